Background: an optimization exercise with open tools, aiming at small area, a short achievable clock period and few clock cycles. Do not read the settings as production practice. At most, simulation tests tie the RTL to the original design; equivalence was not proved. Runs are listed by start time; runs that overlapped did not see each other's results, and the first one shown may already differ from the original design. The series may have gaps, and a smaller design here may also do less where the tests do not look. Only the layout flow was run in run 3; the RTL was not checked for function there. Power and IR drop assume default switching activity.

**flow/design.v**
```verilog
package lpf_pkg;
  localparam int VALUE_WIDTH = 64;
  localparam int OUT_WIDTH   = 64;
  localparam int CNT_W       = $clog2(VALUE_WIDTH + 1);
  localparam logic [VALUE_WIDTH-1:0] FACTOR_TWO   = VALUE_WIDTH'(2);
  localparam logic [VALUE_WIDTH-1:0] FACTOR_THREE = VALUE_WIDTH'(3);
  localparam logic [VALUE_WIDTH-1:0] VAL_ONE      = VALUE_WIDTH'(1);
  localparam logic STATUS_OK   = 1'b0;
  localparam logic STATUS_ZERO = 1'b1;
  typedef enum logic [1:0] {
    ST_IDLE,
    ST_STRIP,
    ST_DIV,
    ST_DONE
  } lpf_state_t;
  typedef struct packed {
    logic                   start;
    logic [VALUE_WIDTH-1:0] dividend;
    logic [VALUE_WIDTH-1:0] divisor;
  } div_req_t;
  typedef struct packed {
    logic                   done;
    logic [VALUE_WIDTH-1:0] quot;
    logic [VALUE_WIDTH-1:0] rem;
  } div_rsp_t;
endpackage
module lpf_div (
  input  logic              clk,
  input  logic              rst_n,
  input  lpf_pkg::div_req_t req,
  output lpf_pkg::div_rsp_t rsp
);
  logic [lpf_pkg::VALUE_WIDTH-1:0] quo_r, quo_nxt;
  logic [lpf_pkg::VALUE_WIDTH-1:0] rem_r, rem_nxt;
  logic [lpf_pkg::VALUE_WIDTH-1:0] divisor_r, divisor_nxt;
  logic [lpf_pkg::CNT_W-1:0]       cnt_r, cnt_nxt;
  logic                            busy_r, busy_nxt;
  logic                            done_r, done_nxt;
  logic [lpf_pkg::VALUE_WIDTH:0]   shifted;
  logic [lpf_pkg::VALUE_WIDTH:0]   diff;
  always_comb begin
    shifted     = {rem_r, quo_r[lpf_pkg::VALUE_WIDTH-1]};
    diff        = shifted - {1'b0, divisor_r};
    quo_nxt     = quo_r;
    rem_nxt     = rem_r;
    divisor_nxt = divisor_r;
    cnt_nxt     = cnt_r;
    busy_nxt    = busy_r;
    done_nxt    = 1'b0;
    if (req.start) begin
      quo_nxt     = req.dividend;
      rem_nxt     = '0;
      divisor_nxt = req.divisor;
      cnt_nxt     = lpf_pkg::CNT_W'(lpf_pkg::VALUE_WIDTH);
      busy_nxt    = 1'b1;
    end else if (busy_r) begin
      if (!diff[lpf_pkg::VALUE_WIDTH]) begin
        rem_nxt = diff[lpf_pkg::VALUE_WIDTH-1:0];
        quo_nxt = {quo_r[lpf_pkg::VALUE_WIDTH-2:0], 1'b1};
      end else begin
        rem_nxt = shifted[lpf_pkg::VALUE_WIDTH-1:0];
        quo_nxt = {quo_r[lpf_pkg::VALUE_WIDTH-2:0], 1'b0};
      end
      cnt_nxt = cnt_r - lpf_pkg::CNT_W'(1);
      if (cnt_r == lpf_pkg::CNT_W'(1)) begin
        busy_nxt = 1'b0;
        done_nxt = 1'b1;
      end
    end
  end
  always_ff @(posedge clk) begin
    if (!rst_n) begin
      busy_r <= 1'b0;
      done_r <= 1'b0;
      cnt_r  <= '0;
    end else begin
      busy_r <= busy_nxt;
      done_r <= done_nxt;
      cnt_r  <= cnt_nxt;
    end
  end
  always_ff @(posedge clk) begin
    quo_r     <= quo_nxt;
    rem_r     <= rem_nxt;
    divisor_r <= divisor_nxt;
  end
  assign rsp.done = done_r;
  assign rsp.quot = quo_r;
  assign rsp.rem  = rem_r;
endmodule
module largest_prime_factor (
  input  logic                          clk,
  input  logic                          rst_n,
  input  logic                          in_valid,
  output logic                          in_stall,
  input  logic [lpf_pkg::OUT_WIDTH-1:0] in_value,
  output logic                          out_valid,
  input  logic                          out_stall,
  output logic [lpf_pkg::OUT_WIDTH-1:0] out_largest_factor,
  output logic                          out_status
);
  lpf_pkg::lpf_state_t             state_r, state_nxt;
  logic [lpf_pkg::VALUE_WIDTH-1:0] q_r, q_nxt;
  logic [lpf_pkg::VALUE_WIDTH-1:0] d_r, d_nxt;
  logic [lpf_pkg::VALUE_WIDTH-1:0] best_r, best_nxt;
  logic                            err_r, err_nxt;
  logic [lpf_pkg::VALUE_WIDTH-1:0] out_factor_r, out_factor_nxt;
  logic                            out_status_r, out_status_nxt;
  logic                            out_valid_r, out_valid_nxt;
  logic [lpf_pkg::VALUE_WIDTH-1:0] in_masked;
  lpf_pkg::div_req_t               div_req;
  lpf_pkg::div_rsp_t               div_rsp;
  lpf_div u_div (
    .clk   (clk),
    .rst_n (rst_n),
    .req   (div_req),
    .rsp   (div_rsp)
  );
  assign in_masked = in_value[lpf_pkg::VALUE_WIDTH-1:0];
  assign in_stall  = (state_r != lpf_pkg::ST_IDLE);
  always_comb begin
    state_nxt        = state_r;
    q_nxt            = q_r;
    d_nxt            = d_r;
    best_nxt         = best_r;
    err_nxt          = err_r;
    out_factor_nxt   = out_factor_r;
    out_status_nxt   = out_status_r;
    out_valid_nxt    = out_valid_r && out_stall;
    div_req.start    = 1'b0;
    div_req.dividend = q_r;
    div_req.divisor  = d_r;
    case (state_r)
      lpf_pkg::ST_IDLE: begin
        if (in_valid) begin
          best_nxt = '0;
          if (in_masked == '0) begin
            err_nxt   = lpf_pkg::STATUS_ZERO;
            state_nxt = lpf_pkg::ST_DONE;
          end else begin
            err_nxt   = lpf_pkg::STATUS_OK;
            q_nxt     = in_masked;
            state_nxt = lpf_pkg::ST_STRIP;
          end
        end
      end
      lpf_pkg::ST_STRIP: begin
        if (!q_r[0]) begin
          q_nxt    = q_r >> 1;
          best_nxt = lpf_pkg::FACTOR_TWO;
        end else if (q_r == lpf_pkg::VAL_ONE) begin
          state_nxt = lpf_pkg::ST_DONE;
        end else begin
          d_nxt            = lpf_pkg::FACTOR_THREE;
          div_req.start    = 1'b1;
          div_req.divisor  = lpf_pkg::FACTOR_THREE;
          state_nxt        = lpf_pkg::ST_DIV;
        end
      end
      lpf_pkg::ST_DIV: begin
        if (div_rsp.done) begin
          if (div_rsp.rem == '0) begin
            q_nxt    = div_rsp.quot;
            best_nxt = d_r;
            if (div_rsp.quot == lpf_pkg::VAL_ONE) begin
              state_nxt = lpf_pkg::ST_DONE;
            end else begin
              div_req.start    = 1'b1;
              div_req.dividend = div_rsp.quot;
            end
          end else if (div_rsp.quot < d_r) begin
            best_nxt  = q_r;
            state_nxt = lpf_pkg::ST_DONE;
          end else begin
            d_nxt           = d_r + lpf_pkg::FACTOR_TWO;
            div_req.start   = 1'b1;
            div_req.divisor = d_r + lpf_pkg::FACTOR_TWO;
          end
        end
      end
      lpf_pkg::ST_DONE: begin
        if (!out_valid_r || !out_stall) begin
          out_factor_nxt = best_r;
          out_status_nxt = err_r;
          out_valid_nxt  = 1'b1;
          state_nxt      = lpf_pkg::ST_IDLE;
        end
      end
      default: begin
        state_nxt = lpf_pkg::ST_IDLE;
      end
    endcase
  end
  always_ff @(posedge clk) begin
    if (!rst_n) begin
      state_r     <= lpf_pkg::ST_IDLE;
      out_valid_r <= 1'b0;
    end else begin
      state_r     <= state_nxt;
      out_valid_r <= out_valid_nxt;
    end
  end
  always_ff @(posedge clk) begin
    q_r          <= q_nxt;
    d_r          <= d_nxt;
    best_r       <= best_nxt;
    err_r        <= err_nxt;
    out_factor_r <= out_factor_nxt;
    out_status_r <= out_status_nxt;
  end
  assign out_valid          = out_valid_r;
  assign out_largest_factor = lpf_pkg::OUT_WIDTH'(out_factor_r);
  assign out_status         = out_status_r;
endmodule
```
**flow/run.sh**
```bash
#!/bin/bash
# synth_recipe.tcl (not shown) runs the flow's synth.tcl, then flattens the netlist and writes it again
# the make line also repeats each setting of config.mk as NAME=value (left out here)
make -C /OpenROAD-flow-scripts/flow DESIGN_CONFIG=/design/flow/config.mk WORK_HOME=/design/flow/orfs CLKGATE_MAP_FILE= SYNTH_SCRIPT=/design/flow/synth_recipe.tcl finish
```
**flow/config.mk**
```make
export PLATFORM = sky130hd
export DESIGN_NAME = largest_prime_factor
export DESIGN_NICKNAME = largest_prime_factor
export VERILOG_FILES = /design/flow/design.v
export SDC_FILE = /design/flow/constraint.sdc
export NUM_CORES = 4
export LEC_CHECK = 0
export CAP_MARGIN = 20
export CORE_MARGIN = 2
export CORE_UTILIZATION = 40
export SLEW_MARGIN = 20
```
**flow/constraint.sdc**
```tcl
create_clock -name core_clock -period 8.0 [get_ports {clk}]
set_input_delay 1.6000 -clock core_clock [delete_from_list [all_inputs] [get_ports {clk}]]
set_output_delay 1.6000 -clock core_clock [all_outputs]
set_load 0.01 [all_outputs]
```
==> results of run 1 <==
critical path, stage by stage, from the launching register on:
cell      delay (ns)
edfxtp_1        0.62
ha_1            0.41
nand4_1         0.18
nor4_2          0.51
and2_1          0.27
nand4_1         0.16
a311o_1         0.37
a21oi_2         0.88
a21oi_1         0.37
o21a_4          0.51
inv_4           0.43
buf_4           0.64
nand2_1         0.13
nand2_1         0.11
synthesized netlist by cell type, types with 69 or more instances:
library cell	instances
edfxtp_1	386
nand2_1	360
a21oi_1	246
o21ai_0	154
inv_1	153
nor2_1	150
ha_1	135
clkbuf_1	128
mux2i_1	126
and3_1	89
dfxtp_1	76
nor4_1	76
xnor2_1	69
metal layers:
metal  part of all wire, %  vias to the layer above
met5                     0                        -
met4                   3.0                        0
met3                   7.7                      137
met2                    45                     1099
met1                    44                    11090
li1                      -                    10470
area by class of cell:
type | instances | area [um2]
tap | 873 | 1092
inverter | 156 | 588.1
clock buffer | 62 | 1370
timing repair buffer | 162 | 1564
clock inverter | 33 | 340.3
multi-input combinational | 2004 | 13000
fill | 6243 | 36320
sequential | 462 | 13120
kinds of logic (layout without fill, tap and decap cells):
family	after synthesis	count (layout)	share of synthesized area (%)
DFF	462	462	48.03
and+or+nand+nor	938	938	16.94
AOI/OAI and AO/OA	711	711	16.35
muxes	127	127	4.661
xor gates and xnor gates	92	92	3.020
adders and majority gates	136	136	6.261
buffers and inverters	325	413	4.739
per-stage QoR:
step	hold WS [ns]	utilization (%)	instance area, um2	worst slack, ns
floorplan	0.4003	-	27310	1.100
global placement	0.4034	43.57	29360	2.154
detailed placement	0.4045	43.57	29360	2.159
CTS	0.4171	46.10	31070	2.131
global route	0.4222	46.10	31070	1.974
finish	0.4179	46.10	31070	2.107
worst max path at each step:
stage / depth (start not counted) / end / slack, ns / start
after floorplan: 1 / out_factor_r[0] / 1.10 / out_stall
after global placement: 13 / u_div.quo_r[49] / 2.15 / u_div.quo_r[63]
after detailed placement: 13 / u_div.quo_r[49] / 2.16 / u_div.quo_r[63]
after CTS: 13 / u_div.quo_r[0] / 2.13 / u_div.quo_r[63]
after global routing: 13 / u_div.quo_r[43] / 1.97 / u_div.quo_r[63]
final: 13 / u_div.quo_r[62] / 2.11 / u_div.quo_r[63]
registers in the layout, indices dropped and copies added (netlist names):
signal / flops
u_div.cnt_r: 7
u_div.divisor_r: 64
err_r: 1
d_r: 64
out_factor_r: 64
best_r: 64
state_r: 2
u_div.done_r: 1
q_r: 64
out_status_r: 1
out_valid_r: 1
u_div.rem_r: 64
u_div.busy_r: 1
u_div.quo_r: 64
==> results.toml, run 1 <==
[setup_path]
crit_required_ns = 8.49
rrSetupSlack_ns = 2.11
crit_arrival_ns = 6.38
setup.worst_path.start_class = "flip-flop"
crit_path_max_fanout = 65
worstRegToRegCells = 13
end_kind = "flip-flop"
rr_startpoint = "u_div.quo_r[63]"
r2r_end = "u_div.quo_r[62]"
path_class = "reg2reg"

[clock_network]
post_cts_resize_count = 0
postCtsSetupBuffers = 0
cts_tree = "built"
clockBufferDepth = 3
ctsRootBufferMaster = "clkbuf_16"
numCtsBuffers = 52
clock_latency_ns = 0.63
clkTransAtPathRegs_ns = 0.06
cts.sinks = 462
ctsHoldBuffers = 0
ctsHtreeMaxLevel = 2

[min_path]
hold_path.startpoint = "best_r[12]"
worstHoldEndpoint = "out_factor_r[12]"
worstHoldPathType = "reg2reg"
min_delay_path_depth = 0

[drt]
routedWlPerCell_um = 23.93
drc = 0
first_pass_iters = 5
num_vias = 22800
ant_nets = 0
wl_um = 89790
drt_iter0_markers = 2503
drt-vias-per-instance = 6.075

[final_layout]
area_growth_pct = 13.82
layout.cells.most_common = "edfxtp_1"
layout_common_cells = "edfxtp_1 (386), nand2_1 (359), a21oi_1 (246)"
drive_above_1_share_pct = 5.384
fin_cells = 3752
num_antenna_cells = 0
fin_nets = 3042

[place]
port_buffers = 134
place_hpwl_um = 64320
place_congestion = 0.9214
dpl.cell_count = 3657

[sta]
slew_violations = 0
totalNegativeSetupSlack_ns = 0
fmax_mhz = 169.7
rsz0062_at_grt = "false"
hold_viol = 0
fin_skew_ns = 0.04134
period_share_pct = 73.66
final.min_clock_period_ns = 5.893
setup_viol = 0
slew_headroom_pct = 22.46
worst_slew_pin_slew_ns = 1.163

[global_routing]
antenna_found_initial = 2
grt_pass1_vias = 21830
use_met2_pct = 38.89
grt_max_degree = 94
grt_use_met3_pct = 3.351
overflow = 0
grt_pass1_wl_um = 136200
grt_usage_pct = 24.96
grt-busiest-layer = "met2"
grtUsageMet1_pct = 36.03

[floorplan]
core_area_mm2 = 0.06740
dieArea_mm2 = 0.07035
start_util_pct = 40.50
die_w_um = 265.2
boundaryPins = 135
die_h_um = 265.2
rows = 95

[logic_synthesis]
yosysTopAreaCell = "edfxtp_1"
synth_area_per_cell_um2 = 9.781
synthArstFlopShare_pct = 0
ys.flop_type = "edfxtp_1"
synth_edf_count = 386
ys_seq_area_share_pct = 48.03
synth_cell_types = 83
yosys_warnings = 2
netlist.area_leader.share_pct = 42.46
synth_cells = 2791
synthesis.nets = 2995
synth_seq_cells = 462
synth_area_leaders = "edfxtp_1 (42%), ha_1 (6.2%), dfxtp_1 (5.6%)"
syn_area_mm2 = 0.02730

[outcome]
status = "no timing/DRC/antenna violations"

[job]
maxCapViolCount = 0
Testbench counts, summed over its fixed seeds: cycles 4,991,132.
Power of run 1 is not shown: the default activity estimate is doubtful for this run.
==> run 2: changes to the inputs <==
==> flow/design.v (replaced) <==
package lpf_pkg;
  localparam int VALUE_WIDTH = 64;
  localparam int OUT_WIDTH   = 64;
  localparam int DIV_WIDTH   = 32;                     
  localparam int FAST_WIDTH  = 12;                     
  localparam int STEP_BITS   = 4;                      
  localparam int NCHUNK      = VALUE_WIDTH / STEP_BITS;
  localparam int CHUNK_W     = $clog2(NCHUNK);
  localparam int DCHUNK      = DIV_WIDTH / STEP_BITS;   
  localparam int WHEEL_LEN   = 51;
  localparam int WHEEL_LOOP  = 3;
  localparam logic [3*WHEEL_LEN-1:0] WHEEL_HALF_GAPS = 153'h14d28a65a29b2d169c45151a6532da29968a289;
endpackage
module lpf_div #(
  parameter int WIDTH = 32,
  parameter int STEPS = 1
) (
  input  logic [WIDTH-1:0] rem_in,
  input  logic [STEPS-1:0] chunk,
  input  logic [WIDTH-1:0] divisor,
  output logic [WIDTH-1:0] rem_out,
  output logic [STEPS-1:0] quot,
  output logic             rem_zero    
);
  localparam int N   = WIDTH + 1;
  localparam int LVL = $clog2(N);
  function automatic logic [N:0] borrows(input logic [N-1:0] t, input logic [N-1:0] d);
    logic [N-1:0] g, p, g2, p2;
    g = ~t & d;
    p = ~(t ^ d);
    for (int l = 0; l < LVL; l++) begin
      g2 = g;
      p2 = p;
      for (int i = 0; i < N; i++) begin
        if (i >= (1 << l)) begin
          g2[i] = g[i] | (p[i] & g[i - (1 << l)]);
          p2[i] = p[i] & p[i - (1 << l)];
        end
      end
      g = g2;
      p = p2;
    end
    borrows = {g, 1'b0};
  endfunction
  function automatic logic all_equal(input logic [N-1:0] t, input logic [N-1:0] d);
    all_equal = (t == d);
  endfunction
  always_comb begin
    logic [N-1:0]   t;
    logic [N-1:0]   d;
    logic [N:0]     b;
    logic [WIDTH-1:0] r;
    r = rem_in;
    d = {1'b0, divisor};
    for (int s = STEPS - 1; s >= 0; s--) begin
      t = {r, chunk[s]};
      b = borrows(t, d);
      quot[s] = ~b[N];
      if (s == 0) rem_zero = b[N] ? (t == '0) : all_equal(t, d);
      if (!b[N]) r = t[WIDTH-1:0] ^ d[WIDTH-1:0] ^ b[WIDTH-1:0];
      else       r = t[WIDTH-1:0];
    end
    rem_out = r;
  end
endmodule
module largest_prime_factor (
  input  logic                          clk,
  input  logic                          rst_n,
  input  logic                          in_valid,
  output logic                          in_stall,
  input  logic [lpf_pkg::OUT_WIDTH-1:0] in_value,
  output logic                          out_valid,
  input  logic                          out_stall,
  output logic [lpf_pkg::OUT_WIDTH-1:0] out_largest_factor,
  output logic                          out_status
);
  localparam int VW = lpf_pkg::VALUE_WIDTH;
  localparam int DW = lpf_pkg::DIV_WIDTH;
  localparam int FW = lpf_pkg::FAST_WIDTH;
  localparam int K  = lpf_pkg::STEP_BITS;
  localparam int CW = lpf_pkg::CHUNK_W;
  localparam int SW = $clog2(K);
  localparam int DCW = $clog2(lpf_pkg::DCHUNK);
  typedef enum logic [2:0] {
    ST_IDLE,
    ST_STRIP,
    ST_REM,
    ST_QUO,
    ST_PRE,
    ST_DONE
  } state_t;
  localparam logic [1:0] CMP_EQ = 2'd0;
  localparam logic [1:0] CMP_LT = 2'd1;
  localparam logic [1:0] CMP_GT = 2'd2;
  state_t          state_r, state_nxt;
  logic            busy_r, busy_nxt;         
  logic            ovalid_r, ovalid_nxt;     
  logic [VW-1:0]   q_r, q_nxt;               
  logic [DW-1:0]   d_r, d_nxt;               
  logic            wide_r, wide_nxt;         
  logic [DW-1:0]   w_r, w_nxt;               
  logic [CW-1:0]   j_r, j_nxt;               
  logic [K-1:0]    chunk_r, chunk_nxt;       
  logic [SW-1:0]   sb_r, sb_nxt;             
  logic [K-2:0]    qacc_r, qacc_nxt;         
  logic [CW-1:0]   tseen_r, tseen_nxt;       
  logic            seen_r, seen_nxt;
  logic [1:0]      cmp_r, cmp_nxt;           
  logic [5:0]      widx_r, widx_nxt;         
  logic [5:0]      widxp_r, widxp_nxt;       
  logic [2:0]      hgap_r, hgap_nxt;         
  logic            chk_r, chk_nxt;           
  logic            rz_r, rz_nxt;             
  logic            lt_r, lt_nxt;             
  logic            ov_r, ov_nxt;             
  logic            twos_r, twos_nxt;         
  logic            status_r, status_nxt;
  logic [K-1:0]    dchunk;
  logic [FW-1:0]   w_fast;
  logic [K-1:0]    q_fast;
  logic [DW-1:0]   w_wide;
  logic            q_wide;
  logic            z_fast, z_wide;
  logic [K-1:0]    qbits;
  logic [DW-1:0]   w_step;
  logic            chunk_end;
  logic [1:0]      cmp_step;
  logic            rem_zero;
  logic [2:0]      hgap;
  logic [DW:0]     d_inc;
  logic [DW-1:0]   d_prev;
  logic [K-1:0]    vbits;
  logic [CW-1:0]   top_pass;
  assign dchunk = (j_r < CW'(lpf_pkg::DCHUNK)) ? d_r[j_r[DCW-1:0]*K +: K] : '0;
  lpf_div #(.WIDTH(FW), .STEPS(K)) u_fast (
    .rem_in  (w_r[FW-1:0]),
    .chunk   (chunk_r),
    .divisor (d_r[FW-1:0]),
    .rem_out (w_fast),
    .quot    (q_fast),
    .rem_zero (z_fast)
  );
  lpf_div #(.WIDTH(DW), .STEPS(1)) u_wide (
    .rem_in  (w_r),
    .chunk   (chunk_r[K-1-sb_r]),
    .divisor (d_r),
    .rem_out (w_wide),
    .quot    (q_wide),
    .rem_zero (z_wide)
  );
  always_comb begin
    if (wide_r) begin
      w_step    = w_wide;
      qbits     = {qacc_r, q_wide};
      chunk_end = (sb_r == SW'(K - 1));
      rem_zero  = z_wide;
    end else begin
      w_step    = DW'(w_fast);
      qbits     = q_fast;
      chunk_end = 1'b1;
      rem_zero  = z_fast;
    end
  end
  always_comb begin
    logic [1:0] c0, c1;
    c0 = cmp_r;
    c1 = cmp_r;
    if (cmp_r == CMP_EQ) begin
      if (qbits[K-1:1] < dchunk[K-1:1])      begin c0 = CMP_LT; c1 = CMP_LT; end
      else if (qbits[K-1:1] > dchunk[K-1:1]) begin c0 = CMP_GT; c1 = CMP_GT; end
      else begin
        c0 = dchunk[0] ? CMP_LT : CMP_EQ;
        c1 = dchunk[0] ? CMP_EQ : CMP_GT;
      end
    end
    cmp_step = qbits[0] ? c1 : c0;
  end
  assign hgap     = lpf_pkg::WHEEL_HALF_GAPS[widx_r*3 +: 3];
  assign d_inc    = {1'b0, d_r} + {{(DW-3){1'b0}}, hgap, 1'b0};
  assign d_prev   = d_r - {{(DW-4){1'b0}}, hgap_r, 1'b0};
  assign vbits    = (state_r == ST_QUO) ? qbits : chunk_r;
  assign top_pass = seen_r ? tseen_r : j_r;
  logic [CW-1:0]   top_m1;
  logic [K-1:0]    q_top, q_top1, dn_top, dn_top1;
  assign top_m1  = top_pass - CW'(1);
  assign q_top   = q_r[top_pass*K +: K];
  assign q_top1  = q_r[top_m1*K +: K];
  assign dn_top  = (top_pass < CW'(lpf_pkg::DCHUNK)) ? d_inc[top_pass[DCW-1:0]*K +: K] : '0;
  assign dn_top1 = (top_m1 < CW'(lpf_pkg::DCHUNK)) ? d_inc[top_m1[DCW-1:0]*K +: K] : '0;
  always_comb begin
    state_nxt  = state_r;
    busy_nxt   = busy_r;
    ovalid_nxt = ovalid_r;
    q_nxt      = q_r;
    d_nxt      = d_r;
    wide_nxt   = wide_r;
    w_nxt      = w_r;
    j_nxt      = j_r;
    sb_nxt     = sb_r;
    qacc_nxt   = qacc_r;
    tseen_nxt  = tseen_r;
    seen_nxt   = seen_r;
    cmp_nxt    = cmp_r;
    widx_nxt   = widx_r;
    widxp_nxt  = widxp_r;
    hgap_nxt   = hgap_r;
    chk_nxt    = 1'b0;
    rz_nxt     = rz_r;
    lt_nxt     = lt_r;
    ov_nxt     = ov_r;
    twos_nxt   = twos_r;
    status_nxt = status_r;
    case (state_r)
      ST_IDLE: begin
        if (in_valid) begin
          q_nxt      = in_value[VW-1:0];
          twos_nxt   = 1'b0;
          busy_nxt   = 1'b1;
          state_nxt  = ST_STRIP;
        end
      end
      ST_STRIP: begin
        if (q_r[VW-1:1] == '0) begin
          status_nxt = ~q_r[0];
          q_nxt      = {{(VW-2){1'b0}}, twos_r, 1'b0};
          ovalid_nxt = 1'b1;
          state_nxt  = ST_DONE;
        end else if (!q_r[0]) begin
          q_nxt    = q_r >> 1;
          twos_nxt = 1'b1;
        end else begin
          status_nxt = 1'b0;
          d_nxt      = DW'(3);
          wide_nxt   = 1'b0;
          widx_nxt   = '0;
          w_nxt      = '0;
          j_nxt      = CW'(lpf_pkg::NCHUNK - 1);
          sb_nxt     = '0;
          seen_nxt   = 1'b0;
          cmp_nxt    = CMP_EQ;
          state_nxt  = ST_REM;
        end
      end
      ST_PRE: begin
        state_nxt = ST_REM;
      end
      ST_REM, ST_QUO: begin
        if (chk_r && (rz_r || lt_r || ov_r)) begin
          if (rz_r && lt_r) begin
            q_nxt      = {{(VW-DW){1'b0}}, d_prev};
            ovalid_nxt = 1'b1;
            state_nxt  = ST_DONE;
          end else if (rz_r) begin
            d_nxt     = d_prev;
            wide_nxt  = (d_prev[DW-1:FW] != '0);
            widx_nxt  = widxp_r;
            w_nxt     = '0;
            j_nxt     = top_pass;
            sb_nxt    = '0;
            seen_nxt  = 1'b0;
            cmp_nxt   = CMP_EQ;
            state_nxt = ST_QUO;
          end else begin
            ovalid_nxt = 1'b1;
            state_nxt  = ST_DONE;
          end
        end else begin
          w_nxt    = w_step;
          sb_nxt   = sb_r + SW'(1);
          qacc_nxt = {qacc_r, q_wide};
          if (chunk_end) begin
            cmp_nxt = cmp_step;
            j_nxt   = j_r - CW'(1);
            if (!seen_r && vbits != '0) begin
              seen_nxt  = 1'b1;
              tseen_nxt = j_r;
            end
            if (state_r == ST_QUO) q_nxt[j_r*K +: K] = qbits;
          end
          if (chunk_end && j_r == '0) begin
            w_nxt    = '0;
            sb_nxt   = '0;
            cmp_nxt  = CMP_EQ;
            seen_nxt = 1'b0;
            j_nxt    = top_pass;
            if (state_r == ST_QUO) begin
              state_nxt = ST_PRE;
            end else begin
              chk_nxt   = 1'b1;
              rz_nxt    = rem_zero;
              lt_nxt    = (cmp_step == CMP_LT);
              ov_nxt    = d_inc[DW];
              d_nxt     = d_inc[DW-1:0];
              wide_nxt  = (d_inc[DW-1:FW] != '0);
              hgap_nxt  = hgap;
              widxp_nxt = widx_r;
              widx_nxt  = (widx_r == 6'(lpf_pkg::WHEEL_LEN - 1)) ? 6'(lpf_pkg::WHEEL_LOOP) : widx_r + 6'd1;
              if (d_inc[DW-1:2*K] != '0) begin
                w_nxt     = DW'({q_top, q_top1});
                j_nxt     = top_pass - CW'(2);
                seen_nxt  = 1'b1;
                tseen_nxt = top_pass;
                cmp_nxt   = (dn_top != '0 || dn_top1 != '0) ? CMP_LT : CMP_EQ;
              end else if (d_inc[DW-1:K] != '0) begin
                w_nxt     = DW'(q_top);
                j_nxt     = top_pass - CW'(1);
                seen_nxt  = 1'b1;
                tseen_nxt = top_pass;
                cmp_nxt   = (dn_top != '0) ? CMP_LT : CMP_EQ;
              end
            end
          end
        end
      end
      ST_DONE: begin
        if (!out_stall) begin
          ovalid_nxt = 1'b0;
          busy_nxt   = 1'b0;
          state_nxt  = ST_IDLE;
        end
      end
      default: begin
        state_nxt = ST_IDLE;
      end
    endcase
  end
  assign chunk_nxt = q_r[j_nxt*K +: K];
  always_ff @(posedge clk) begin
    if (!rst_n) begin
      state_r  <= ST_IDLE;
      busy_r   <= 1'b0;
      ovalid_r <= 1'b0;
      chk_r    <= 1'b0;
    end else begin
      state_r  <= state_nxt;
      busy_r   <= busy_nxt;
      ovalid_r <= ovalid_nxt;
      chk_r    <= chk_nxt;
    end
  end
  always_ff @(posedge clk) begin
    q_r      <= q_nxt;
    d_r      <= d_nxt;
    wide_r   <= wide_nxt;
    w_r      <= w_nxt;
    j_r      <= j_nxt;
    chunk_r  <= chunk_nxt;
    sb_r     <= sb_nxt;
    qacc_r   <= qacc_nxt;
    tseen_r  <= tseen_nxt;
    seen_r   <= seen_nxt;
    cmp_r    <= cmp_nxt;
    widx_r   <= widx_nxt;
    widxp_r  <= widxp_nxt;
    hgap_r   <= hgap_nxt;
    rz_r     <= rz_nxt;
    lt_r     <= lt_nxt;
    ov_r     <= ov_nxt;
    twos_r   <= twos_nxt;
    status_r <= status_nxt;
  end
  assign in_stall           = busy_r;
  assign out_valid          = ovalid_r;
  assign out_largest_factor = lpf_pkg::OUT_WIDTH'(q_r);
  assign out_status         = status_r;
endmodule
==> results.toml, run 2 <==
[floorplan]
die_w_um = 215.8
core_area_mm2 = 0.04422
start_util_pct = 40.57
rows = 77
dieArea_mm2 = 0.04656
die_h_um = 215.8
boundaryPins = 135

[logic_synthesis]
ys.flop_type = "edfxtp_1"
synth_compound_area_share_pct = 24.24
synth_comb_area_leader = "compound AO/OA/AOI/OAI gates"
yosysTopAreaCell = "edfxtp_1"
synth_seq_cells = 174
synthMuxAreaShare_pct = 11.00
netlist.area_leader.share_pct = 26.78
synth_area_per_cell_um2 = 8.655
synth_commonest_cells = "nor2_1 (187), nand2_1 (163), edfxtp_1 (160), a21oi_1 (145), o21ai_0 (115)"
synth-simple-area-share_pct = 17.53
synthXorXnorAreaFrac_pct = 6.298
ys_seq_area_share_pct = 28.34
synthesis.nets = 2234
yosys_warnings = 3
synthAdderAreaFrac_pct = 7.065
synthArstFlopShare_pct = 0
syn_area_mm2 = 0.01794
synth_edf_count = 160
synth_cells = 2073
synth_area_leaders = "edfxtp_1 (27%), ha_1 (6.0%), mux2i_1 (5.7%)"
synth.most_common_cell = "nor2_1"
synth_cell_types = 101

[clock_network]
ctsHtreeMaxLevel = 4
cts_tree = "built"
ctsHoldBuffers = 0
clockBufferDepth = 2
cts.sinks = 174
numCtsBuffers = 17
clkTransAtPathRegs_ns = 0.08
ctsRootBufferMaster = "clkbuf_16"
clock_latency_ns = 0.47

[drt]
first_pass_iters = 6
drc = 0
ant_nets = 0
num_vias = 18140
routedWlPerCell_um = 26.46
wl_um = 75080
drt-vias-per-instance = 6.390
drt_iter0_markers = 2006

[sta]
setup_slack_ns = 0.2847
fin_skew_ns = 0.01694
fmax_mhz = 129.6
slew_headroom_pct = 30.36
period_share_pct = 96.44
hold_viol = 0
setup_viol = 0
worst_slew_pin_slew_ns = 1.045
slew_violations = 0
final.min_clock_period_ns = 7.715

[place]
dpl_cell_area_mm2 = 0.02045
port_buffers = 134
place_hpwl_um = 55060
dpl_worst_slack_ns = -0.05102
place_congestion = 0.9841

[final_layout]
fin_nets = 2394
largest_reg_flops = 64
num_antenna_cells = 0
biggestRegsByFlops = "q_r x64, w_r x32, d_r x31"
n_fill_cell = 4218
area_growth_pct = 20.00
top_register = "q_r"
layout.cells.most_common = "nor2_1"
stdcell_area_mm2 = 0.02153
drive_above_1_share_pct = 14.16
layout_common_cells = "nor2_1 (185), nand2_1 (160), edfxtp_1 (160)"

[global_routing]
overflow = 0
grt_usage_pct = 31.43
grt_pass1_wl_um = 110500
grt_pass1_vias = 17540
grt_max_degree = 64
antenna_found_initial = 2

[setup_path]
crit_required_ns = 8.34
crit_path_max_fanout = 8
setup.worst_path.start_class = "flip-flop"
cp_slowest_stage_delay_ns = 0.46
end_kind = "flip-flop"
path_class = "reg2reg"
crit_arrival_ns = 8.06
slowest_stage = "or4b_1"

[outcome]
status = "no timing/DRC/antenna violations"

[min_path]
worstHoldPathType = "reg2reg"

[job]
maxCapViolCount = 0
run 2: changes by cell type after synthesis, moves of 39 or more:
| cell | before | now |
|---|---|---|
| a21oi_1 | 246 | 145 |
| nand4_1 | 66 | 26 |
| dfxtp_1 | 76 | 14 |
| inv_1 | 153 | 95 |
| a22oi_1 | 2 | 68 |
| a221o_1 | 64 | 7 |
| o21ai_0 | 154 | 115 |
| a211oi_1 | 14 | 54 |
| ha_1 | 135 | 86 |
| and3_1 | 89 | 14 |
| nand2_1 | 360 | 163 |
| edfxtp_1 | 386 | 160 |
run 2: routing by layer:
layer,track usage [%],wire [um],vias to the layer above
met5,0,13,-
met4,15.68,3997,2
met3,5.130,5936,200
met2,50.96,34430,1011
met1,40.58,30710,8747
li1,-,-,8175
run 2: logic make-up after synthesis:
group,Yosys count
muxes,154
and+or+nand+nor,645
xor gates and xnor gates,129
AOI/OAI and AO/OA,637
buffers and inverters,236
adders and majority gates,98
DFF,174
run 2: repair_timing:
| action | in CTS | in global routing |
|---|---|---|
| hold endpoints to repair | 0 | 0 |
| setup buffers | 0 | 18 |
| pin swaps | 0 | 24 |
| endpoints found under the setup margin | 11 | 37 |
| gates resized for setup | 1 | 69 |
run 2: metrics by stage:
stage,std cells,TNS [ns],hold slack [ns],utilization (%)
after floorplan,2073,0,0.4222,-
after global placement,2788,0,0.4371,46.24
after detailed placement,2788,-0.1695,0.4435,46.24
after CTS,2820,0,0.4583,47.57
after global routing,2838,-0.2863,0.4727,48.69
final,2838,0,0.4660,48.69
run 2: layout make-up:
| cell class | count | area, um2 | area share, % |
|---|---|---|---|
| Inverter | 100 | 375.4 | 1.743 |
| Tap cell | 592 | 740.7 | 3.440 |
| Sequential cell | 174 | 5086 | 23.62 |
| Timing Repair Buffer | 277 | 2446 | 11.36 |
| Clock buffer | 21 | 450.4 | 2.092 |
| Multi-Input combinational cell | 1663 | 12300 | 57.12 |
| Clock inverter | 11 | 133.9 | 0.6218 |
run 2: worst max-delay path, delay by kind of cell, from the launching register on:
kind / cells / cell delay [ns]
AOI/OAI and AO/OA: 16 / 2.93
DFF: 1 / 0.45
and+or+nand+nor: 8 / 1.74
buffers and inverters: 3 / 0.50
adders and majority gates: 5 / 1.43
muxes: 1 / 0.38
xor gates and xnor gates: 1 / 0.14
run 2: path summary, 6_finish.rpt:
path         cells after the start  startpoint         to  slack [ns]
max                             34      w_r[2]    w_r[11]        0.28
max reg2reg                     34      w_r[2]    w_r[11]        0.28
min reg2reg                      0   qacc_r[1]  qacc_r[2]        0.47
min                              0   qacc_r[1]  qacc_r[2]        0.47
Testbench counts for the RTL of run 2, summed over its fixed seeds: cycles 292,303.
Power of run 2 is not shown: default switching activity piles up to over one toggle a cycle in this logic, so the estimate is an artifact.
==> run 3: changes to the inputs <==
--- a/flow/design.v
+++ b/flow/design.v
@@ -64,4 +64,71 @@
   end
 endmodule
+module lpf_div4 #(
+  parameter int WIDTH = 12,
+  parameter int STEPS = 4
+) (
+  input  logic [WIDTH-1:0] rem_in,
+  input  logic [STEPS-1:0] chunk,
+  input  logic [WIDTH-1:0] divisor,
+  input  logic [WIDTH+1:0] divisor3,
+  output logic [WIDTH-1:0] rem_out,
+  output logic [STEPS-1:0] quot,
+  output logic             rem_zero    
+);
+  localparam int N   = WIDTH + 2;
+  localparam int LVL = $clog2(N);
+  function automatic logic [N:0] borrows(input logic [N-1:0] t, input logic [N-1:0] d);
+    logic [N-1:0] g, p, g2, p2;
+    g = ~t & d;
+    p = ~(t ^ d);
+    for (int l = 0; l < LVL; l++) begin
+      g2 = g;
+      p2 = p;
+      for (int i = 0; i < N; i++) begin
+        if (i >= (1 << l)) begin
+          g2[i] = g[i] | (p[i] & g[i - (1 << l)]);
+          p2[i] = p[i] & p[i - (1 << l)];
+        end
+      end
+      g = g2;
+      p = p2;
+    end
+    borrows = {g, 1'b0};
+  endfunction
+  always_comb begin
+    logic [N-1:0]     t, d1, d2, d3;
+    logic [N:0]       b1, b2, b3;
+    logic [WIDTH-1:0] r;
+    r  = rem_in;
+    d1 = N'(divisor);
+    d2 = N'({divisor, 1'b0});
+    d3 = divisor3;
+    rem_zero = 1'b0;
+    for (int s = STEPS / 2 - 1; s >= 0; s--) begin
+      t  = {r, chunk[2*s+1], chunk[2*s]};
+      b1 = borrows(t, d1);
+      b2 = borrows(t, d2);
+      b3 = borrows(t, d3);
+      if (!b3[N]) begin
+        quot[2*s +: 2] = 2'd3;
+        r = WIDTH'(t ^ d3 ^ b3[N-1:0]);
+        if (s == 0) rem_zero = (t == d3);
+      end else if (!b2[N]) begin
+        quot[2*s +: 2] = 2'd2;
+        r = WIDTH'(t ^ d2 ^ b2[N-1:0]);
+        if (s == 0) rem_zero = (t == d2);
+      end else if (!b1[N]) begin
+        quot[2*s +: 2] = 2'd1;
+        r = WIDTH'(t ^ d1 ^ b1[N-1:0]);
+        if (s == 0) rem_zero = (t == d1);
+      end else begin
+        quot[2*s +: 2] = 2'd0;
+        r = WIDTH'(t);
+        if (s == 0) rem_zero = (t == '0);
+      end
+    end
+    rem_out = r;
+  end
+endmodule
 module largest_prime_factor (
   input  logic                          clk,
@@ -133,8 +200,11 @@
   logic [CW-1:0]   top_pass;
   assign dchunk = (j_r < CW'(lpf_pkg::DCHUNK)) ? d_r[j_r[DCW-1:0]*K +: K] : '0;
-  lpf_div #(.WIDTH(FW), .STEPS(K)) u_fast (
+  logic [FW+1:0]   d3_r, d3_nxt;
+  assign d3_nxt = {1'b0, d_nxt[FW-1:0], 1'b0} + {2'b00, d_nxt[FW-1:0]};
+  lpf_div4 #(.WIDTH(FW), .STEPS(K)) u_fast (
     .rem_in  (w_r[FW-1:0]),
     .chunk   (chunk_r),
     .divisor (d_r[FW-1:0]),
+    .divisor3 (d3_r),
     .rem_out (w_fast),
     .quot    (q_fast),
@@ -342,4 +412,5 @@
     q_r      <= q_nxt;
     d_r      <= d_nxt;
+    d3_r     <= d3_nxt;
     wide_r   <= wide_nxt;
     w_r      <= w_nxt;
==> results.toml, run 3 <==
[outcome]
status = "no timing/DRC/antenna violations"

[floorplan]
boundaryPins = 135
die_h_um = 228
core_area_mm2 = 0.04986
rows = 82
start_util_pct = 40.25
dieArea_mm2 = 0.05198
die_w_um = 228

[place]
dpl_cell_area_mm2 = 0.02209
place_hpwl_um = 64750
port_buffers = 134
dpl.cell_count = 3131
dpl_worst_slack_ns = 0.9970
place_congestion = 1.023

[global_routing]
grt_pass1_vias = 19740
grt_max_degree = 64
overflow = 0
antenna_found_initial = 1
grt_usage_pct = 32.32
grt_pass1_wl_um = 127500

[clock_network]
cts_tree = "built"
postCtsSetupBuffers = 0
ctsHoldBuffers = 0
clockBufferDepth = 2
cts.sinks = 188
ctsRootBufferMaster = "clkbuf_16"
clock_latency_ns = 0.52
post_cts_resize_count = 0
clkTransAtPathRegs_ns = 0.08
numCtsBuffers = 17
ctsHtreeMaxLevel = 4

[final_layout]
layout.cells.most_common = "nand2_1"
fin_util_pct = 45.52
top_register = "q_r"
stdcell_area_mm2 = 0.02270
largest_reg_flops = 64
fin_cells = 3165
area_growth_pct = 13.10
n_fill_cell = 4978
biggestRegsByFlops = "q_r x64, w_r x32, d_r x31"
fin_nets = 2689
layout_common_cells = "nand2_1 (246), nor2_1 (210), a21oi_1 (177)"
drive_above_1_share_pct = 7.788

[logic_synthesis]
netlist.area_leader.share_pct = 22.29
synth_area_leaders = "edfxtp_1 (22%), ha_1 (8.3%), nand2_1 (4.6%)"
synth.most_common_cell = "nand2_1"
synth_edf_count = 149
synthArstFlopShare_pct = 0
ys.flop_type = "edfxtp_1"
synthesis.nets = 2625
synth_cell_types = 103
synth_cells = 2414
synth_seq_cells = 188
synth_area_per_cell_um2 = 8.314
yosysTopAreaCell = "edfxtp_1"
synth_commonest_cells = "nand2_1 (247), nor2_1 (211), a21oi_1 (177), edfxtp_1 (149), o21ai_0 (148)"
yosys_warnings = 3
syn_area_mm2 = 0.02007
ys_seq_area_share_pct = 26.18

[job]
maxCapViolCount = 0

[drt]
num_vias = 20840
drt-vias-per-instance = 6.584
routedWlPerCell_um = 27.24
drc = 0
ant_nets = 0
wl_um = 86230
drt_iter0_markers = 2366
first_pass_iters = 6

[setup_path]
crit_path_max_fanout = 14
end_kind = "flip-flop"
crit_required_ns = 8.26
crit_arrival_ns = 7.38
setup.worst_path.start_class = "flip-flop"
path_class = "reg2reg"

[sta]
hold_viol = 0
worst_slew_pin_slew_ns = 1.147
fmax_mhz = 140.5
slew_headroom_pct = 23.27
slew_violations = 0
setup_slack_ns = 0.8817
totalNegativeSetupSlack_ns = 0
fin_skew_ns = 0.01551
setup_viol = 0
period_share_pct = 88.98
rsz0062_at_grt = "false"
final.min_clock_period_ns = 7.118

[min_path]
worstHoldPathType = "reg2reg"

[pwr]
ir_drop_v = 0.0002796
leakage_nw = 8.816
power_density_mw_per_mm2 = 431.6
## run 3: cells by family (layout without fill, tap and decap cells)
kind of cell             after synthesis  count (layout)  synth area share [%]
AND/OR/NAND/NOR                      819             819                 19.92
AO/OA/AOI/OAI                        759             759                 25.55
buffers and inverters                259             336                 5.442
flip-flops                           188             188                 26.18
adder cells (fa/ha/maj)              143             143                 9.289
XOR/XNOR                             133             133                 5.804
multiplexers                         113             113                 7.805
other                                  0               2                     0
## run 3: layout make-up
cell class / instances / area, um2 / area share [%]
tap: 672 / 840.8 / 3.704
sequential: 188 / 5255 / 23.15
inverter: 114 / 427.9 / 1.885
multi-input combinational: 1967 / 13800 / 60.80
timing repair buffer: 190 / 1762 / 7.761
clock inverter: 14 / 178.9 / 0.7882
antenna: 2 / 5.005 / 0.02205
clock buffer: 18 / 429.2 / 1.891
## run 3: final timing paths
kind	start	end	slack, ns	cells past startpoint
min	qacc_r[0]	qacc_r[1]	0.45	0
max reg2reg	d_r[6]	cmp_r[1]	0.88	24
min reg2reg	qacc_r[0]	qacc_r[1]	0.45	0
max	d_r[6]	cmp_r[1]	0.88	24
## run 3: where the power goes
part           total, mW  internal (mW)  switching, mW
clock network      0.947          0.474          0.473
registers           2.50           1.60          0.901
logic               6.35           2.55           3.80
total               9.80           4.63           5.17
## run 3: routing by layer
| metal | GRT usage (%) | part of all wire (%) | wire, um |
|---|---|---|---|
| met1 | 42.34 | 41 | 35640 |
| met2 | 50.76 | 44 | 38080 |
| met3 | 5.700 | 8.6 | 7429 |
| met4 | 17.38 | 5.9 | 5074 |
| met5 | 0 | 0 | 0 |
## run 3: critical path: stages, from the launching register on
cell and delay [ns]:
dfxtp_1 0.89, ha_1 0.49, a21o_1 0.22, a21o_1 0.18, a21oi_1 0.25, o31a_1 0.17
and2_1 0.51, a211oi_1 0.10, o32ai_1 0.54, ha_1 0.43, a21o_1 0.17, a21oi_1 0.12
o21ai_0 0.12, a2111oi_0 0.57, nor4_1 0.15, o41ai_1 0.37, or2_2 0.22, o41a_1 0.18
buf_4 0.22, inv_1 0.06, ha_1 0.27, nand3_1 0.08, or3_1 0.34, nand4_1 0.10
o211ai_1 0.09
## run 3: stage by stage
stage	hold slack, ns	power (mW)
floorplan	0.4168	6.270
global placement	0.4251	8.608
detailed placement	0.4348	8.616
CTS	0.4531	9.604
global route	0.4611	10.27
finish	0.4537	9.797
==> run 4: changes to the inputs <==
==> flow/design.v (replaced) <==
package lpf_pkg;
  localparam int VALUE_WIDTH = 64;
  localparam int OUT_WIDTH   = 64;
  localparam int DIV_WIDTH   = 32;                     
  localparam int FAST_WIDTH  = 12;                     
  localparam int FAST_SLACK  = 6;                      
  localparam int STEP_BITS   = 4;                      
  localparam int NCHUNK      = VALUE_WIDTH / STEP_BITS;
  localparam int CHUNK_W     = $clog2(NCHUNK);
  localparam int DCHUNK      = DIV_WIDTH / STEP_BITS;   
  localparam int WHEEL_LEN   = 51;
  localparam int WHEEL_LOOP  = 3;
  localparam logic [3*WHEEL_LEN-1:0] WHEEL_HALF_GAPS = 153'h14d28a65a29b2d169c45151a6532da29968a289;
endpackage
module lpf_div #(
  parameter int WIDTH = 32,
  parameter int STEPS = 1
) (
  input  logic [WIDTH-1:0] rem_in,
  input  logic [STEPS-1:0] chunk,
  input  logic [WIDTH-1:0] divisor,
  output logic [WIDTH-1:0] rem_out,
  output logic [STEPS-1:0] quot,
  output logic             rem_zero    
);
  localparam int N   = WIDTH + 1;
  localparam int LVL = $clog2(N);
  function automatic logic [N:0] borrows(input logic [N-1:0] t, input logic [N-1:0] d);
    logic [N-1:0] g, p, g2, p2;
    g = ~t & d;
    p = ~(t ^ d);
    for (int l = 0; l < LVL; l++) begin
      g2 = g;
      p2 = p;
      for (int i = 0; i < N; i++) begin
        if (i >= (1 << l)) begin
          g2[i] = g[i] | (p[i] & g[i - (1 << l)]);
          p2[i] = p[i] & p[i - (1 << l)];
        end
      end
      g = g2;
      p = p2;
    end
    borrows = {g, 1'b0};
  endfunction
  function automatic logic all_equal(input logic [N-1:0] t, input logic [N-1:0] d);
    all_equal = (t == d);
  endfunction
  always_comb begin
    logic [N-1:0]   t;
    logic [N-1:0]   d;
    logic [N:0]     b;
    logic [WIDTH-1:0] r;
    r = rem_in;
    d = {1'b0, divisor};
    for (int s = STEPS - 1; s >= 0; s--) begin
      t = {r, chunk[s]};
      b = borrows(t, d);
      quot[s] = ~b[N];
      if (s == 0) rem_zero = b[N] ? (t == '0) : all_equal(t, d);
      if (!b[N]) r = t[WIDTH-1:0] ^ d[WIDTH-1:0] ^ b[WIDTH-1:0];
      else       r = t[WIDTH-1:0];
    end
    rem_out = r;
  end
endmodule
module largest_prime_factor (
  input  logic                          clk,
  input  logic                          rst_n,
  input  logic                          in_valid,
  output logic                          in_stall,
  input  logic [lpf_pkg::OUT_WIDTH-1:0] in_value,
  output logic                          out_valid,
  input  logic                          out_stall,
  output logic [lpf_pkg::OUT_WIDTH-1:0] out_largest_factor,
  output logic                          out_status
);
  localparam int VW  = lpf_pkg::VALUE_WIDTH;
  localparam int DW  = lpf_pkg::DIV_WIDTH;
  localparam int FW  = lpf_pkg::FAST_WIDTH;
  localparam int FS  = lpf_pkg::FAST_SLACK;
  localparam int K   = lpf_pkg::STEP_BITS;
  localparam int CW  = lpf_pkg::CHUNK_W;
  localparam int SW  = $clog2(K);
  localparam int DCW = $clog2(lpf_pkg::DCHUNK);
  typedef enum logic [2:0] {
    ST_IDLE,
    ST_STRIP,
    ST_PRE,
    ST_REM,
    ST_QUO,
    ST_QEND,
    ST_DONE
  } state_t;
  localparam logic [1:0] CMP_EQ = 2'd0;
  localparam logic [1:0] CMP_LT = 2'd1;
  localparam logic [1:0] CMP_GT = 2'd2;
  function automatic logic [3:0] wgap(input logic [5:0] p);
    wgap = {lpf_pkg::WHEEL_HALF_GAPS[p*3 +: 3], 1'b0};
  endfunction
  function automatic logic [5:0] wnext(input logic [5:0] p);
    wnext = (p == 6'(lpf_pkg::WHEEL_LEN - 1)) ? 6'(lpf_pkg::WHEEL_LOOP) : p + 6'd1;
  endfunction
  function automatic logic is_wide(input logic [DW-1:0] d);
    is_wide = (d[DW-1:FW] != '0) || (d[FW-1:FS] == '1);
  endfunction
  state_t          state_r, state_nxt;
  logic            busy_r, busy_nxt;         
  logic            ovalid_r, ovalid_nxt;     
  logic [VW-1:0]   q_r, q_nxt;               
  logic [DW-1:0]   d_r, d_nxt;               
  logic            wide_r, wide_nxt;         
  logic [FW-1:0]   d1_r, d1_nxt;             
  logic [DW-1:0]   w_r, w_nxt;               
  logic [FW-1:0]   w1_r, w1_nxt;             
  logic [1:0]      cmp_r, cmp_nxt;           
  logic [1:0]      cmp1_r, cmp1_nxt;         
  logic [K-1:0]    chunk1_r, chunk1_nxt;     
  logic [CW-1:0]   j_r, j_nxt;               
  logic [K-1:0]    chunk_r, chunk_nxt;       
  logic [SW-1:0]   sb_r, sb_nxt;             
  logic [K-2:0]    qacc_r, qacc_nxt;         
  logic [CW-1:0]   tseen_r, tseen_nxt;       
  logic            seen_r, seen_nxt;
  logic [5:0]      widx_r, widx_nxt;         
  logic [5:0]      widxp_r, widxp_nxt;       
  logic [4:0]      adv_r, adv_nxt;           
  logic            chk_r, chk_nxt;           
  logic            rz_r, rz_nxt;             
  logic            lt_r, lt_nxt;             
  logic            rz1_r, rz1_nxt;           
  logic            ov_r, ov_nxt;             
  logic            twos_r, twos_nxt;         
  logic            status_r, status_nxt;
  logic [FW-1:0]   wf0, wf1;
  logic [K-1:0]    qf0, qf1;
  logic [DW-1:0]   w_wide;
  logic            q_wide;
  logic            zf0, zf1, z_wide;
  lpf_div #(.WIDTH(FW), .STEPS(K)) u_fast0 (
    .rem_in  (w_r[FW-1:0]),
    .chunk   (chunk_r),
    .divisor (d_r[FW-1:0]),
    .rem_out (wf0),
    .quot    (qf0),
    .rem_zero (zf0)
  );
  lpf_div #(.WIDTH(FW), .STEPS(K)) u_fast1 (
    .rem_in  (w1_r),
    .chunk   (chunk1_r),
    .divisor (d1_r),
    .rem_out (wf1),
    .quot    (qf1),
    .rem_zero (zf1)
  );
  lpf_div #(.WIDTH(DW), .STEPS(1)) u_wide (
    .rem_in  (w_r),
    .chunk   (chunk_r[K-1-sb_r]),
    .divisor (d_r),
    .rem_out (w_wide),
    .quot    (q_wide),
    .rem_zero (z_wide)
  );
  logic [K-1:0]    qbits;                    
  logic            rem_zero, rem1_zero;
  logic [1:0]      cmp_step;
  logic            chunk_end;
  logic [DW-1:0]   w_step;
  logic [K-1:0]    dchunk;
  always_comb begin
    if (wide_r) begin
      w_step    = w_wide;
      qbits     = {qacc_r, q_wide};
      chunk_end = (sb_r == SW'(K - 1));
      rem_zero  = z_wide;
    end else begin
      w_step    = DW'(wf0);
      qbits     = qf0;
      chunk_end = 1'b1;
      rem_zero  = zf0;
    end
    rem1_zero = zf1 && !wide_r;
  end
  assign dchunk = (j_r < CW'(lpf_pkg::DCHUNK)) ? d_r[j_r[DCW-1:0]*K +: K] : '0;
  always_comb begin
    logic [1:0] c0, c1;
    c0 = cmp_r;
    c1 = cmp_r;
    if (cmp_r == CMP_EQ) begin
      if (qbits[K-1:1] < dchunk[K-1:1])      begin c0 = CMP_LT; c1 = CMP_LT; end
      else if (qbits[K-1:1] > dchunk[K-1:1]) begin c0 = CMP_GT; c1 = CMP_GT; end
      else begin
        c0 = dchunk[0] ? CMP_LT : CMP_EQ;
        c1 = dchunk[0] ? CMP_EQ : CMP_GT;
      end
    end
    cmp_step = qbits[0] ? c1 : c0;
  end
  logic [CW:0]     pos1;
  logic [K-1:0]    dchunk1;
  logic [1:0]      cmp1_step;
  assign pos1    = (state_r == ST_QEND) ? '0 : {1'b0, j_r} + (CW+1)'(1);
  assign dchunk1 = (pos1 < (CW+1)'((FW + K - 1) / K)) ? K'(d1_r >> (pos1 * K)) : '0;
  always_comb begin
    logic [1:0] c0, c1;
    c0 = cmp1_r;
    c1 = cmp1_r;
    if (cmp1_r == CMP_EQ) begin
      if (qf1[K-1:1] < dchunk1[K-1:1])      begin c0 = CMP_LT; c1 = CMP_LT; end
      else if (qf1[K-1:1] > dchunk1[K-1:1]) begin c0 = CMP_GT; c1 = CMP_GT; end
      else begin
        c0 = dchunk1[0] ? CMP_LT : CMP_EQ;
        c1 = dchunk1[0] ? CMP_EQ : CMP_GT;
      end
    end
    cmp1_step = qf1[0] ? c1 : c0;
  end
  logic [5:0]      widx1;                    
  logic [5:0]      widx_adv;                 
  logic [4:0]      adv;                      
  logic [DW:0]     d_inc;                    
  logic [FW-1:0]   d1_inc;                   
  logic [DW-1:0]   d_prev;                   
  logic            pre_sel;
  logic [FW-1:0]   dx_base;
  logic [5:0]      dx_pos;
  logic [FW-1:0]   dx_sum;                   
  logic            single;                   
  always_comb begin
    widx1 = wnext(widx_r);
    single = wide_r || (state_r == ST_QEND);
    if (single) begin
      adv      = 5'(wgap(widx_r));
      widx_adv = widx1;
      d_inc    = {1'b0, d_r} + {{(DW-4){1'b0}}, wgap(widx_r)};
    end else begin
      adv      = 5'(wgap(widx_r)) + 5'(wgap(widx1));
      widx_adv = wnext(widx1);
      d_inc    = {{(DW-FW+1){1'b0}}, d1_r} + {{(DW-3){1'b0}}, wgap(widx1)};
    end
    d1_inc = d_inc[FW-1:0] + FW'(wgap(widx_adv));
    d_prev = d_r - {{(DW-5){1'b0}}, adv_r};
    pre_sel = (state_r == ST_PRE);
    dx_base = pre_sel ? d_r[FW-1:0] : d_prev[FW-1:0];
    dx_pos  = pre_sel ? widx_r : widxp_r;
    dx_sum  = dx_base + FW'(wgap(dx_pos));
  end
  logic [K-1:0]    vbits;
  logic [CW-1:0]   top_pass;
  logic [CW-1:0]   top_m1;
  logic [K-1:0]    q_top, q_top1;
  logic            lt_top, lt_top1;          
  logic            q_one;                    
  assign vbits    = (state_r == ST_QUO) ? qbits : chunk_r;
  assign top_pass = seen_r ? tseen_r : j_r;
  assign top_m1   = top_pass - CW'(1);
  assign q_top    = q_r[top_pass*K +: K];
  assign q_top1   = q_r[top_m1*K +: K];
  assign lt_top   = (top_pass < CW'(lpf_pkg::DCHUNK)) && (d_inc[top_pass[DCW-1:0]*K +: K] != '0);
  assign lt_top1  = (top_m1 < CW'(lpf_pkg::DCHUNK)) && (d_inc[top_m1[DCW-1:0]*K +: K] != '0);
  assign q_one    = (q_r[VW-1:1] == '0);
  logic [DW-1:0]   qdiv;
  assign qdiv = rz_r ? d_prev : DW'(dx_sum);
  logic            c1_quo, c1_zero;          
  logic            start;                    
  logic            f_rz, f_lt, f_rz1;        
  always_comb begin
    state_nxt  = state_r;
    busy_nxt   = busy_r;
    ovalid_nxt = ovalid_r;
    q_nxt      = q_r;
    d_nxt      = d_r;
    wide_nxt   = wide_r;
    d1_nxt     = d1_r;
    w_nxt      = w_r;
    w1_nxt     = w1_r;
    cmp_nxt    = cmp_r;
    cmp1_nxt   = cmp1_r;
    c1_quo     = 1'b0;
    c1_zero    = 1'b0;
    start      = 1'b0;
    f_rz       = 1'b0;
    f_lt       = 1'b0;
    f_rz1      = 1'b0;
    j_nxt      = j_r;
    sb_nxt     = sb_r;
    qacc_nxt   = qacc_r;
    tseen_nxt  = tseen_r;
    seen_nxt   = seen_r;
    widx_nxt   = widx_r;
    widxp_nxt  = widxp_r;
    adv_nxt    = adv_r;
    chk_nxt    = 1'b0;
    rz_nxt     = rz_r;
    lt_nxt     = lt_r;
    rz1_nxt    = rz1_r;
    ov_nxt     = ov_r;
    twos_nxt   = twos_r;
    status_nxt = status_r;
    case (state_r)
      ST_IDLE: begin
        if (in_valid) begin
          q_nxt      = in_value[VW-1:0];
          twos_nxt   = 1'b0;
          busy_nxt   = 1'b1;
          state_nxt  = ST_STRIP;
        end
      end
      ST_STRIP: begin
        if (q_one) begin
          status_nxt = ~q_r[0];
          q_nxt      = {{(VW-2){1'b0}}, twos_r, 1'b0};
          ovalid_nxt = 1'b1;
          state_nxt  = ST_DONE;
        end else if (!q_r[0]) begin
          q_nxt    = q_r >> 1;
          twos_nxt = 1'b1;
        end else begin
          status_nxt = 1'b0;
          d_nxt      = DW'(3);
          wide_nxt   = 1'b0;
          widx_nxt   = '0;
          j_nxt      = CW'(lpf_pkg::NCHUNK - 1);
          state_nxt  = ST_PRE;
        end
      end
      ST_PRE: begin
        if (q_one) begin
          q_nxt      = {{(VW-DW){1'b0}}, d_r};
          ovalid_nxt = 1'b1;
          state_nxt  = ST_DONE;
        end else begin
          d1_nxt    = dx_sum;
          w_nxt     = '0;
          w1_nxt    = '0;
          cmp_nxt   = CMP_EQ;
          sb_nxt    = '0;
          seen_nxt  = 1'b0;
          state_nxt = ST_REM;
        end
      end
      ST_REM, ST_QUO, ST_QEND: begin
        if (chk_r && (rz_r || lt_r || rz1_r || ov_r)) begin
          if (rz_r && lt_r) begin
            q_nxt      = {{(VW-DW){1'b0}}, d_prev};
            ovalid_nxt = 1'b1;
            state_nxt  = ST_DONE;
          end else if (rz_r || (rz1_r && !lt_r)) begin
            d_nxt      = qdiv;
            wide_nxt   = is_wide(qdiv);
            widx_nxt   = rz_r ? widxp_r : wnext(widxp_r);
            d1_nxt     = qdiv[FW-1:0];
            w_nxt      = '0;
            w1_nxt     = '0;
            cmp_nxt    = CMP_EQ;
            cmp1_nxt   = CMP_EQ;
            c1_zero    = 1'b1;
            j_nxt      = top_pass;
            sb_nxt     = '0;
            seen_nxt   = 1'b0;
            state_nxt  = ST_QUO;
          end else begin
            ovalid_nxt = 1'b1;
            state_nxt  = ST_DONE;
          end
        end else if (state_r == ST_QEND) begin
          if (q_one) begin
            q_nxt      = {{(VW-DW){1'b0}}, d_r};
            ovalid_nxt = 1'b1;
            state_nxt  = ST_DONE;
          end else begin
            start = 1'b1;
            f_rz  = zf1;
            f_lt  = (cmp1_step == CMP_LT);
            state_nxt = ST_REM;
          end
        end else begin
          w_nxt    = w_step;
          w1_nxt   = wf1;
          sb_nxt   = sb_r + SW'(1);
          qacc_nxt = {qacc_r, q_wide};
          if (state_r == ST_QUO) begin
            cmp1_nxt   = cmp1_step;
            c1_quo     = 1'b1;
          end
          if (chunk_end) begin
            cmp_nxt = cmp_step;
            j_nxt   = j_r - CW'(1);
            if (!seen_r && vbits != '0) begin
              seen_nxt  = 1'b1;
              tseen_nxt = j_r;
            end
            if (state_r == ST_QUO) q_nxt[j_r*K +: K] = qbits;
          end
          if (chunk_end && j_r == '0) begin
            j_nxt    = top_pass;
            if (state_r == ST_QUO) begin
              state_nxt = wide_r ? ST_PRE : ST_QEND;
            end else begin
              start = 1'b1;
              f_rz  = rem_zero;
              f_lt  = (cmp_step == CMP_LT);
              f_rz1 = rem1_zero;
            end
          end
        end
        if (start) begin
          chk_nxt   = 1'b1;
          rz_nxt    = f_rz;
          lt_nxt    = f_lt;
          rz1_nxt   = f_rz1;
          ov_nxt    = d_inc[DW];
          d_nxt     = d_inc[DW-1:0];
          wide_nxt  = is_wide(d_inc[DW-1:0]);
          d1_nxt    = d1_inc;
          adv_nxt   = adv;
          widxp_nxt = widx_r;
          widx_nxt  = widx_adv;
          sb_nxt    = '0;
          j_nxt     = top_pass;
          if (d_inc[DW-1:2*K] != '0) begin
            w_nxt     = DW'({q_top, q_top1});
            w1_nxt    = FW'({q_top, q_top1});
            j_nxt     = top_pass - CW'(2);
            seen_nxt  = 1'b1;
            tseen_nxt = top_pass;
            cmp_nxt   = (lt_top || lt_top1) ? CMP_LT : CMP_EQ;
          end else if (d_inc[DW-1:K] != '0) begin
            w_nxt     = DW'(q_top);
            w1_nxt    = FW'(q_top);
            j_nxt     = top_pass - CW'(1);
            seen_nxt  = 1'b1;
            tseen_nxt = top_pass;
            cmp_nxt   = lt_top ? CMP_LT : CMP_EQ;
          end else begin
            w_nxt    = '0;
            w1_nxt   = '0;
            seen_nxt = 1'b0;
            cmp_nxt  = CMP_EQ;
          end
        end
      end
      ST_DONE: begin
        if (!out_stall) begin
          ovalid_nxt = 1'b0;
          busy_nxt   = 1'b0;
          state_nxt  = ST_IDLE;
        end
      end
      default: begin
        state_nxt = ST_IDLE;
      end
    endcase
  end
  assign chunk_nxt  = q_r[j_nxt*K +: K];
  assign chunk1_nxt = c1_zero ? '0 : (c1_quo ? qbits : chunk_nxt);
  always_ff @(posedge clk) begin
    if (!rst_n) begin
      state_r  <= ST_IDLE;
      busy_r   <= 1'b0;
      ovalid_r <= 1'b0;
      chk_r    <= 1'b0;
    end else begin
      state_r  <= state_nxt;
      busy_r   <= busy_nxt;
      ovalid_r <= ovalid_nxt;
      chk_r    <= chk_nxt;
    end
  end
  always_ff @(posedge clk) begin
    q_r      <= q_nxt;
    d_r      <= d_nxt;
    wide_r   <= wide_nxt;
    d1_r     <= d1_nxt;
    w_r      <= w_nxt;
    w1_r     <= w1_nxt;
    cmp_r    <= cmp_nxt;
    cmp1_r   <= cmp1_nxt;
    chunk1_r <= chunk1_nxt;
    j_r      <= j_nxt;
    chunk_r  <= chunk_nxt;
    sb_r     <= sb_nxt;
    qacc_r   <= qacc_nxt;
    tseen_r  <= tseen_nxt;
    seen_r   <= seen_nxt;
    widx_r   <= widx_nxt;
    widxp_r  <= widxp_nxt;
    adv_r    <= adv_nxt;
    rz_r     <= rz_nxt;
    lt_r     <= lt_nxt;
    rz1_r    <= rz1_nxt;
    ov_r     <= ov_nxt;
    twos_r   <= twos_nxt;
    status_r <= status_nxt;
  end
  assign in_stall           = busy_r;
  assign out_valid          = ovalid_r;
  assign out_largest_factor = lpf_pkg::OUT_WIDTH'(q_r);
  assign out_status         = status_r;
endmodule
--- a/flow/config.mk
+++ b/flow/config.mk
@@ -6,4 +6,5 @@
 export NUM_CORES = 4
 export LEC_CHECK = 0
+export ABC_AREA = 1
 export CAP_MARGIN = 20
 export CORE_MARGIN = 2
==> results.toml, run 4 <==
[setup_path]
cp_slowest_stage_delay_ns = 0.44
crit_arrival_ns = 7.81
path_common_cell = "nand2_1"
crit_required_ns = 8.35
slowest_stage = "edfxtp_1"
path_class = "reg2reg"
setup.worst_path.start_class = "flip-flop"
crit_path_max_fanout = 9
end_kind = "flip-flop"
rrSetupSlack_ns = 0.54

[clock_network]
cts_tree = "built"
numCtsBuffers = 28
ctsHtreeMaxLevel = 1
ctsHoldBuffers = 0
clkTransAtPathRegs_ns = 0.06
cts.sinks = 207
clock_latency_ns = 0.61
ctsRootBufferMaster = "clkbuf_16"
clockBufferDepth = 3

[final_layout]
drive_above_1_share_pct = 10.87
fin_nets = 4561
n_fill_cell = 6869
top_register = "q_r"
fin_util_pct = 47.49
regArea_mm2 = 0.006036
layout_common_cells = "nand2_1 (870), inv_1 (512), o21ai_0 (394)"
largest_reg_flops = 64
biggestRegsByFlops = "q_r x64, d_r x32, w_r x32"
multi_input_area_mm2 = 0.01811
area_growth_pct = 17.72
layout.cells.most_common = "nand2_1"

[floorplan]
start_util_pct = 40.34
die_w_um = 261.3
rows = 94
dieArea_mm2 = 0.06825
die_h_um = 261.3
core_area_mm2 = 0.06563
boundaryPins = 135

[logic_synthesis]
synthArstFlopShare_pct = 0
synth_area_per_cell_um2 = 6.441
synth_commonest_cells = "nand2_1 (879), inv_1 (520), o21ai_0 (417), a21oi_1 (379), nor2_1 (353)"
netlist.area_leader.share_pct = 21.44
ys_seq_area_share_pct = 22.80
syn_area_mm2 = 0.02647
synth_area_leaders = "edfxtp_1 (21%), nand2_1 (12%), o21ai_0 (7.9%)"
yosysTopAreaCell = "edfxtp_1"
yosys_warnings = 3
synth_cell_types = 74
ys.flop_type = "edfxtp_1"
synthesis.nets = 4358
synth_seq_cells = 207
synth_cells = 4110
synth.most_common_cell = "nand2_1"
synth_edf_count = 189

[drt]
routedWlPerCell_um = 22.77
ant_nets = 0
num_vias = 30960
wl_um = 118400
wl_met3_um = 13300
drt_iter0_markers = 4218
drc = 0
first_pass_iters = 6
drt-vias-per-instance = 5.953
highest_layer = "met4"
met2_length_um = 50070
wl_met1_um = 47970

[sta]
final.min_clock_period_ns = 7.459
period_share_pct = 93.23
fin_skew_ns = 0.02809
worst_slew_pin_slew_ns = 1.032
slew_headroom_pct = 30.48
hold_viol = 0
setup_viol = 0
totalNegativeSetupSlack_ns = 0
slew_violations = 0
fmax_mhz = 134.1

[min_path]
worstHoldPathType = "reg2reg"

[place]
place_hpwl_um = 90530
port_buffers = 134
place_congestion = 1.035

[global_routing]
antenna_found_initial = 1
grt_usage_pct = 33.47
overflow = 0
grt_max_degree = 116
grt_pass1_vias = 28380
grt_pass1_wl_um = 174500

[job]
maxCapViolCount = 0

[outcome]
status = "no timing/DRC/antenna violations"
## run 4: cell types whose count changed in the layout (fill, tap and decap cells not counted), moves of 56 or more
cell,previous run,this run
a21oi_1,177,362
buf_4,56,200
inv_1,111,512
mux2i_1,57,1
nand2_1,246,870
nand3_1,65,294
nor2_1,210,347
o21ai_0,147,394
xor2_1,51,112
## run 4: kinds of logic after synthesis
| group | count (synthesis) | synth area share [%] |
|---|---|---|
| compound gates | 1071 | 22.98 |
| xor+xnor | 148 | 4.897 |
| fa+ha+maj | 180 | 8.933 |
| buf+inv | 723 | 10.71 |
| flops | 207 | 22.80 |
| mux | 1 | 0.03781 |
| simple gates | 1780 | 29.64 |
## run 4: area by class of cell
cell class                      count  area share (%)
Inverter                          556           6.765
Antenna cell                        1        0.008030
Timing Repair Buffer              338           9.266
Multi-Input combinational cell   3182           58.10
Sequential cell                   207           19.37
Clock buffer                       34           2.389
Tap cell                          864           3.469
Clock inverter                     18          0.6303
## run 4: metrics by stage
step / worst slack [ns] / cells / cell area [um2] / hold WS [ns]
floorplan: -0.02570 / 4110 / 26550 / 0.4244
global placement: 0.05811 / 5133 / 29720 / 0.4365
detailed placement: -0.1381 / 5133 / 29720 / 0.4438
CTS: 0.0009539 / 5185 / 30670 / 0.4598
global route: -0.09536 / 5199 / 31160 / 0.4655
finish: 0.5414 / 5200 / 31160 / 0.4649
## run 4: path summary, 6_finish.rpt
kind | startpoint | endpoint | cells after the start
min reg2reg | ovalid_r | ovalid_r | 2
max | d1_r[6] | w1_r[3] | 56
min | ovalid_r | ovalid_r | 2
max reg2reg | d1_r[6] | w1_r[3] | 56
## run 4: worst max-delay path, delay by kind of cell (launching register included)
family	cells	cell delay, ns
AO/OA/AOI/OAI	20	2.68
adder cells (fa/ha/maj)	4	1.13
buffers and inverters	9	1.08
flip-flops	1	0.44
AND/OR/NAND/NOR	23	1.86
## run 4: per-layer routing
layer | up-vias | track usage (%)
met5 | - | 0
met4 | 0 | 16.62
met3 | 397 | 6.523
met2 | 1999 | 51.18
met1 | 14110 | 45.01
li1 | 14450 | -
## run 4: repair_timing
item / in CTS / in global routing
setup buffers: 0 / 12
gates resized for setup: 4 / 102
cloned: 0 / 2
pin swaps: 0 / 29
endpoints found under the setup margin: 15 / 52
Testbench counts for the RTL of run 4, summed over its fixed seeds: cycles 170,145.
Power of run 4 is not shown: default switching activity piles up to over one toggle a cycle in this logic, so the estimate is an artifact.
==> run 5: changes to the inputs <==
--- a/flow/config.mk
+++ b/flow/config.mk
@@ -9,4 +9,4 @@
 export CAP_MARGIN = 20
 export CORE_MARGIN = 2
-export CORE_UTILIZATION = 40
+export CORE_UTILIZATION = 55
 export SLEW_MARGIN = 20
==> results.toml, run 5 <==
[global_routing]
grt_pass1_vias = 28580
antenna_found_initial = 3
overflow = 0
grt_pass1_wl_um = 171700
grt_usage_pct = 44.86
grt_max_degree = 83

[clock_network]
numCtsBuffers = 27
ctsHoldBuffers = 0
ctsHtreeMaxLevel = 1
cts_tree = "built"
ctsRootBufferMaster = "clkbuf_16"
clock_latency_ns = 0.59
clockBufferDepth = 3
clkTransAtPathRegs_ns = 0.06
cts.sinks = 207

[place]
dpl_cell_area_mm2 = 0.02896
place_hpwl_um = 87590
port_buffers = 134
place_congestion = 1.080

[drt]
routedWlPerCell_um = 23.55
drt-vias-per-instance = 6.340
ant_nets = 0
wl_um = 114900
first_pass_iters = 7
drc = 0
drt_iter0_markers = 4467
num_vias = 30940

[setup_path]
rrSetupSlack_ns = 0.48
path_class = "reg2reg"
rr_startpoint = "d1_r[2]"
setup.worst_path.start_class = "flip-flop"
worstRegToRegCells = 56
slowest_stage = "edfxtp_1"
worst-path-stages = 56
cp-endpoint = "w1_r[3]"
cpLargestDelayFamily = "compound AO/OA/AOI/OAI gates"
r2r_end = "w1_r[3]"
crit_buf_inv = 6
path_common_cell = "nand2_1"
crit_path_max_fanout = 7
cp_slowest_stage_delay_ns = 0.43
crit_required_ns = 8.35
crit_start = "d1_r[2]"
end_kind = "flip-flop"
crit_arrival_ns = 7.87

[sta]
hold_viol = 0
fmax_mhz = 133.0
slew_violations = 0
slew_headroom_pct = 19.35
timing.hold.ws_ns = 0.4537
worst_slew_pin_slew_ns = 1.206
final.min_clock_period_ns = 7.516
period_share_pct = 93.95
setup_viol = 0
fin_skew_ns = 0.02322
totalNegativeSetupSlack_ns = 0

[floorplan]
die_h_um = 223.4
dieArea_mm2 = 0.04990
die_w_um = 223.4
boundaryPins = 135
core_area_mm2 = 0.04765
rows = 80
start_util_pct = 55.56

[final_layout]
area_growth_pct = 13.77
n_fill_cell = 4637
top_register = "q_r"
drive_above_1_share_pct = 8.839
fin_nets = 4493
biggestRegsByFlops = "q_r x64, d_r x32, w_r x32"
layout.cells.most_common = "nand2_1"
layout_common_cells = "nand2_1 (875), inv_1 (510), o21ai_0 (393)"
stdcell_area_mm2 = 0.03012
largest_reg_flops = 64
fin_util_pct = 63.21
num_antenna_cells = 0

[logic_synthesis]
synth_commonest_cells = "nand2_1 (879), inv_1 (520), o21ai_0 (417), a21oi_1 (379), nor2_1 (353)"
yosys_warnings = 3
ys_seq_area_share_pct = 22.80
synth.most_common_cell = "nand2_1"
synth_area_per_cell_um2 = 6.441
yosysTopAreaCell = "edfxtp_1"
synth_edf_count = 189
netlist.area_leader.share_pct = 21.44
ys.flop_type = "edfxtp_1"
synth_cell_types = 74
syn_area_mm2 = 0.02647
synthArstFlopShare_pct = 0
synth_seq_cells = 207
synth_area_leaders = "edfxtp_1 (21%), nand2_1 (12%), o21ai_0 (7.9%)"
synth_cells = 4110
synthesis.nets = 4358

[job]
maxCapViolCount = 0

[min_path]
hold_path.startpoint = "ovalid_r"
worstHoldPathType = "reg2reg"

[outcome]
status = "no timing/DRC/antenna violations"
## run 5: cell counts after synthesis
No cell type changed its count.
## run 5: per-stage QoR
stage	std cells	worst slack, ns
detailed placement	4823	-0.2190
global placement	4823	-0.01225
CTS	4872	0.02624
floorplan	4110	-0.02570
global route	4880	-0.1061
finish	4880	0.4836
## run 5: cells by family after synthesis
group                    Yosys count  synth area share (%)
XOR/XNOR                         148                 4.897
flip-flops                       207                 22.80
AND/OR/NAND/NOR                 1780                 29.64
buffers and inverters            723                 10.71
AO/OA/AOI/OAI                   1071                 22.98
multiplexers                       1               0.03781
adder cells (fa/ha/maj)          180                 8.933
## run 5: repair_timing
action	in CTS	in global routing
setup buffers	0	6
cloned	0	2
pin swaps	0	29
resized for setup	6	69
endpoints found under the setup margin	17	43
hold endpoints to repair	0	0
## run 5: per-layer routing
layer	track usage, %	share of wire [%]	up-vias	wire (um)
li1	-	-	14320	-
met1	58.23	39	14060	44280
met2	68.41	42	2057	48000
met3	12.27	13	498	15080
met4	23.01	6.6	4	7529
met5	0	0.023	-	27
## run 5: how the worst min path moves through the flow
stage | to | slack, ns | depth (start not counted)
CTS | ovalid_r | 0.45 | 2
global route | qacc_r[1] | 0.48 | 0
global placement | qacc_r[1] | 0.43 | 0
finish | ovalid_r | 0.45 | 2
floorplan | widxp_r[3] | 0.42 | 0
detailed placement | qacc_r[1] | 0.44 | 0
## run 5: cell type report
cell class / instances / area [um2] / area share (%)
Multi-Input combinational cell: 3180 / 17940 / 59.57
Sequential cell: 207 / 6036 / 20.04
Timing Repair Buffer: 273 / 2407 / 7.993
Inverter: 556 / 2100 / 6.971
Tap cell: 615 / 769.5 / 2.555
Clock buffer: 33 / 708.2 / 2.351
Clock inverter: 16 / 156.4 / 0.5193
## run 5: worst reg2reg max path: cells and delay by family, from the launching register on
family | cells | cell delay [ns]
compound gates | 23 | 3.19
fa+ha+maj | 4 | 1.15
buf+inv | 6 | 0.56
flops | 1 | 0.43
simple gates | 23 | 1.98
Power of run 5 is left out for the same reason.
==> run 6: changes to the inputs <==
--- a/flow/design.v
+++ b/flow/design.v
@@ -3,5 +3,5 @@
   localparam int OUT_WIDTH   = 64;
   localparam int DIV_WIDTH   = 32;                     
-  localparam int FAST_WIDTH  = 12;                     
+  localparam int FAST_WIDTH  = 11;                     
   localparam int FAST_SLACK  = 6;                      
   localparam int STEP_BITS   = 4;                      
@@ -249,6 +249,8 @@
   logic [CW-1:0]   top_pass;
   logic [CW-1:0]   top_m1;
-  logic [K-1:0]    q_top, q_top1;
-  logic            lt_top, lt_top1;          
+  logic [CW-1:0]   top_m2;
+  logic [K-1:0]    q_top, q_top1, q_top2;
+  logic            lt_top, lt_top1, lt_top2;  
+  logic            fit1, fit2, fit3;         
   logic            q_one;                    
   assign vbits    = (state_r == ST_QUO) ? qbits : chunk_r;
@@ -259,4 +261,10 @@
   assign lt_top   = (top_pass < CW'(lpf_pkg::DCHUNK)) && (d_inc[top_pass[DCW-1:0]*K +: K] != '0);
   assign lt_top1  = (top_m1 < CW'(lpf_pkg::DCHUNK)) && (d_inc[top_m1[DCW-1:0]*K +: K] != '0);
+  assign top_m2   = top_pass - CW'(2);
+  assign q_top2   = q_r[top_m2*K +: K];
+  assign lt_top2  = (top_m2 < CW'(lpf_pkg::DCHUNK)) && (d_inc[top_m2[DCW-1:0]*K +: K] != '0);
+  assign fit1     = (top_pass >= CW'(1)) && ((DW+1)'(q_top) < d_inc);
+  assign fit2     = (top_pass >= CW'(2)) && ((DW+1)'({q_top, q_top1}) < d_inc);
+  assign fit3     = (top_pass >= CW'(3)) && ((DW+1)'({q_top, q_top1, q_top2}) < d_inc);
   assign q_one    = (q_r[VW-1:1] == '0);
   logic [DW-1:0]   qdiv;
@@ -419,5 +427,12 @@
           sb_nxt    = '0;
           j_nxt     = top_pass;
-          if (d_inc[DW-1:2*K] != '0) begin
+          if (fit3) begin
+            w_nxt     = DW'({q_top, q_top1, q_top2});
+            w1_nxt    = FW'({q_top, q_top1, q_top2});
+            j_nxt     = top_pass - CW'(3);
+            seen_nxt  = 1'b1;
+            tseen_nxt = top_pass;
+            cmp_nxt   = (lt_top || lt_top1 || lt_top2) ? CMP_LT : CMP_EQ;
+          end else if (fit2) begin
             w_nxt     = DW'({q_top, q_top1});
             w1_nxt    = FW'({q_top, q_top1});
@@ -426,5 +441,5 @@
             tseen_nxt = top_pass;
             cmp_nxt   = (lt_top || lt_top1) ? CMP_LT : CMP_EQ;
-          end else if (d_inc[DW-1:K] != '0) begin
+          end else if (fit1) begin
             w_nxt     = DW'(q_top);
             w1_nxt    = FW'(q_top);
==> results.toml, run 6 <==
[floorplan]
core_area_mm2 = 0.04865
start_util_pct = 55.27
die_w_um = 225.1
dieArea_mm2 = 0.05067
boundaryPins = 135
rows = 81
die_h_um = 225.1

[final_layout]
n_fill_cell = 4627
regArea_mm2 = 0.005977
biggestRegsByFlops = "q_r x64, d_r x32, w_r x32"
layout.cells.most_common = "nand2_1"
layout_common_cells = "nand2_1 (956), inv_1 (509), o21ai_0 (367)"
drive_above_1_share_pct = 9.203
area_growth_pct = 14.10
top_register = "q_r"
fin_cells = 4939
largest_reg_flops = 64
multi_input_area_mm2 = 0.01853
fin_nets = 4565

[clock_network]
ctsRootBufferMaster = "clkbuf_16"
ctsHoldBuffers = 0
clockBufferDepth = 3
cts.sinks = 205
numCtsBuffers = 26
clkTransAtPathRegs_ns = 0.06
cts_tree = "built"
ctsHtreeMaxLevel = 1
clock_latency_ns = 0.59

[drt]
routedWlPerCell_um = 24.40
num_vias = 32060
wl_um = 120500
drc = 0
drt-vias-per-instance = 6.491
ant_nets = 0
first_pass_iters = 9
drt_iter0_markers = 4747

[global_routing]
grt_usage_pct = 45.97
grt_pass1_wl_um = 176200
antenna_found_initial = 3
overflow = 0
grt_pass1_vias = 28790
grt_max_degree = 71

[logic_synthesis]
synth_seq_cells = 205
synth-simple-area-share_pct = 30.03
synthMuxAreaShare_pct = 0.07446
yosysTopAreaCell = "edfxtp_1"
synth_cell_types = 77
synthAdderAreaFrac_pct = 9.791
synthXorXnorAreaFrac_pct = 4.514
synth_comb_area_leader = "simple AND/OR/NAND/NOR gates"
synthesis.nets = 4427
synth_compound_area_share_pct = 22.75
synth_edf_count = 187
synth_cells = 4157
synthArstFlopShare_pct = 0
ys.flop_type = "edfxtp_1"
yosys_warnings = 3
synth_area_leaders = "edfxtp_1 (21%), nand2_1 (14%), ha_1 (8.7%)"
synth.most_common_cell = "nand2_1"
ys_seq_area_share_pct = 22.23
syn_area_mm2 = 0.02689
synth_commonest_cells = "nand2_1 (972), inv_1 (514), o21ai_0 (407), nor2_1 (342), a21oi_1 (311)"
synth_area_per_cell_um2 = 6.468
netlist.area_leader.share_pct = 20.89

[setup_path]
slowest_stage = "edfxtp_1"
setup.worst_path.start_class = "flip-flop"
rrSetupSlack_ns = -0.12
crit_required_ns = 8.31
crit_arrival_ns = 8.43
end_kind = "flip-flop"
cp_slowest_stage_delay_ns = 0.40
path_class = "reg2reg"
path_common_cell = "nand2_2"
worstRegToRegCells = 59
crit_path_max_fanout = 6

[place]
dpl.cell_count = 4854
place_congestion = 1.070
port_buffers = 134
place_hpwl_um = 91590

[sta]
final.min_clock_period_ns = 8.118
setup_viol = 10
slew_headroom_pct = 22.05
timing.hold.ws_ns = 0.4814
fin_skew_ns = 0.02151
period_share_pct = 101.5
slew_violations = 0
hold_viol = 0
fmax_mhz = 123.2
rsz0062_at_grt = "true"
setup_slack_ns = -0.1176
worst_slew_pin_slew_ns = 1.157

[min_path]
worstHoldPathType = "reg2reg"
min_delay_path_depth = 0

[outcome]
status = "complete, but fails checks"
so_faults = "setup timing"

[job]
maxCapViolCount = 0
run 6: cell types whose count changed after synthesis, sizes merged, moves of 13 or more:
cell     delta
buf        +20
a21oi      -70
clkbuf     -16
a31oi      -18
o2111ai    +25
nand3      -13
o211ai     +20
nand2      +88
ha         +23
nor2       -13
run 6: routing by layer:
layer / track usage [%] / part of all wire (%)
met5: 0 / 0.019
met4: 30.21 / 8.2
met3: 14.55 / 14
met2: 66.21 / 40
met1: 58.99 / 37
run 6: cell families (layout without fill, tap and decap cells):
logic type               count (synthesis)  count (layout)
AND/OR/NAND/NOR                       1853            1855
buffers and inverters                  716             871
multiplexers                             2               2
XOR/XNOR                               136             136
flip-flops                             205             205
AO/OA/AOI/OAI                         1043            1043
adder cells (fa/ha/maj)                202             202
other                                    0               3
run 6: worst paths after layout:
check | from | to
worst max register to register | d1_r[0] | w1_r[6]
worst max-delay path | d1_r[0] | w1_r[6]
worst min-delay path | qacc_r[1] | qacc_r[2]
worst min register to register | qacc_r[1] | qacc_r[2]
run 6: final cells by class:
type,instances,area share (%)
Sequential cell,205,19.48
Multi-Input combinational cell,3238,60.39
Tap cell,622,2.537
Clock buffer,35,2.333
Antenna cell,3,0.02447
Timing Repair inverter,1,0.02447
Timing Repair Buffer,278,7.969
Inverter,545,6.754
Clock inverter,12,0.4853
run 6: timing repair:
action / 4_1_cts / 5_1_grt
setup buffers: 7 / 25
endpoints found under the setup margin: 14 / 58
endpoints found under the hold margin: 0 / 0
gates cloned: 1 / 2
pin swaps: 8 / 56
gates resized for setup: 5 / 107
run 6: per-stage QoR:
step           setup WS [ns]  instance area [um2]  util, %  TNS, ns
2_1_floorplan       -0.05319                26980        -  -0.1920
3_3_place_gp         0.02784                29200    60.03        0
3_5_place_dp         -0.2057                29200    60.03   -1.095
4_1_cts             0.006106                30140    61.95        0
5_1_grt              -0.6269                30670    63.05   -8.409
6_report             -0.1176                30680    63.06  -0.5421
run 6: worst max-delay path, delay by kind of cell (launching register included):
kind / cells / cell delay, ns
flip-flops: 1 / 0.40
adder cells (fa/ha/maj): 5 / 1.63
AO/OA/AOI/OAI: 23 / 3.08
buffers and inverters: 6 / 0.53
AND/OR/NAND/NOR: 25 / 2.17
Power of run 6 is left out for the same reason.
==> run 7: changes to the inputs <==
--- a/flow/design.v
+++ b/flow/design.v
@@ -273,16 +273,26 @@
   logic            start;                    
   logic            f_rz, f_lt, f_rz1;        
+  logic [DW-1:0]   w_alt;
+  logic [FW-1:0]   w1_alt;
+  logic [1:0]      cmp_alt, cmp1_alt;
+  logic [VW-1:0]   q_alt;
+  logic            w_eng, w1_eng, cmp_eng, cmp1_eng, q_wr;
   always_comb begin
     state_nxt  = state_r;
     busy_nxt   = busy_r;
     ovalid_nxt = ovalid_r;
-    q_nxt      = q_r;
+    q_alt      = q_r;
     d_nxt      = d_r;
     wide_nxt   = wide_r;
     d1_nxt     = d1_r;
-    w_nxt      = w_r;
-    w1_nxt     = w1_r;
-    cmp_nxt    = cmp_r;
-    cmp1_nxt   = cmp1_r;
+    w_alt      = w_r;
+    w_eng      = 1'b0;
+    w1_eng     = 1'b0;
+    cmp_eng    = 1'b0;
+    cmp1_eng   = 1'b0;
+    q_wr       = 1'b0;
+    w1_alt     = w1_r;
+    cmp_alt    = cmp_r;
+    cmp1_alt   = cmp1_r;
     c1_quo     = 1'b0;
     c1_zero    = 1'b0;
@@ -309,5 +319,5 @@
       ST_IDLE: begin
         if (in_valid) begin
-          q_nxt      = in_value[VW-1:0];
+          q_alt      = in_value[VW-1:0];
           twos_nxt   = 1'b0;
           busy_nxt   = 1'b1;
@@ -318,9 +328,9 @@
         if (q_one) begin
           status_nxt = ~q_r[0];
-          q_nxt      = {{(VW-2){1'b0}}, twos_r, 1'b0};
+          q_alt      = {{(VW-2){1'b0}}, twos_r, 1'b0};
           ovalid_nxt = 1'b1;
           state_nxt  = ST_DONE;
         end else if (!q_r[0]) begin
-          q_nxt    = q_r >> 1;
+          q_alt    = q_r >> 1;
           twos_nxt = 1'b1;
         end else begin
@@ -335,12 +345,12 @@
       ST_PRE: begin
         if (q_one) begin
-          q_nxt      = {{(VW-DW){1'b0}}, d_r};
+          q_alt      = {{(VW-DW){1'b0}}, d_r};
           ovalid_nxt = 1'b1;
           state_nxt  = ST_DONE;
         end else begin
           d1_nxt    = dx_sum;
-          w_nxt     = '0;
-          w1_nxt    = '0;
-          cmp_nxt   = CMP_EQ;
+          w_alt     = '0;
+          w1_alt    = '0;
+          cmp_alt   = CMP_EQ;
           sb_nxt    = '0;
           seen_nxt  = 1'b0;
@@ -351,5 +361,5 @@
         if (chk_r && (rz_r || lt_r || rz1_r || ov_r)) begin
           if (rz_r && lt_r) begin
-            q_nxt      = {{(VW-DW){1'b0}}, d_prev};
+            q_alt      = {{(VW-DW){1'b0}}, d_prev};
             ovalid_nxt = 1'b1;
             state_nxt  = ST_DONE;
@@ -359,8 +369,8 @@
             widx_nxt   = rz_r ? widxp_r : wnext(widxp_r);
             d1_nxt     = qdiv[FW-1:0];
-            w_nxt      = '0;
-            w1_nxt     = '0;
-            cmp_nxt    = CMP_EQ;
-            cmp1_nxt   = CMP_EQ;
+            w_alt      = '0;
+            w1_alt     = '0;
+            cmp_alt    = CMP_EQ;
+            cmp1_alt   = CMP_EQ;
             c1_zero    = 1'b1;
             j_nxt      = top_pass;
@@ -374,5 +384,5 @@
         end else if (state_r == ST_QEND) begin
           if (q_one) begin
-            q_nxt      = {{(VW-DW){1'b0}}, d_r};
+            q_alt      = {{(VW-DW){1'b0}}, d_r};
             ovalid_nxt = 1'b1;
             state_nxt  = ST_DONE;
@@ -384,14 +394,14 @@
           end
         end else begin
-          w_nxt    = w_step;
-          w1_nxt   = wf1;
+          w_eng    = 1'b1;
+          w1_eng   = 1'b1;
           sb_nxt   = sb_r + SW'(1);
           qacc_nxt = {qacc_r, q_wide};
           if (state_r == ST_QUO) begin
-            cmp1_nxt   = cmp1_step;
+            cmp1_eng   = 1'b1;
             c1_quo     = 1'b1;
           end
           if (chunk_end) begin
-            cmp_nxt = cmp_step;
+            cmp_eng = 1'b1;
             j_nxt   = j_r - CW'(1);
             if (!seen_r && vbits != '0) begin
@@ -399,5 +409,5 @@
               tseen_nxt = j_r;
             end
-            if (state_r == ST_QUO) q_nxt[j_r*K +: K] = qbits;
+            if (state_r == ST_QUO) q_wr = 1'b1;
           end
           if (chunk_end && j_r == '0) begin
@@ -414,4 +424,7 @@
         end
         if (start) begin
+          w_eng     = 1'b0;
+          w1_eng    = 1'b0;
+          cmp_eng   = 1'b0;
           chk_nxt   = 1'b1;
           rz_nxt    = f_rz;
@@ -428,29 +441,29 @@
           j_nxt     = top_pass;
           if (fit3) begin
-            w_nxt     = DW'({q_top, q_top1, q_top2});
-            w1_nxt    = FW'({q_top, q_top1, q_top2});
+            w_alt     = DW'({q_top, q_top1, q_top2});
+            w1_alt    = FW'({q_top, q_top1, q_top2});
             j_nxt     = top_pass - CW'(3);
             seen_nxt  = 1'b1;
             tseen_nxt = top_pass;
-            cmp_nxt   = (lt_top || lt_top1 || lt_top2) ? CMP_LT : CMP_EQ;
+            cmp_alt   = (lt_top || lt_top1 || lt_top2) ? CMP_LT : CMP_EQ;
           end else if (fit2) begin
-            w_nxt     = DW'({q_top, q_top1});
-            w1_nxt    = FW'({q_top, q_top1});
+            w_alt     = DW'({q_top, q_top1});
+            w1_alt    = FW'({q_top, q_top1});
             j_nxt     = top_pass - CW'(2);
             seen_nxt  = 1'b1;
             tseen_nxt = top_pass;
-            cmp_nxt   = (lt_top || lt_top1) ? CMP_LT : CMP_EQ;
+            cmp_alt   = (lt_top || lt_top1) ? CMP_LT : CMP_EQ;
           end else if (fit1) begin
-            w_nxt     = DW'(q_top);
-            w1_nxt    = FW'(q_top);
+            w_alt     = DW'(q_top);
+            w1_alt    = FW'(q_top);
             j_nxt     = top_pass - CW'(1);
             seen_nxt  = 1'b1;
             tseen_nxt = top_pass;
-            cmp_nxt   = lt_top ? CMP_LT : CMP_EQ;
+            cmp_alt   = lt_top ? CMP_LT : CMP_EQ;
           end else begin
-            w_nxt    = '0;
-            w1_nxt   = '0;
+            w_alt    = '0;
+            w1_alt   = '0;
             seen_nxt = 1'b0;
-            cmp_nxt  = CMP_EQ;
+            cmp_alt  = CMP_EQ;
           end
         end
@@ -468,4 +481,12 @@
     endcase
   end
+  always_comb begin
+    w_nxt    = w_eng    ? w_step    : w_alt;
+    w1_nxt   = w1_eng   ? wf1       : w1_alt;
+    cmp_nxt  = cmp_eng  ? cmp_step  : cmp_alt;
+    cmp1_nxt = cmp1_eng ? cmp1_step : cmp1_alt;
+    q_nxt    = q_alt;
+    if (q_wr) q_nxt[j_r*K +: K] = qbits;
+  end
   assign chunk_nxt  = q_r[j_nxt*K +: K];
   assign chunk1_nxt = c1_zero ? '0 : (c1_quo ? qbits : chunk_nxt);
--- a/flow/config.mk
+++ b/flow/config.mk
@@ -9,4 +9,4 @@
 export CAP_MARGIN = 20
 export CORE_MARGIN = 2
-export CORE_UTILIZATION = 55
+export CORE_UTILIZATION = 40
 export SLEW_MARGIN = 20
==> results.toml, run 7 <==
[logic_synthesis]
synth.most_common_cell = "nand2_1"
synth-simple-area-share_pct = 29.50
synth_cell_types = 71
synthXorXnorAreaFrac_pct = 4.642
synth_comb_area_leader = "simple AND/OR/NAND/NOR gates"
synthArstFlopShare_pct = 0
synth_area_per_cell_um2 = 6.264
synth_cells = 4333
synth_commonest_cells = "nand2_1 (1001), o21ai_0 (484), inv_1 (475), a21oi_1 (360), nand3_1 (321)"
ys.flop_type = "edfxtp_1"
syn_area_mm2 = 0.02714
synth_seq_cells = 205
synthMuxAreaShare_pct = 0.07376
ys_seq_area_share_pct = 19.66
synth_compound_area_share_pct = 25.98
synthesis.nets = 4604
yosysTopAreaCell = "nand2_1"
synth_edf_count = 123
synth_area_leaders = "nand2_1 (14%), edfxtp_1 (14%), o21ai_0 (8.9%)"
netlist.area_leader.share_pct = 13.84
synthAdderAreaFrac_pct = 9.773
yosys_warnings = 3

[floorplan]
core_area_mm2 = 0.06716
rows = 95
boundaryPins = 135
dieArea_mm2 = 0.06996
die_w_um = 264.5
die_h_um = 264.5
start_util_pct = 40.42

[final_layout]
biggestRegsByFlops = "q_r x64, d_r x32, w_r x32"
multi_input_area_mm2 = 0.01947
layout.cells.most_common = "nand2_1"
area_growth_pct = 17.13
num_antenna_cells = 0
regArea_mm2 = 0.005335
fin_nets = 4801
drive_above_1_share_pct = 10.46
n_fill_cell = 7162
largest_reg_flops = 64
layout_common_cells = "nand2_1 (987), inv_1 (471), o21ai_0 (449)"
top_register = "q_r"

[drt]
routedWlPerCell_um = 24.52
num_vias = 33250
drc = 0
wl_um = 132900
drt-vias-per-instance = 6.132
drt_iter0_markers = 4682
first_pass_iters = 8
ant_nets = 0

[sta]
totalNegativeSetupSlack_ns = 0
setup_slack_ns = 0.5262
fin_skew_ns = 0.01572
period_share_pct = 93.42
setup_viol = 0
hold_viol = 0
rsz0062_at_grt = "true"
fmax_mhz = 133.8
final.min_clock_period_ns = 7.474
slew_violations = 0
slew_headroom_pct = 19.85
worst_slew_pin_slew_ns = 1.190

[outcome]
status = "no timing/DRC/antenna violations"

[clock_network]
clkTransAtPathRegs_ns = 0.06
ctsHtreeMaxLevel = 1
numCtsBuffers = 26
clock_latency_ns = 0.59
clockBufferDepth = 3
cts.sinks = 205
ctsRootBufferMaster = "clkbuf_16"
ctsHoldBuffers = 0
cts_tree = "built"

[global_routing]
grt_pass1_vias = 30530
overflow = 0
grt_max_degree = 107
grtUsageMet1_pct = 48.48
grt-busiest-layer = "met2"
antenna_found_initial = 5
grt_use_met3_pct = 6.948
use_met2_pct = 55.30
grt_pass1_wl_um = 194000
grt_usage_pct = 36.34

[setup_path]
setup.worst_path.start_class = "flip-flop"
path_class = "reg2reg"
crit_arrival_ns = 7.80
crit_path_max_fanout = 9
cp_slowest_stage_delay_ns = 0.44
crit_required_ns = 8.33
path_common_cell = "nand2_2"
slowest_stage = "edfxtp_1"
crit_buf_inv = 6
end_kind = "flip-flop"
cpLargestDelayFamily = "simple AND/OR/NAND/NOR gates"

[place]
place_congestion = 1.034
dpl_worst_slack_ns = -0.06231
place_hpwl_um = 101100
port_buffers = 134

[job]
maxCapViolCount = 0

[min_path]
worstHoldPathType = "reg2reg"
run 7: worst paths after layout:
check,start,to,slack [ns],cells past startpoint
hold reg to reg,qacc_r[0],qacc_r[1],0.45,0
setup / recovery,d1_r[6],w1_r[6],0.53,53
hold / removal,qacc_r[0],qacc_r[1],0.45,0
setup reg to reg,d1_r[6],w1_r[6],0.53,53
run 7: what timing repair did:
action | 4_1_cts | 5_1_grt
cloned | 0 | 4
setup buffers | 0 | 26
resized for setup | 2 | 125
endpoints found under the setup margin | 10 | 58
pin swaps | 0 | 44
run 7: final cells by class:
class	count	area share (%)
timing repair buffer	369	9.906
sequential	205	16.78
clock inverter	13	0.2834
tap	873	3.436
multi-input combinational	3416	61.23
inverter	511	6.076
timing repair inverter	1	0.01574
clock buffer	34	2.271
run 7: cell families (layout without fill, tap and decap cells):
family	Yosys count	count (layout)
and+or+nand+nor	1861	1863
AOI/OAI and AO/OA	1205	1205
buffers and inverters	714	928
DFF	205	205
adders and majority gates	203	203
xor gates and xnor gates	143	143
muxes	2	2
run 7: routing by layer:
| layer | part of all wire (%) | wire, um | up-vias |
|---|---|---|---|
| met2 | 42 | 55610 | 2081 |
| met4 | 6.6 | 8748 | 6 |
| met5 | 0.029 | 39 | - |
| li1 | - | - | 15370 |
| met1 | 40 | 53350 | 15320 |
| met3 | 11 | 15180 | 479 |
run 7: per-stage QoR:
step	area (um2)	instances	util (%)	hold WS, ns
final	31790	5422	47.34	0.4465
after CTS	31130	5392	46.35	0.4472
after global routing	31790	5422	47.34	0.4679
after floorplan	27150	4333	-	0.4183
after global placement	30310	5345	45.13	0.4302
after detailed placement	30310	5345	45.13	0.4342
Testbench counts for the RTL of run 7, summed over its fixed seeds: cycles 160,428.
Power of run 7 is left out for the same reason.
==> run 8: changes to the inputs <==
--- a/flow/design.v
+++ b/flow/design.v
@@ -249,8 +249,6 @@
   logic [CW-1:0]   top_pass;
   logic [CW-1:0]   top_m1;
-  logic [CW-1:0]   top_m2;
-  logic [K-1:0]    q_top, q_top1, q_top2;
-  logic            lt_top, lt_top1, lt_top2;  
-  logic            fit1, fit2, fit3;         
+  logic [K-1:0]    q_top, q_top1;
+  logic            lt_top, lt_top1;          
   logic            q_one;                    
   assign vbits    = (state_r == ST_QUO) ? qbits : chunk_r;
@@ -261,10 +259,4 @@
   assign lt_top   = (top_pass < CW'(lpf_pkg::DCHUNK)) && (d_inc[top_pass[DCW-1:0]*K +: K] != '0);
   assign lt_top1  = (top_m1 < CW'(lpf_pkg::DCHUNK)) && (d_inc[top_m1[DCW-1:0]*K +: K] != '0);
-  assign top_m2   = top_pass - CW'(2);
-  assign q_top2   = q_r[top_m2*K +: K];
-  assign lt_top2  = (top_m2 < CW'(lpf_pkg::DCHUNK)) && (d_inc[top_m2[DCW-1:0]*K +: K] != '0);
-  assign fit1     = (top_pass >= CW'(1)) && ((DW+1)'(q_top) < d_inc);
-  assign fit2     = (top_pass >= CW'(2)) && ((DW+1)'({q_top, q_top1}) < d_inc);
-  assign fit3     = (top_pass >= CW'(3)) && ((DW+1)'({q_top, q_top1, q_top2}) < d_inc);
   assign q_one    = (q_r[VW-1:1] == '0);
   logic [DW-1:0]   qdiv;
@@ -440,12 +432,5 @@
           sb_nxt    = '0;
           j_nxt     = top_pass;
-          if (fit3) begin
-            w_alt     = DW'({q_top, q_top1, q_top2});
-            w1_alt    = FW'({q_top, q_top1, q_top2});
-            j_nxt     = top_pass - CW'(3);
-            seen_nxt  = 1'b1;
-            tseen_nxt = top_pass;
-            cmp_alt   = (lt_top || lt_top1 || lt_top2) ? CMP_LT : CMP_EQ;
-          end else if (fit2) begin
+          if (d_inc[DW-1:2*K] != '0) begin
             w_alt     = DW'({q_top, q_top1});
             w1_alt    = FW'({q_top, q_top1});
@@ -454,5 +439,5 @@
             tseen_nxt = top_pass;
             cmp_alt   = (lt_top || lt_top1) ? CMP_LT : CMP_EQ;
-          end else if (fit1) begin
+          end else if (d_inc[DW-1:K] != '0) begin
             w_alt     = DW'(q_top);
             w1_alt    = FW'(q_top);
==> results.toml, run 8 <==
[outcome]
status = "complete, but fails checks"
so_faults = "setup timing"

[logic_synthesis]
synthArstFlopShare_pct = 0
synth_comb_area_leader = "compound AO/OA/AOI/OAI gates"
synth-simple-area-share_pct = 26.09
synth_edf_count = 123
synth_seq_cells = 205
synth_cells = 4053
synthesis.nets = 4297
synth_area_leaders = "edfxtp_1 (14%), nand2_1 (12%), o21ai_0 (10%)"
synth_commonest_cells = "nand2_1 (829), o21ai_0 (518), inv_1 (475), a21oi_1 (367), nor2_1 (279)"
yosysTopAreaCell = "edfxtp_1"
ys_seq_area_share_pct = 20.72
netlist.area_leader.share_pct = 14.35
syn_area_mm2 = 0.02575
synthXorXnorAreaFrac_pct = 4.524
synth.most_common_cell = "nand2_1"
ys.flop_type = "edfxtp_1"
synth_cell_types = 74
synthMuxAreaShare_pct = 0.1166
synthAdderAreaFrac_pct = 8.961
synth_area_per_cell_um2 = 6.352
synth_compound_area_share_pct = 28.84
yosys_warnings = 3

[setup_path]
crit_arrival_ns = 8.46
setup.worst_path.start_class = "flip-flop"
crit_required_ns = 8.39
crit_buf_inv = 6
end_kind = "flip-flop"
path_class = "reg2reg"
cp_slowest_stage_delay_ns = 0.41
slowest_stage = "fa_2"
crit_path_max_fanout = 7
cpLargestDelayFamily = "compound AO/OA/AOI/OAI gates"
path_common_cell = "nand2_1"

[min_path]
worstHoldPathType = "reg2reg"

[global_routing]
overflow = 0
grt_usage_pct = 34.90
grt_pass1_wl_um = 178200
antenna_found_initial = 2
grt_max_degree = 94
grt_pass1_vias = 28240

[sta]
worst_slew_pin_slew_ns = 1.137
slew_violations = 0
setup_viol = 8
hold_viol = 0
period_share_pct = 100.9
timing.hold.ws_ns = 0.4640
final.min_clock_period_ns = 8.070
slew_headroom_pct = 24.14
fin_skew_ns = 0.05685
fmax_mhz = 123.9
rsz0062_at_grt = "true"
setup_slack_ns = -0.06968

[final_layout]
drive_above_1_share_pct = 10.86
layout_common_cells = "nand2_1 (810), o21ai_0 (491), inv_1 (468)"
top_register = "q_r"
fin_util_pct = 47.88
layout.cells.most_common = "nand2_1"
biggestRegsByFlops = "q_r x64, d_r x32, w_r x32"
largest_reg_flops = 64
fin_nets = 4500
fin_cells = 5136
area_growth_pct = 19.02

[clock_network]
clockBufferDepth = 3
clock_latency_ns = 0.64
cts.sinks = 205
ctsRootBufferMaster = "clkbuf_16"
ctsHtreeMaxLevel = 1
numCtsBuffers = 30
clkTransAtPathRegs_ns = 0.06
cts_tree = "built"

[drt]
routedWlPerCell_um = 23.65
drc = 0
first_pass_iters = 6
drt-vias-per-instance = 6.070
drt_iter0_markers = 3797
wl_um = 121400
ant_nets = 0
num_vias = 31180

[place]
port_buffers = 134
dpl.cell_count = 5050
place_hpwl_um = 91140
place_congestion = 1.007
dpl_worst_slack_ns = -0.1781

[floorplan]
rows = 93
start_util_pct = 40.23
boundaryPins = 135
core_area_mm2 = 0.06400
dieArea_mm2 = 0.06641
die_w_um = 257.7
die_h_um = 257.7

[job]
maxCapViolCount = 0
run 8: changes by cell type after synthesis, moves of 18 or more:
cell / before / now
nand2_1: 1001 / 829
ha_1: 188 / 162
o211ai_1: 91 / 120
nor2_1: 301 / 279
nand3_1: 321 / 212
o2111ai_1: 34 / 16
o21ai_0: 484 / 518
run 8: path summary, 6_finish.rpt:
check	end	cells after the start	slack, ns	startpoint
hold reg to reg	qacc_r[1]	0	0.46	qacc_r[0]
setup reg to reg	rz_r	59	-0.07	d1_r[0]
setup / recovery	rz_r	59	-0.07	d1_r[0]
hold / removal	qacc_r[1]	0	0.46	qacc_r[0]
run 8: what timing repair did:
action                     CTS  global route
setup endpoints to repair   16            51
gates cloned                 0             1
setup buffers                8            21
gates resized for setup      7            74
hold buffers                 0             0
pin swaps                    8            53
run 8: routing by layer:
layer	vias to the layer above	share of wire, %	routed length (um)	track usage, %
li1	14510	-	-	-
met1	14310	40	49120	46.86
met2	1933	42	50770	52.53
met3	425	11	13790	7.254
met4	2	6.4	7746	18.51
met5	-	0.015	18	0
run 8: stage by stage:
stage          area (um2)  TNS [ns]
6_report            30640   -0.3380
5_1_grt             30640    -9.694
4_1_cts             30240         0
3_5_place_dp        29130    -1.484
3_3_place_gp        29130   -0.1415
2_1_floorplan       25990    -1.098
run 8: cell families after synthesis:
family | Yosys count
xor gates and xnor gates | 133
muxes | 3
DFF | 205
adders and majority gates | 176
AOI/OAI and AO/OA | 1280
and+or+nand+nor | 1555
buffers and inverters | 701
run 8: cell type report:
type                       count  area (um2)
antenna                        1       2.502
clock buffer                  34       765.7
clock inverter                22       259.0
fill                        6761       33360
inverter                     502        1901
multi-input combinational   3148       18140
sequential                   205        5336
tap                          855        1070
timing repair buffer         369        3164
Testbench counts for the RTL of run 8, summed over its fixed seeds: cycles 170,202.
Power of run 8 is left out for the same reason.
==> run 9: changes to the inputs <==
--- a/flow/design.v
+++ b/flow/design.v
@@ -249,6 +249,8 @@
   logic [CW-1:0]   top_pass;
   logic [CW-1:0]   top_m1;
-  logic [K-1:0]    q_top, q_top1;
-  logic            lt_top, lt_top1;          
+  logic [CW-1:0]   top_m2;
+  logic [K-1:0]    q_top, q_top1, q_top2;
+  logic            lt_top, lt_top1, lt_top2;  
+  logic            fit1, fit2, fit3;         
   logic            q_one;                    
   assign vbits    = (state_r == ST_QUO) ? qbits : chunk_r;
@@ -259,4 +261,10 @@
   assign lt_top   = (top_pass < CW'(lpf_pkg::DCHUNK)) && (d_inc[top_pass[DCW-1:0]*K +: K] != '0);
   assign lt_top1  = (top_m1 < CW'(lpf_pkg::DCHUNK)) && (d_inc[top_m1[DCW-1:0]*K +: K] != '0);
+  assign top_m2   = top_pass - CW'(2);
+  assign q_top2   = q_r[top_m2*K +: K];
+  assign lt_top2  = (top_m2 < CW'(lpf_pkg::DCHUNK)) && (d_inc[top_m2[DCW-1:0]*K +: K] != '0);
+  assign fit1     = (top_pass >= CW'(1)) && ((DW+1)'(q_top) < d_inc);
+  assign fit2     = (top_pass >= CW'(2)) && ((DW+1)'({q_top, q_top1}) < d_inc);
+  assign fit3     = (top_pass >= CW'(3)) && ((DW+1)'({q_top, q_top1, q_top2}) < d_inc);
   assign q_one    = (q_r[VW-1:1] == '0);
   logic [DW-1:0]   qdiv;
@@ -432,5 +440,12 @@
           sb_nxt    = '0;
           j_nxt     = top_pass;
-          if (d_inc[DW-1:2*K] != '0) begin
+          if (fit3) begin
+            w_alt     = DW'({q_top, q_top1, q_top2});
+            w1_alt    = FW'({q_top, q_top1, q_top2});
+            j_nxt     = top_pass - CW'(3);
+            seen_nxt  = 1'b1;
+            tseen_nxt = top_pass;
+            cmp_alt   = (lt_top || lt_top1 || lt_top2) ? CMP_LT : CMP_EQ;
+          end else if (fit2) begin
             w_alt     = DW'({q_top, q_top1});
             w1_alt    = FW'({q_top, q_top1});
@@ -439,5 +454,5 @@
             tseen_nxt = top_pass;
             cmp_alt   = (lt_top || lt_top1) ? CMP_LT : CMP_EQ;
-          end else if (d_inc[DW-1:K] != '0) begin
+          end else if (fit1) begin
             w_alt     = DW'(q_top);
             w1_alt    = FW'(q_top);
--- a/flow/config.mk
+++ b/flow/config.mk
@@ -9,4 +9,4 @@
 export CAP_MARGIN = 20
 export CORE_MARGIN = 2
-export CORE_UTILIZATION = 40
+export CORE_UTILIZATION = 50
 export SLEW_MARGIN = 20
==> results.toml, run 9 <==
[drt]
ant_nets = 0
first_pass_iters = 9
drc = 0
drt-vias-per-instance = 6.389
num_vias = 33390
routedWlPerCell_um = 24.72
drt_iter0_markers = 4960
wl_um = 129200

[sta]
worst_slew_pin_slew_ns = 1.082
period_share_pct = 93.98
fmax_mhz = 133.0
fin_skew_ns = 0.02367
slew_headroom_pct = 27.12
slew_violations = 0
hold_viol = 0
setup_viol = 0
setup_slack_ns = 0.4816
final.min_clock_period_ns = 7.518
timing.hold.ws_ns = 0.4545

[floorplan]
core_area_mm2 = 0.05371
die_h_um = 237.0
boundaryPins = 135
dieArea_mm2 = 0.05616
start_util_pct = 50.54
rows = 85
die_w_um = 237.0

[setup_path]
end_kind = "flip-flop"
cp_slowest_stage_delay_ns = 0.43
path_common_cell = "nand2_1"
slowest_stage = "edfxtp_1"
setup.worst_path.start_class = "flip-flop"
crit_path_max_fanout = 8
crit_arrival_ns = 7.84
worstRegToRegCells = 58
path_class = "reg2reg"
crit_required_ns = 8.32

[job]
maxCapViolCount = 0

[clock_network]
cts_tree = "built"
cts.sinks = 205
ctsHtreeMaxLevel = 1
ctsRootBufferMaster = "clkbuf_16"
numCtsBuffers = 28
clockBufferDepth = 3
clkTransAtPathRegs_ns = 0.06
clock_latency_ns = 0.60

[logic_synthesis]
netlist.area_leader.share_pct = 13.84
synth_compound_area_share_pct = 25.98
synth_area_leaders = "nand2_1 (14%), edfxtp_1 (14%), o21ai_0 (8.9%)"
synth-simple-area-share_pct = 29.50
synthMuxAreaShare_pct = 0.07376
synth.most_common_cell = "nand2_1"
synthArstFlopShare_pct = 0
synth_cell_types = 71
synth_comb_area_leader = "simple AND/OR/NAND/NOR gates"
ys_seq_area_share_pct = 19.66
synthXorXnorAreaFrac_pct = 4.642
synthAdderAreaFrac_pct = 9.773
yosys_warnings = 3
synth_edf_count = 123
yosysTopAreaCell = "nand2_1"
synth_seq_cells = 205
ys.flop_type = "edfxtp_1"
syn_area_mm2 = 0.02714
synthesis.nets = 4604
synth_area_per_cell_um2 = 6.264
synth_commonest_cells = "nand2_1 (1001), o21ai_0 (484), inv_1 (475), a21oi_1 (360), nand3_1 (321)"
synth_cells = 4333

[final_layout]
layout.cells.most_common = "nand2_1"
top_register = "q_r"
regArea_mm2 = 0.005335
n_fill_cell = 5459
fin_nets = 4778
multi_input_area_mm2 = 0.01932
biggestRegsByFlops = "q_r x64, d_r x32, w_r x32"
layout_common_cells = "nand2_1 (994), inv_1 (472), o21ai_0 (460)"
fin_cells = 5226
drive_above_1_share_pct = 9.539
area_growth_pct = 15.68
largest_reg_flops = 64

[global_routing]
grt_usage_pct = 44.49
overflow = 0
grt_pass1_wl_um = 190900
grt_max_degree = 107
grt_pass1_vias = 30950
antenna_found_initial = 3

[place]
place_congestion = 1.090
dpl_worst_slack_ns = -0.01619
dpl.cell_count = 5162
port_buffers = 134
place_hpwl_um = 98580

[outcome]
status = "no timing/DRC/antenna violations"

[min_path]
worstHoldPathType = "reg2reg"
min_delay_path_depth = 0
-- run 9: final cells by class --
| type | instances | area share [%] |
|---|---|---|
| Antenna cell | 1 | 0.007970 |
| Clock buffer | 38 | 2.546 |
| Clock inverter | 14 | 0.3945 |
| Inverter | 511 | 6.145 |
| Multi-Input combinational cell | 3414 | 61.54 |
| Sequential cell | 205 | 16.99 |
| Tap cell | 696 | 2.774 |
| Timing Repair Buffer | 347 | 9.596 |
-- run 9: worst max-delay path, delay by kind of cell (launching register included) --
kind / cells / cell delay, ns
AO/OA/AOI/OAI: 17 / 2.34
adder cells (fa/ha/maj): 4 / 1.07
buffers and inverters: 8 / 0.71
flip-flops: 1 / 0.43
AND/OR/NAND/NOR: 29 / 2.67
-- run 9: kinds of logic (layout without fill, tap and decap cells) --
| family | Yosys count | after routing |
|---|---|---|
| adder cells (fa/ha/maj) | 203 | 203 |
| XOR/XNOR | 143 | 143 |
| AO/OA/AOI/OAI | 1205 | 1205 |
| AND/OR/NAND/NOR | 1861 | 1861 |
| flip-flops | 205 | 205 |
| multiplexers | 2 | 2 |
| buffers and inverters | 714 | 910 |
| other | 0 | 1 |
-- run 9: through the flow --
stage	setup TNS, ns	cell area [um2]	util (%)
3_5_place_dp	-0.02134	30070	55.99
5_1_grt	-0.9276	31400	58.46
3_3_place_gp	0	30070	55.99
4_1_cts	0	30990	57.71
6_report	0	31400	58.46
2_1_floorplan	0	27150	-
-- run 9: path summary, 6_finish.rpt --
kind                                 from         to  slack, ns
worst max-delay path              d1_r[6]    w1_r[7]       0.48
worst min-delay path            qacc_r[0]  qacc_r[1]       0.45
worst max register to register    d1_r[6]    w1_r[7]       0.48
worst min register to register  qacc_r[0]  qacc_r[1]       0.45
-- run 9: layer usage --
metal / vias to the layer above / global-route usage, % / share of wire (%)
met5: - / 0 / 0.019
met4: 4 / 27.66 / 7.3
met3: 579 / 13.16 / 14
met2: 2382 / 66.44 / 42
met1: 15120 / 56.23 / 37
li1: 15300 / - / -
-- run 9: timing repair --
item	CTS	global route
endpoints found under the setup margin	11	55
gates cloned	0	1
gates resized for setup	1	76
endpoints found under the hold margin	0	0
pin swaps	0	32
setup buffers	0	10
hold buffers	0	0
Testbench counts for the RTL of run 9, summed over its fixed seeds: cycles 160,428.
Power of run 9 is left out for the same reason.
==> run 10: changes to the inputs <==
--- a/flow/design.v
+++ b/flow/design.v
@@ -273,4 +273,10 @@
   logic            start;                    
   logic            f_rz, f_lt, f_rz1;        
+  logic [CW-1:0]   qtop_idx;
+  always_comb begin
+    qtop_idx = '0;
+    for (int c = 0; c < lpf_pkg::NCHUNK; c++)
+      if (q_r[c*K +: K] != '0) qtop_idx = CW'(c);
+  end
   logic [DW-1:0]   w_alt;
   logic [FW-1:0]   w1_alt;
@@ -339,5 +345,5 @@
           wide_nxt   = 1'b0;
           widx_nxt   = '0;
-          j_nxt      = CW'(lpf_pkg::NCHUNK - 1);
+          j_nxt      = qtop_idx;
           state_nxt  = ST_PRE;
         end
--- a/flow/config.mk
+++ b/flow/config.mk
@@ -9,4 +9,4 @@
 export CAP_MARGIN = 20
 export CORE_MARGIN = 2
-export CORE_UTILIZATION = 50
+export CORE_UTILIZATION = 40
 export SLEW_MARGIN = 20
==> results.toml, run 10 <==
[outcome]
status = "no timing/DRC/antenna violations"

[final_layout]
n_fill_cell = 7247
multi_input_area_mm2 = 0.01987
fin_util_pct = 47.94
layout.cells.most_common = "nand2_1"
biggestRegsByFlops = "q_r x64, d_r x32, w_r x32"
fin_cells = 5626
layout_common_cells = "nand2_1 (978), inv_1 (491), o21ai_0 (476)"
drive_above_1_share_pct = 11.91
fin_nets = 4945
area_growth_pct = 18.73
largest_reg_flops = 64
regArea_mm2 = 0.005335
top_register = "q_r"

[global_routing]
grt_pass1_wl_um = 198600
overflow = 0
antenna_found_initial = 3
grt_usage_pct = 36.79
grt_max_degree = 80
grt_pass1_vias = 31420

[logic_synthesis]
synth_commonest_cells = "nand2_1 (1002), o21ai_0 (522), inv_1 (501), a21oi_1 (338), nor2_1 (338)"
ys.flop_type = "edfxtp_1"
synth.most_common_cell = "nand2_1"
ys_seq_area_share_pct = 19.27
synth_cell_types = 72
yosys_warnings = 3
synth_cells = 4439
yosysTopAreaCell = "nand2_1"
netlist.area_leader.share_pct = 13.58
synthesis.nets = 4712
synth_seq_cells = 205
syn_area_mm2 = 0.02769
synth_area_per_cell_um2 = 6.238
synth_edf_count = 123
synth_area_leaders = "nand2_1 (14%), edfxtp_1 (13%), o21ai_0 (9.4%)"
synthArstFlopShare_pct = 0

[sta]
worst_slew_pin_slew_ns = 1.099
hold_viol = 0
setup_viol = 0
rsz0062_at_grt = "true"
fin_skew_ns = 0.04126
final.min_clock_period_ns = 7.661
slew_headroom_pct = 26.48
slew_violations = 0
fmax_mhz = 130.5
period_share_pct = 95.77
totalNegativeSetupSlack_ns = 0

[setup_path]
crit_arrival_ns = 8.08
path_common_cell = "nand2_1"
path_class = "reg2reg"
crit_path_max_fanout = 14
end_kind = "flip-flop"
rr_startpoint = "d1_r[0]"
crit_start = "d1_r[0]"
crit_required_ns = 8.42
cp_slowest_stage_delay_ns = 0.36
setup.worst_path.start_class = "flip-flop"
slowest_stage = "edfxtp_1"

[floorplan]
rows = 96
core_area_mm2 = 0.06859
start_util_pct = 40.37
die_h_um = 267.1
boundaryPins = 135
dieArea_mm2 = 0.07135
die_w_um = 267.1

[drt]
first_pass_iters = 7
drc = 0
drt_iter0_markers = 4977
num_vias = 34490
routedWlPerCell_um = 24.23
ant_nets = 0
drt-vias-per-instance = 6.130
wl_um = 136300

[min_path]
worstHoldPathType = "reg2reg"
hold_path.startpoint = "qacc_r[1]"

[job]
maxCapViolCount = 0

[clock_network]
ctsRootBufferMaster = "clkbuf_16"
clockBufferDepth = 3
ctsHoldBuffers = 0
cts.sinks = 205
cts_tree = "built"
clkTransAtPathRegs_ns = 0.06
clock_latency_ns = 0.60
numCtsBuffers = 28
ctsHtreeMaxLevel = 1

[place]
port_buffers = 134
place_congestion = 1.089
dpl.cell_count = 5548
place_hpwl_um = 104600
[run 10: cell types whose count changed after synthesis, sizes merged, moves of 11 or more]
cell	change
buf	+17
o21ai	+54
o22ai	+43
a22oi	+11
a221oi	-11
nand4	+36
inv	+26
a21oi	-22
nor2	+50
nand3	-30
o211ai	-45
[run 10: per-stage QoR]
| stage | hold WS, ns | area (um2) | worst slack, ns |
|---|---|---|---|
| final | 0.4699 | 32880 | 0.3386 |
| after global routing | 0.4778 | 32880 | -0.3013 |
| after CTS | 0.4684 | 32240 | 0.02111 |
| after detailed placement | 0.4477 | 31310 | -0.1280 |
| after global placement | 0.4435 | 31310 | 0.02940 |
| after floorplan | 0.4244 | 27710 | 0.03918 |
[run 10: repair_timing]
item | 4_1_cts | 5_1_grt
gates cloned | 0 | 3
endpoints found under the setup margin | 13 | 51
setup buffers | 0 | 22
gates resized for setup | 6 | 152
pin swaps | 2 | 63
[run 10: cells by family after synthesis]
family | after synthesis | share of synthesized area, %
flops | 205 | 19.27
xor+xnor | 135 | 4.338
compound gates | 1245 | 26.12
mux | 2 | 0.07230
simple gates | 1898 | 29.86
fa+ha+maj | 205 | 9.670
buf+inv | 749 | 10.67
[run 10: final cells by class]
class / instances / area share (%)
Antenna cell: 1 / 0.007611
Timing Repair Buffer: 415 / 10.77
Clock inverter: 17 / 0.4871
Tap cell: 931 / 3.543
Sequential cell: 205 / 16.23
Multi-Input combinational cell: 3486 / 60.44
Timing Repair inverter: 1 / 0.02664
Clock buffer: 35 / 2.337
Inverter: 535 / 6.157
[run 10: critical path: cells and delay by family (launching register included)]
| kind | cells | cell delay [ns] |
|---|---|---|
| buffers and inverters | 11 | 1.03 |
| AO/OA/AOI/OAI | 14 | 1.70 |
| flip-flops | 1 | 0.36 |
| AND/OR/NAND/NOR | 33 | 3.07 |
| adder cells (fa/ha/maj) | 5 | 1.34 |
[run 10: worst paths after layout]
kind	end	slack [ns]	depth (start not counted)
worst max-delay path	w1_r[6]	0.34	63
worst min-delay path	qacc_r[2]	0.47	0
worst max register to register	w1_r[6]	0.34	63
worst min register to register	qacc_r[2]	0.47	0
[run 10: layer usage]
layer	GRT usage [%]	share of wire (%)	vias up
met5	0	0.0066	-
met4	18.19	6.1	2
met3	7.935	12	491
met2	55.22	42	2313
met1	49.73	40	15870
li1	-	-	15810
Testbench counts for the RTL of run 10, summed over its fixed seeds: cycles 157,584.
Power of run 10 is left out for the same reason.

==> port drivers added, routing unchanged <==
In the flow no input, the clock included, has a driving cell. The finished layouts below were timed again as built, in two steps. Step 1 sets driving cells, clkbuf_16 on the clock port and buf_2 on the other inputs (assumed; they add their load-dependent delay and slew). Step 2 adds t to the input delays and takes it off the output delays; t is the mean of the earliest and latest rising clock arrival at the registers after step 1. Input paths then give back, and output paths get back, about the clock's delay inside the block. Slacks: ideal ports / drivers / drivers and shift; pairs: ideal ports / drivers.
| run | t, ns | slack for setup (ns) | worst setup path after step 2 |
|---|---|---|---|
| run 1 | 0.669 | 2.107 / 2.107 / 2.107 | register to register |
| run 2 | 0.522 | 0.285 / 0.285 / 0.285 | register to register |
| run 3 | 0.575 | 0.882 / 0.882 / 0.882 | register to register |
| run 4 | 0.659 | 0.541 / 0.541 / 0.541 | register to register |
| run 5 | 0.643 | 0.484 / 0.484 / 0.484 | register to register |
| run 6 | 0.649 | -0.118 / -0.118 / -0.118 | register to register |
| run 7 | 0.653 | 0.526 / 0.526 / 0.526 | register to register |
| run 8 | 0.679 | -0.070 / -0.070 / -0.070 | register to register |
| run 9 | 0.659 | 0.482 / 0.482 / 0.482 | register to register |
| run 10 | 0.655 | 0.339 / 0.339 / 0.339 | register to register |
